Context: an optimization exercise on an open-source flow, tuned for small area, a short achievable clock period and few clock cycles per item. The choices shown serve that exercise and are no tape-out recipe. Function was checked by simulation only, so behaviour that the tests miss may differ from the original. The runs stand in the order in which they began. Some may have run side by side, so a run need not build on the results above it, and the first need not be the original design. Some runs may be left out. An edit can pass the tests and still lose a function that they never use.

`flow/design.v`:
```
module chacha20_keystream_sequencer #(
    parameter int WORDS_PER_BLOCK = 16
) (
    input  logic         clock,
    input  logic         clear,
    input  logic [255:0] key,
    input  logic [95:0]  nonce,
    input  logic [31:0]  initial_counter,
    input  logic         load,
    input  logic         enable,
    output logic         core_start,
    output logic [511:0] core_round_input,
    input  logic         core_finished,
    input  logic [511:0] core_round_output,
    output logic         ks_valid,
    input  logic         ks_ready,
    output logic [31:0]  ks_data,
    output logic [31:0]  block_counter,
    output logic         busy,
    output logic         error
);
    localparam logic [127:0] SIGMA = 128'h6b206574_79622d32_3320646e_61707865;
    logic [255:0] r_key;
    logic [95:0]  r_nonce;
    logic [31:0]  r_ectr;       
    logic [31:0]  r_ctr;        
    logic         r_loaded;
    logic         r_error;
    logic         r_busy;
    logic         r_start;      
    logic         r_run;        
    logic         r_want;       
    logic         r_bufv;       
    logic [31:0]  r_raw [2:WORDS_PER_BLOCK-1];
    logic [31:0]  r_opa;        
    logic [31:0]  r_opb;        
    logic [4:0]   r_k;          
    logic         r_outv;       
    logic [31:0]  r_data;       
    logic w_wrap, w_take_load, w_cap, w_window, w_adv, w_xfer, w_end, w_idle_n;
    logic w_busy_n, w_run_n, w_want_n, w_bufv_n, w_start_n;
    logic [4:0]  w_k1;
    logic [31:0] w_raw_next, w_state_next;
    assign w_wrap      = (r_ctr == 32'hFFFF_FFFF);
    assign w_take_load = !r_busy && load;
    assign w_window    = r_run && r_want && !r_bufv;
    assign w_cap       = w_window && core_finished;
    assign w_xfer      = r_outv && ks_ready;
    assign w_adv       = r_bufv && !r_k[4] && (!r_outv || ks_ready);
    assign w_end       = w_xfer && r_k[4];
    always_comb begin
        if (r_busy) w_busy_n = !(w_end && (w_wrap || !enable));
        else        w_busy_n = enable && (r_loaded || load) && !r_error;
    end
    assign w_idle_n = r_busy && !w_busy_n;
    assign w_run_n   = r_start || (r_run && !core_finished);
    assign w_want_n  = !w_idle_n && (r_start || (r_want && !(r_run && core_finished)));
    assign w_bufv_n  = w_cap || (r_bufv && !w_end);
    assign w_start_n = w_busy_n && !w_run_n && !w_want_n &&
                       (!w_bufv_n || (enable && !w_wrap));
    always_ff @(posedge clock or posedge clear) begin
        if (clear) begin
            r_busy   <= 1'b0;
            r_error  <= 1'b0;
            r_loaded <= 1'b0;
            r_ctr    <= '0;
            r_start  <= 1'b0;
            r_run    <= 1'b0;
            r_want   <= 1'b0;
            r_bufv   <= 1'b0;
            r_outv   <= 1'b0;
        end else begin
            r_busy  <= w_busy_n;
            r_start <= w_start_n;
            r_run   <= w_run_n;
            r_want  <= w_want_n;
            r_bufv  <= w_bufv_n;
            if (w_take_load) begin
                r_loaded <= 1'b1;
                r_ctr    <= initial_counter;
            end else if (w_end && !w_wrap) begin
                r_ctr    <= r_ectr;
            end
            if (w_end && w_wrap) r_error <= 1'b1;
            if (w_cap || w_adv)  r_outv <= 1'b1;
            else if (w_xfer)     r_outv <= 1'b0;
        end
    end
    assign w_k1 = r_k + 5'd1;
    always_comb begin
        w_raw_next = r_raw[2];
        for (int i = 2; i < WORDS_PER_BLOCK; i++)
            if (w_k1[3:0] == 4'(i)) w_raw_next = r_raw[i];
    end
    always_comb begin
        case (w_k1[3:0])
            4'd2:  w_state_next = SIGMA[95:64];
            4'd3:  w_state_next = SIGMA[127:96];
            4'd12: w_state_next = r_ctr;
            4'd13: w_state_next = r_nonce[31:0];
            4'd14: w_state_next = r_nonce[63:32];
            4'd15: w_state_next = r_nonce[95:64];
            default: w_state_next = r_key[32*(w_k1[3:0]-4) +: 32];
        endcase
    end
    always_ff @(posedge clock) begin
        if (w_take_load) begin
            r_key   <= key;
            r_nonce <= nonce;
            r_ectr  <= initial_counter;
        end else if (w_cap) begin
            r_ectr  <= r_ctr + 32'd1;
        end
        if (w_window)
            for (int i = 2; i < WORDS_PER_BLOCK; i++) r_raw[i] <= core_round_output[32*i +: 32];
        if (w_cap) begin
            r_data <= core_round_output[31:0] + SIGMA[31:0];
            r_opa  <= core_round_output[63:32];
            r_opb  <= SIGMA[63:32];
            r_k    <= 5'd1;
        end else if (w_adv) begin
            r_data <= r_opa + r_opb;
            r_opa  <= w_raw_next;
            r_opb  <= w_state_next;
            r_k    <= w_k1;
        end
    end
    assign core_start       = r_start;
    assign core_round_input = {r_nonce, r_ectr, r_key, SIGMA};
    assign ks_valid         = r_outv;
    assign ks_data          = r_data;
    assign block_counter    = r_ctr;
    assign busy             = r_busy;
    assign error            = r_error;
endmodule
```
`flow/run.sh`:
```
#!/bin/bash
# synth_recipe.tcl (not shown) runs the flow's synth.tcl, then flattens the netlist and writes it again
# the make line also repeats each setting of config.mk as NAME=value (left out here)
make -C /OpenROAD-flow-scripts/flow DESIGN_CONFIG=/design/flow/config.mk WORK_HOME=/design/flow/orfs CLKGATE_MAP_FILE= SYNTH_SCRIPT=/design/flow/synth_recipe.tcl finish
```
`flow/config.mk`:
```
export PLATFORM = sky130hd
export DESIGN_NAME = chacha20_keystream_sequencer
export DESIGN_NICKNAME = chacha20_keystream_sequencer
export VERILOG_FILES = /design/flow/design.v
export SDC_FILE = /design/flow/constraint.sdc
export NUM_CORES = 4
export LEC_CHECK = 0
export ABC_CLOCK_PERIOD_IN_PS = 2000
export CAP_MARGIN = 20
export CORE_AREA = 70 70 450 450
export DIE_AREA = 0 0 520 520
export SETUP_SLACK_MARGIN = 3.9
export SLEW_MARGIN = 20
```
`flow/constraint.sdc`:
```
create_clock -name core_clock -period 6.0 [get_ports {clock}]
set_input_delay 1.2000 -clock core_clock [delete_from_list [all_inputs] [get_ports {clock}]]
set_output_delay 1.2000 -clock core_clock [all_outputs]
set_load 0.01 [all_outputs]
```
==> results by group, run 1 <==
STA
  – Worst slew pin tran: 736.2 ps
  – Setup TNS after final layout: 0 ps
  – Fin crit period: 3008 ps
  – RSZ-0062 raised after global routing: yes
  – Final Skew: 67.09 ps
  – Max Clock Freq: 332.4 MHz
  – Relative slew margins: 0.5089
  – Final setup fails: 0
  – Final period util: 0.5013
  – Pins Over Slew Limit: 0
  – Final Hold Vio Count: 0

Critical path
  – Critical path arrival: 3490 ps
  – CP required: 6480 ps
  – CP endpoint kind: flop
  – Crit path kind: flop to flop
  – Slowest CP cell: edfxtp_1
  – Worst Path Buf+Inv: 0
  – Crit-path max cell delay: 580 ps
  – CP Launch Type: flop
  – Critical path cell sequence: ha_4, a21oi_2, o21ai_0, a221o_1, and3_1, a21oi_4, a311oi_2, or3_1, a31o_1
  – CP delay by family, top: compound AO/OA/AOI/OAI gates
  – Crit-path max FO: 5

Synthesis
  – Post-synthesis async set-or-reset flop share: 0.04111
  – Post-synthesis instance area: 40,660 um2
  – Cell count after synthesis: 2,810
  – Netlist cell types: 81
  – Sequential share of the synthesized area: 0.7046
  – Synth Flop Type: edfxtp_1
  – Ys Warns: 2
  – Post-synth EDFFs: 896
  – #FFs+latches synth: 973
  – Syn_area_per_cell: 14.47 um2

Detailed routing
  – DR vias: 38.13k
  – WL final: 375,400 um
  – DRC: 0
  – TritonRoute pass-1 iters: 6
  – Iteration-0 DRC Markers: 5,338
  – Antenna Nets Post-Route: 0
  – Vias/cell: 5.559
  – WL/cell: 54.73 um

Global routing
  – First-pass GRT wire length: 449,900 um
  – Met2 global-route usage: 0.3783
  – Total grt overflow: 0
  – GR Util met1: 0.2435
  – Vias in the first global route: 35.38k
  – Largest net degree at the start of global routing: 107
  – Antenna violations before repair: 512
  – Top Usage Layer GRT: met2
  – Met3 Use GR: 0.1725
  – Overall Global Routing Usage: 0.2433

Place
  – Final GP Congestion: 0.9359
  – Post-DP HPWL: 298,200 um
  – IO buf count: 1,353
  – Placed cell area: 55,950 um2

Clock network
  – Sink Count: 973
  – Clk buf depth: 3
  – Clk slew on worst S/H paths: 60 ps
  – Root Driver: clkbuf_16
  – H-tree depth: 3
  – Clock latency (worst-skew pair): 780 ps
  – CTS tree: built
  – CTS buffer count: 113

Cells and area
  – Fin nets: 5,664
  – Area growth syn-to-layout: 70.86%
  – Fraction of layout cells with a size suffix above 1: 0.3705
  – Final core occ: 0.4841
  – Post-route cell area: 69,470 um2

Die
  – Die height: 520 um
  – Die W: 520 um
  – Io pins: 1,482
  – Die area: 270,400 um2
  – Initial Util: 0.2834
  – Core area: 143,500 um2
  – FP Rows: 139

Job
  – Max Cap Viol: 0

Run status
  – Status: timing/DRC/antenna clean

Min path
  – Hold Path Class: flop to flop
[layer usage]
layer  wire, um  up-vias
met3      59250     1143
met1     126500    18700
met4      16630      394
li1           -    14740
met2     170500     3160
met5       2503        -
[sequential cells by signal, summed over array words and instances (netlist names), 5 cells and up]
register / flops
r_ectr: 32
r_opa: 32
r_nonce: 96
r_data: 32
r_k: 5
r_opb: 32
r_ctr: 32
r_raw: 448
r_key: 256
[final timing paths]
path	from	endpoint	slack (ps)	cells past startpoint
min in group asynchronous	clear	r_ctr[0]	940	3
min reg2reg	r_loaded	r_loaded	480	1
max	r_opa[15]	r_data[28]	2990	9
max reg2reg	r_opa[15]	r_data[28]	2990	9
max in group asynchronous	clear	r_busy	4520	3
min	r_loaded	r_loaded	480	1
[synthesized netlist by cell type, drive strengths merged, types with 12 or more instances]
master    n  area, um2
xnor2    40      350.3
nand3    66      342.8
o21ai   113      588.1
o221ai   33      289.0
a21oi   228       1141
mux4     64       1441
nor3     17      85.08
xor2     39      341.6
o22ai    41      256.5
inv      20      75.07
nand4    12      75.07
a311oi   35      306.5
nand2   244      915.9
buf     158       1141
edfxtp  896      26910
nor2    176      668.1
a221o    33      330.3
dfxtp    37      740.7
a211o    31      271.5
a22oi    53      397.9
dfrtp    40       1001
and3     38      240.2
a31oi    37      246.5
a21o     12      92.59
ha       42      525.5
clkbuf  133      520.5
a211oi   40      300.3
[worst reg2reg max path, cell delays in order (launching register included)]
cell and delay (ps):
edfxtp_1 580, ha_4 360, a21oi_2 250, o21ai_0 120, a221o_1 350, and3_1 230, a21oi_4 180, a311oi_2 130
or3_1 320, a31o_1 220
[cells in the final DEF, fill, tap and decap left out, types with 55 or more instances in the layout]
cell             netlist  layout
clkdlybuf4s50_1        0     893
diode_2                0     141
edfxtp_1             896     896
conb_1                 2     128
nand2_1              244     169
buf_4                128     412
a21oi_2                0      79
nand2_2                0      56
mux4_2                64      64
buf_6                  8     515
nor2_1               175     139
o21ai_0              104      55
a21oi_1              228     135
clkbuf_16              1     120
[cells by family (layout without fill, tap and decap cells)]
logic type	Yosys count	after routing	share of synthesized area
multiplexers	70	70	0.03693
AND/OR/NAND/NOR	603	625	0.06592
buffers and inverters	315	2171	0.04324
AO/OA/AOI/OAI	725	726	0.1187
other	2	269	0.0001847
flip-flops	973	973	0.7046
adder cells (fa/ha/maj)	43	43	0.01342
XOR/XNOR	79	79	0.01702
[through the flow]
stage / worst slack (ps) / hold WS [ps] / cells
2_1_floorplan: -2721 / 429.1 / 2936
4_1_cts: 2934 / 472.6 / 6590
6_report: 2992 / 475.8 / 6859
3_3_place_gp: 1396 / 451.4 / 5935
3_5_place_dp: 1449 / 453.0 / 5935
5_1_grt: 2810 / 517.3 / 6819
[cell type report]
class / count / area [um2]
fill: 12390 / 74020
sequential: 973 / 28690
timing repair buffer: 1932 / 20300
multi-input combinational: 1671 / 13680
clock buffer: 137 / 2979
tap: 1903 / 2381
clock inverter: 74 / 845.8
antenna: 141 / 352.8
inverter: 23 / 143.9
timing repair inverter: 5 / 90.09
[timing repair]
| action | CTS | global route |
|---|---|---|
| pin swaps | 224 | 184 |
| setup endpoints to repair | 1404 | 786 |
| gates cloned | 61 | 5 |
| hold buffers | 0 | 0 |
| resized for setup | 3539 | 245 |
| setup buffers | 383 | 123 |
Testbench counts, summed over its fixed seeds: cycles 5,037, items 3,216.
Power of run 1 is not shown: the default activity estimate is doubtful for this run.
==> run 2: changes to the inputs <==
--- a/flow/config.mk
+++ b/flow/config.mk
@@ -5,9 +5,9 @@
 export SDC_FILE = /design/flow/constraint.sdc
 export NUM_CORES = 4
 export LEC_CHECK = 0
-export ABC_CLOCK_PERIOD_IN_PS = 2000
+export ABC_CLOCK_PERIOD_IN_PS = 2500
 export CAP_MARGIN = 20
 export CORE_AREA = 70 70 450 450
 export DIE_AREA = 0 0 520 520
-export SETUP_SLACK_MARGIN = 3.9
+export SETUP_SLACK_MARGIN = 3.5
 export SLEW_MARGIN = 20
==> run 2 against run 1 <==
Critical path type unchanged. Count of clock-buffer cells in the layout down 2. Sequential share of layout area up 0.54 points. Critical path depth up 5. Synthesized cell count unchanged.
==> results by group, run 2 <==
Run status
  – Status: timing/DRC/antenna clean

Place
  – Final GP Congestion: 0.9525
  – Placed cell area: 55,970 um2
  – IO buf count: 1,353
  – Post-DP HPWL: 300,700 um

STA
  – Max Clock Freq: 334.7 MHz
  – Setup TNS after final layout: 0 ps
  – Final period util: 0.4980
  – Pins Over Slew Limit: 0
  – Relative slew margins: 0.2379
  – Final setup fails: 0
  – RSZ-0062 raised after global routing: yes
  – Final Skew: 70.05 ps
  – Final Hold Vio Count: 0
  – Fin crit period: 2988 ps
  – Worst slew pin tran: 1143 ps

Critical path
  – Most common cell on crit path: buf_6
  – CP required: 6530 ps
  – Crit-path max cell delay: 490 ps
  – Worst Path Buf+Inv: 4
  – Slowest CP cell: edfxtp_1
  – Critical path arrival: 3520 ps
  – CP Launch Type: flop
  – CP endpoint kind: flop
  – Critical path cell sequence: ha_2, inv_2, fa_2, nor2b_2, o31a_1, o21ai_4, o31ai_4, buf_6, buf_4, buf_6, a21boi_2, o21ai_1, nor2_1, o31ai_1
  – Crit-path max FO: 3
  – CP delay by family, top: compound AO/OA/AOI/OAI gates
  – Crit path kind: flop to flop

Min path
  – Hold Path Class: flop to flop

Cells and area
  – Post-route cell area: 68,570 um2
  – Largest Register: r_raw
  – Commonest non-fill, non-tap cell in the layout: clkdlybuf4s50_1
  – Footprint of the multi-input gates: 13,520 um2
  – Largest registers: r_raw x448, r_key x256, r_nonce x96
  – Area growth syn-to-layout: 68.65%
  – Max reg flops: 448
  – Reg area: 28,700 um2
  – Most frequent cells in the layout: clkdlybuf4s50_1, edfxtp_1, buf_6
  – FILL cells: 12.57k
  – Final core occ: 0.4779
  – Fraction of layout cells with a size suffix above 1: 0.3531
  – Fin nets: 5,635

Clock network
  – Clk slew on worst S/H paths: 60 ps
  – Sink Count: 973
  – Clock latency (worst-skew pair): 780 ps
  – H-tree depth: 3
  – Root Driver: clkbuf_16
  – # hold bufs at CTS: 0
  – CTS tree: built
  – Clk buf depth: 3
  – CTS buffer count: 111

Detailed routing
  – WL final: 369,200 um
  – Metal2 WL: 166,700 um
  – DRC: 0
  – TritonRoute pass-1 iters: 5
  – Iteration-0 DRC Markers: 4,935
  – DR vias: 37.58k
  – Antenna Nets Post-Route: 0
  – Uppermost layer routed: met5
  – WL/cell: 54.03 um
  – Vias/cell: 5.499
  – Metal3 WL: 63,180 um
  – Met1 WL: 122,700 um

Synthesis
  – Post-synthesis async set-or-reset flop share: 0.04111
  – Synth top area share: 0.6618
  – Post-synth EDFFs: 896
  – Synth top cells by count: edfxtp_1, nand2_1, a21oi_1, nor2_1, clkbuf_1
  – Post-synthesis instance area: 40,660 um2
  – Ys Warns: 2
  – Count leader, synth: edfxtp_1
  – Cell count after synthesis: 2,810
  – #FFs+latches synth: 973
  – Syn_area_per_cell: 14.47 um2
  – Sequential share of the synthesized area: 0.7046
  – Netlist cell types: 81
  – Synth top area cells: edfxtp_1, mux4_2, a21oi_1
  – Cell taking the most area after synthesis: edfxtp_1
  – Synth Flop Type: edfxtp_1

Die
  – Core area: 143,500 um2
  – Die W: 520 um
  – Initial Util: 0.2834
  – FP Rows: 139
  – Die area: 270,400 um2
  – Io pins: 1,482
  – Die height: 520 um

Global routing
  – Largest net degree at the start of global routing: 167
  – First-pass GRT wire length: 440,800 um
  – Overall Global Routing Usage: 0.2386
  – Total grt overflow: 0
  – Vias in the first global route: 34.73k
  – Antenna violations before repair: 504

Job
  – Max Cap Viol: 0
==> run 2: cell counts after synthesis <==
Identical to the previous run, type by type.
==> run 2: final timing paths <==
| kind | slack [ps] | endpoint | cells after the start | startpoint |
|---|---|---|---|---|
| max | 3010 | r_data[18] | 14 | r_opa[0] |
| min | 490 | r_loaded | 1 | r_loaded |
| max reg2reg | 3010 | r_data[18] | 14 | r_opa[0] |
| min reg2reg | 490 | r_loaded | 1 | r_loaded |
| max in group asynchronous | 4490 | r_busy | 3 | clear |
| min in group asynchronous | 960 | r_ctr[0] | 3 | clear |
==> run 2: cells by family (layout without fill, tap and decap cells) <==
group | Yosys count | after routing | synth area share
AOI/OAI and AO/OA | 725 | 726 | 0.1187
buffers and inverters | 315 | 2141 | 0.04324
DFF | 973 | 973 | 0.7046
xor gates and xnor gates | 79 | 79 | 0.01702
adders and majority gates | 43 | 43 | 0.01342
muxes | 70 | 70 | 0.03693
other | 2 | 272 | 0.0001847
and+or+nand+nor | 603 | 626 | 0.06592
==> run 2: area by class of cell <==
| cell class | instances | area share |
|---|---|---|
| sequential | 973 | 0.4185 |
| inverter | 23 | 0.001880 |
| antenna | 144 | 0.005255 |
| multi-input combinational | 1672 | 0.1971 |
| tap | 1903 | 0.03473 |
| clock buffer | 135 | 0.04212 |
| timing repair buffer | 1909 | 0.2881 |
| clock inverter | 74 | 0.01226 |
==> run 2: per-layer routing <==
metal | global-route usage | up-vias
li1 | - | 14700
met2 | 0.3675 | 3065
met3 | 0.1833 | 1084
met5 | 0 | -
met4 | 0.09736 | 374
met1 | 0.2367 | 18360
==> run 2: timing repair <==
item,CTS,global route
pin swaps,193,140
setup buffers,382,113
cloned,37,9
endpoints found under the setup margin,684,720
resized for setup,3415,250
==> run 2: per-stage QoR <==
step	setup WS (ps)	hold WS (ps)	cells
after global placement	1833	450.4	5939
final	3012	488.8	6833
after floorplan	-2721	429.1	2936
after detailed placement	1784	467.9	5939
after global routing	2854	494.7	6792
after CTS	3036	480.8	6567
Power of run 2 is not shown: the default activity estimate is doubtful for this run.
==> run 3: changes to the inputs <==
==> flow/flow/run.sh (new file) <==
#!/bin/bash
# Standard ORFS layout, except that the port buffers are the smallest plain buffer
# (sky130_fd_sc_hd__buf_1) instead of the flow's default pick; timing repair resizes them
# where needed. Each tool's output goes to its own log in this folder.
set -euo pipefail
bash standard.sh BUFFER_PORTS_ARGS="-buffer_cell sky130_fd_sc_hd__buf_1" finish > make_layout.log 2>&1
cp orfs/logs/sky130hd/chacha20_keystream_sequencer/base/*.log . 2>/dev/null || true
==> flow/standard.sh (new file) <==
#!/bin/bash
# synth_recipe.tcl (not shown) runs the flow's synth.tcl, then flattens the netlist and writes it again
# the make line also repeats each setting of config.mk as NAME=value (left out here)
make -C /OpenROAD-flow-scripts/flow DESIGN_CONFIG=/design/flow/config.mk WORK_HOME=/design/flow/orfs CLKGATE_MAP_FILE= SYNTH_SCRIPT=/design/flow/synth_recipe.tcl "${@:-finish}"
--- a/flow/config.mk
+++ b/flow/config.mk
@@ -5,9 +5,9 @@
 export SDC_FILE = /design/flow/constraint.sdc
 export NUM_CORES = 4
 export LEC_CHECK = 0
-export ABC_CLOCK_PERIOD_IN_PS = 2500
 export CAP_MARGIN = 20
 export CORE_AREA = 70 70 450 450
 export DIE_AREA = 0 0 520 520
-export SETUP_SLACK_MARGIN = 3.5
+export SETUP_SLACK_MARGIN = 3.1
 export SLEW_MARGIN = 20
+export TNS_END_PERCENT = 10
removed: flow/run.sh
==> run 3 against run 2 <==
Maximum frequency decreased by 4.8%. Cell count is 7.3% lower. Core utilization decreased by 11 points. Global-route usage shrank 1.7 points. Cell area is 23% lower. Synthesized area is the same. Register-to-register slack worse by 150 ps. Clock skew down 40 ps. Via count shrank 6.2%. Count of clock-buffer cells in the layout down 4. Sequential share of layout area is 13 points higher. Hold slack worse by 17 ps. Highest routed layer unchanged.
==> results by group, run 3 <==
Run status
  – Status: timing/DRC/antenna clean

Global routing
  – Antenna violations before repair: 515
  – Total grt overflow: 0
  – First-pass GRT wire length: 411,400 um
  – Largest net degree at the start of global routing: 172
  – Overall Global Routing Usage: 0.2221
  – Vias in the first global route: 32.60k

Clock network
  – Sink Count: 973
  – Clk slew on worst S/H paths: 70 ps
  – CTS buffer count: 110
  – Clk buf depth: 3
  – H-tree depth: 3
  – Clock latency (worst-skew pair): 730 ps
  – CTS tree: built
  – Root Driver: clkbuf_16

Cells and area
  – Final core occ: 0.3656
  – Fin nets: 5,136
  – Largest Register: r_raw
  – Largest registers: r_raw x448, r_key x256, r_nonce x96
  – Most frequent cells in the layout: buf_1, edfxtp_1, nand2_1
  – Area growth syn-to-layout: 29.03%
  – Fraction of layout cells with a size suffix above 1: 0.09568
  – Non-filler cells, final: 6,331
  – Commonest non-fill, non-tap cell in the layout: buf_1
  – Max reg flops: 448

Place
  – Place WS: 1789 ps
  – Final GP Congestion: 0.9737
  – IO buf count: 1,353
  – Post-DP HPWL: 291,300 um
  – Dpl cells: 5,940

Synthesis
  – Cell count after synthesis: 2,810
  – Sequential share of the synthesized area: 0.7046
  – Xor-xnor portion of the synthesized cell area: 0.01702
  – #FFs+latches synth: 973
  – Syn_area_per_cell: 14.47 um2
  – Synth top cells by count: edfxtp_1, nand2_1, a21oi_1, nor2_1, clkbuf_1
  – Largest family of logic cells by synthesized area: compound AO/OA/AOI/OAI gates
  – Netlist cell types: 81
  – Cell taking the most area after synthesis: edfxtp_1
  – Synth top area cells: edfxtp_1, mux4_2, a21oi_1
  – Post-synthesis mux area share: 0.03693
  – Adder-cell share of the synthesized area: 0.01342
  – Post-synth EDFFs: 896
  – Synth top area share: 0.6618
  – Ys Warns: 2
  – Post-synthesis compound-gate area fraction: 0.1187
  – Count leader, synth: edfxtp_1
  – Post-synthesis async set-or-reset flop share: 0.04111
  – Post-synthesis instance area: 40,660 um2
  – Simple-gate share of the synthesized area: 0.06592
  – Synth Flop Type: edfxtp_1

Critical path
  – Reg2Reg Depth: 12
  – Critical path cell sequence: ha_1, inv_1, fa_1, nor2b_1, o31a_1, o21ai_4, o31ai_4, buf_4, a21boi_0, o21ai_1, nor2_1, o31ai_1
  – CP delay by family, top: compound AO/OA/AOI/OAI gates
  – R2R Setup Slk: 2860 ps
  – Worst Path Buf+Inv: 2
  – Critical R2R Launch: r_opa[0]
  – CP Launch Type: flop
  – Crit-path max cell delay: 510 ps
  – CP endpoint kind: flop
  – FF-to-FF End: r_data[18]
  – Crit path kind: flop to flop
  – Critical path arrival: 3630 ps
  – CP required: 6490 ps
  – Slowest CP cell: edfxtp_1
  – Crit-path max FO: 6

Min path
  – Hold-critical path depth: 1
  – Hold Path End: r_loaded
  – Min-delay src: r_loaded
  – Hold Path Class: flop to flop

Detailed routing
  – DRC: 0
  – Iteration-0 DRC Markers: 4,950
  – WL/cell: 53.87 um
  – DR vias: 35.26k
  – Antenna Nets Post-Route: 0
  – WL final: 341,100 um
  – Vias/cell: 5.570
  – TritonRoute pass-1 iters: 6

STA
  – Max Clock Freq: 318.8 MHz
  – Setup TNS after final layout: 0 ps
  – Fin crit period: 3137 ps
  – Final period util: 0.5229
  – Final Hold Vio Count: 0
  – Final setup fails: 0
  – Pins Over Slew Limit: 0
  – Relative slew margins: 0.2477
  – Final WS setup: 2863 ps
  – RSZ-0062 raised after global routing: yes
  – Worst slew pin tran: 1128 ps
  – Final Skew: 30.27 ps

Die
  – Die area: 270,400 um2
  – Die W: 520 um
  – Core area: 143,500 um2
  – Initial Util: 0.2834
  – FP Rows: 139
  – Io pins: 1,482
  – Die height: 520 um

Job
  – Max Cap Viol: 0
==> run 3: cell types whose count changed in the layout (fill, tap and decap cells not counted), sizes merged, moves of 3 or more <==
| cell | previous run | this run |
|---|---|---|
| clkdlybuf4s50 | 898 | 0 |
| and2 | 22 | 18 |
| clkinvlp | 6 | 3 |
| clkinv | 51 | 54 |
| nand2 | 255 | 247 |
| buf | 996 | 1421 |
| clkbuf | 143 | 131 |
==> run 3: what timing repair did <==
| action | 4_1_cts | 5_1_grt |
|---|---|---|
| setup buffers | 18 | 11 |
| cloned | 13 | 0 |
| setup endpoints to repair | 277 | 338 |
| resized for setup | 79 | 43 |
| pin swaps | 10 | 12 |
| hold endpoints to repair | 0 | 0 |
| hold buffers | 0 | 0 |
==> run 3: worst max path at each step <==
stage	startpoint	endpoint	slack, ps	cells past startpoint
after global placement	r_k[0]	r_opa[14]	1930	13
after CTS	r_opa[6]	r_data[19]	2910	8
final	r_opa[0]	r_data[18]	2860	12
after detailed placement	r_k[1]	r_opa[9]	1790	13
after global routing	r_opa[11]	r_data[28]	2790	10
after floorplan	r_bufv	r_ectr[0]	-2720	5
==> run 3: logic make-up after synthesis <==
| family | Yosys count |
|---|---|
| other cells | 2 |
| xor+xnor | 79 |
| fa+ha+maj | 43 |
| mux | 70 |
| flops | 973 |
| compound gates | 725 |
| simple gates | 603 |
| buf+inv | 315 |
==> run 3: final cells by class <==
| cell class | count | area, um2 |
|---|---|---|
| antenna | 143 | 357.8 |
| fill | 14240 | 91020 |
| tap | 1903 | 2381 |
| inverter | 23 | 105.1 |
| clock inverter | 75 | 807.0 |
| multi-input combinational | 1659 | 11470 |
| sequential | 973 | 28650 |
| timing repair buffer | 1424 | 5826 |
| clock buffer | 131 | 2863 |
==> run 3: through the flow <==
| stage | area [um2] | hold slack, ps |
|---|---|---|
| after floorplan | 41200 | 429.1 |
| after global placement | 47400 | 451.8 |
| after detailed placement | 47400 | 453.1 |
| after CTS | 51770 | 471.4 |
| after global routing | 52300 | 512.7 |
| final | 52460 | 471.5 |
==> run 3: layer usage <==
metal	GRT usage	vias up	wire, um
met3	0.1819	1041	61490
met5	0	-	2487
met2	0.3454	3050	154900
met1	0.2160	17120	110700
met4	0.07730	380	11550
li1	-	13670	-
Power of run 3 is not shown: the default activity estimate is doubtful for this run.
==> run 4: changes to the inputs <==
--- a/flow/design.v
+++ b/flow/design.v
@@ -32,22 +32,22 @@
     logic         r_want;       
     logic         r_bufv;       
     logic [31:0]  r_raw [2:WORDS_PER_BLOCK-1];
-    logic [31:0]  r_opa;        
-    logic [31:0]  r_opb;        
-    logic [4:0]   r_k;          
+    logic [31:0]  r_p;          
+    logic [31:0]  r_g;          
+    logic [15:2]  r_sel;        
+    logic         r_pv;         
     logic         r_outv;       
     logic [31:0]  r_data;       
     logic w_wrap, w_take_load, w_cap, w_window, w_adv, w_xfer, w_end, w_idle_n;
     logic w_busy_n, w_run_n, w_want_n, w_bufv_n, w_start_n;
-    logic [4:0]  w_k1;
     logic [31:0] w_raw_next, w_state_next;
     assign w_wrap      = (r_ctr == 32'hFFFF_FFFF);
     assign w_take_load = !r_busy && load;
     assign w_window    = r_run && r_want && !r_bufv;
     assign w_cap       = w_window && core_finished;
     assign w_xfer      = r_outv && ks_ready;
-    assign w_adv       = r_bufv && !r_k[4] && (!r_outv || ks_ready);
-    assign w_end       = w_xfer && r_k[4];
+    assign w_adv       = r_bufv && r_pv && (!r_outv || ks_ready);
+    assign w_end       = w_xfer && !r_pv;
     always_comb begin
         if (r_busy) w_busy_n = !(w_end && (w_wrap || !enable));
         else        w_busy_n = enable && (r_loaded || load) && !r_error;
@@ -69,6 +69,7 @@
             r_want   <= 1'b0;
             r_bufv   <= 1'b0;
             r_outv   <= 1'b0;
+            r_pv     <= 1'b0;
         end else begin
             r_busy  <= w_busy_n;
             r_start <= w_start_n;
@@ -82,26 +83,38 @@
                 r_ctr    <= r_ectr;
             end
             if (w_end && w_wrap) r_error <= 1'b1;
+            if (w_cap)           r_pv <= 1'b1;
+            else if (w_adv)      r_pv <= |r_sel;
             if (w_cap || w_adv)  r_outv <= 1'b1;
             else if (w_xfer)     r_outv <= 1'b0;
         end
     end
-    assign w_k1 = r_k + 5'd1;
+    function automatic logic [31:0] pg_sum(input logic [31:0] p, input logic [31:0] g);
+        logic [31:0] gg, pp;
+        int j;
+        gg = g;
+        pp = p;
+        for (int s = 0; s < 5; s++) begin
+            for (int i = 0; i < 32; i++) begin
+                if ((i >> s) & 1) begin
+                    j = ((i >> s) << s) - 1;
+                    gg[i] = gg[i] | (pp[i] & gg[j]);
+                    pp[i] = pp[i] & pp[j];
+                end
+            end
+        end
+        pg_sum = p ^ {gg[30:0], 1'b0};
+    endfunction
     always_comb begin
-        w_raw_next = r_raw[2];
+        w_raw_next = '0;
         for (int i = 2; i < WORDS_PER_BLOCK; i++)
-            if (w_k1[3:0] == 4'(i)) w_raw_next = r_raw[i];
-    end
-    always_comb begin
-        case (w_k1[3:0])
-            4'd2:  w_state_next = SIGMA[95:64];
-            4'd3:  w_state_next = SIGMA[127:96];
-            4'd12: w_state_next = r_ctr;
-            4'd13: w_state_next = r_nonce[31:0];
-            4'd14: w_state_next = r_nonce[63:32];
-            4'd15: w_state_next = r_nonce[95:64];
-            default: w_state_next = r_key[32*(w_k1[3:0]-4) +: 32];
-        endcase
+            w_raw_next = w_raw_next | ({32{r_sel[i]}} & r_raw[i]);
+        w_state_next = ({32{r_sel[2]}} & SIGMA[95:64]) | ({32{r_sel[3]}} & SIGMA[127:96]) |
+                       ({32{r_sel[12]}} & r_ctr);
+        for (int i = 4; i < 12; i++)
+            w_state_next = w_state_next | ({32{r_sel[i]}} & r_key[32*(i-4) +: 32]);
+        for (int i = 13; i < 16; i++)
+            w_state_next = w_state_next | ({32{r_sel[i]}} & r_nonce[32*(i-13) +: 32]);
     end
     always_ff @(posedge clock) begin
         if (w_take_load) begin
@@ -115,14 +128,14 @@
             for (int i = 2; i < WORDS_PER_BLOCK; i++) r_raw[i] <= core_round_output[32*i +: 32];
         if (w_cap) begin
             r_data <= core_round_output[31:0] + SIGMA[31:0];
-            r_opa  <= core_round_output[63:32];
-            r_opb  <= SIGMA[63:32];
-            r_k    <= 5'd1;
+            r_p    <= core_round_output[63:32] ^ SIGMA[63:32];
+            r_g    <= core_round_output[63:32] & SIGMA[63:32];
+            r_sel  <= 14'd1;
         end else if (w_adv) begin
-            r_data <= r_opa + r_opb;
-            r_opa  <= w_raw_next;
-            r_opb  <= w_state_next;
-            r_k    <= w_k1;
+            r_data <= pg_sum(r_p, r_g);
+            r_p    <= w_raw_next ^ w_state_next;
+            r_g    <= w_raw_next & w_state_next;
+            r_sel  <= {r_sel[14:2], 1'b0};
         end
     end
     assign core_start       = r_start;
--- a/flow/config.mk
+++ b/flow/config.mk
@@ -8,6 +8,5 @@
 export CAP_MARGIN = 20
 export CORE_AREA = 70 70 450 450
 export DIE_AREA = 0 0 520 520
-export SETUP_SLACK_MARGIN = 3.1
+export SETUP_SLACK_MARGIN = 3.25
 export SLEW_MARGIN = 20
-export TNS_END_PERCENT = 10
==> run 4 against run 3 <==
Clock skew increased by 59 ps. Global-route usage increased by 1.8 points. Worst setup slack improved by 330 ps. Die area unchanged. Via count decreased by 3.6%. Hold slack got worse by 35 ps. Sequential share of layout area increased by 0.65 points. Count of clock-buffer cells in the layout increased by 2.
==> results by group, run 4 <==
Critical path
  – CP Launch Type: flop
  – R2R Setup Slk: 3190 ps
  – CP endpoint kind: flop
  – CP delay by family, top: compound AO/OA/AOI/OAI gates
  – CP required: 6470 ps
  – Critical path arrival: 3280 ps
  – Crit-path max cell delay: 460 ps
  – Critical path cell sequence: buf_4, buf_12, a22oi_1, nand2_1, a221oi_2, nand4_1, ha_1, nand2_1, o21ai_0
  – Reg2Reg Depth: 9
  – Stages on worst setup path: 9
  – FF-to-FF End: r_p[1]
  – Most common cell on crit path: nand2_1
  – Worst Path Buf+Inv: 2
  – Crit path kind: flop to flop
  – Crit-path max FO: 13
  – Critical R2R Launch: r_sel[11]
  – Slowest CP cell: nand4_1

STA
  – Fin crit period: 2810 ps
  – Final Hold Vio Count: 0
  – Max Clock Freq: 355.9 MHz
  – Final Skew: 89.05 ps
  – Relative slew margins: 0.3475
  – Final period util: 0.4684
  – Fin Hold WS: 436.1 ps
  – Worst slew pin tran: 978.7 ps
  – RSZ-0062 raised after global routing: yes
  – Pins Over Slew Limit: 0
  – Final setup fails: 0
  – Final WS setup: 3190 ps

Cells and area
  – Largest registers: r_raw x448, r_key x256, r_nonce x96
  – Reg area: 29,060 um2
  – Commonest non-fill, non-tap cell in the layout: buf_1
  – Largest Register: r_raw
  – Fraction of layout cells with a size suffix above 1: 0.1888
  – Most frequent cells in the layout: buf_1, edfxtp_1, nand2_1
  – Footprint of the multi-input gates: 9572 um2
  – Post-route cell area: 52,570 um2
  – FILL cells: 14.15k
  – Fin nets: 4,933
  – Non-filler cells, final: 6,156
  – Area growth syn-to-layout: 35.52%
  – Max reg flops: 448

Die
  – Initial Util: 0.2704
  – FP Rows: 139
  – Die height: 520 um
  – Die area: 270,400 um2
  – Core area: 143,500 um2
  – Die W: 520 um
  – Io pins: 1,482

Min path
  – Hold Path Class: input port to async pin

Place
  – Place WS: 1831 ps
  – Final GP Congestion: 0.9761
  – Post-DP HPWL: 312,300 um
  – Dpl cells: 5,662
  – IO buf count: 1,353
  – Placed cell area: 45,780 um2

Clock network
  – Clk buf depth: 3
  – Clock latency (worst-skew pair): 780 ps
  – Sink Count: 982
  – Clk slew on worst S/H paths: 70 ps
  – CTS tree: built
  – H-tree depth: 3
  – CTS buffer count: 109
  – Root Driver: clkbuf_16
  – # hold bufs at CTS: 0

Synthesis
  – Post-synthesis async set-or-reset flop share: 0.04175
  – Cell count after synthesis: 2,492
  – Post-synth EDFFs: 909
  – Synth top area cells: edfxtp_1, a221oi_1, a22o_1
  – #FFs+latches synth: 982
  – Syn_area_per_cell: 15.57 um2
  – Sequential share of the synthesized area: 0.7466
  – Count leader, synth: edfxtp_1
  – Netlist cell types: 63
  – Post-synthesis instance area: 38,790 um2
  – Synth Flop Type: edfxtp_1
  – Cell taking the most area after synthesis: edfxtp_1
  – Synth top cells by count: edfxtp_1, nand2_1, a22oi_1, a221oi_1, a22o_1
  – Ys Warns: 2
  – Synth top area share: 0.7036

Global routing
  – Overall Global Routing Usage: 0.2402
  – First-pass GRT wire length: 434,600 um
  – Vias in the first global route: 30.81k
  – Largest net degree at the start of global routing: 135
  – Total grt overflow: 0
  – Antenna violations before repair: 574

Detailed routing
  – Metal2 WL: 164,600 um
  – DR vias: 34.00k
  – Metal3 WL: 62,760 um
  – Antenna Nets Post-Route: 0
  – WL/cell: 59.90 um
  – WL final: 368,700 um
  – Vias/cell: 5.522
  – DRC: 0
  – Met1 WL: 119,900 um
  – TritonRoute pass-1 iters: 6
  – Iteration-0 DRC Markers: 5,268
  – Uppermost layer routed: met5

Job
  – Max Cap Viol: 0

Run status
  – Status: timing/DRC/antenna clean
## run 4: cell types whose count changed in the layout (fill, tap and decap cells not counted), moves of 83 or more
cell	before	now
a21oi_1	211	69
a221oi_1	1	84
a22o_1	9	133
a22oi_1	53	143
buf_1	1352	1104
buf_2	1	202
buf_4	49	150
nor2_1	169	40
## run 4: through the flow
stage	setup TNS (ps)	util
6_report	0	0.3664
5_1_grt	0	0.3653
4_1_cts	0	0.3606
3_5_place_dp	0	0.3191
3_3_place_gp	0	0.3189
2_1_floorplan	-955240	-
## run 4: routing by layer
metal / global-route usage / vias to the layer above
li1: - / 12940
met1: 0.2327 / 16420
met2: 0.3705 / 3071
met3: 0.1837 / 1165
met4: 0.1129 / 394
met5: 0 / -
## run 4: cell families after synthesis
group,count (synthesis),share of synthesized area
compound gates,664,0.1299
fa+ha+maj,38,0.01226
other cells,2,0.0001936
simple gates,443,0.05190
buf+inv,281,0.04054
xor+xnor,78,0.01761
flops,982,0.7466
mux,4,0.001032
## run 4: how the worst max path moves through the flow
stage	startpoint	endpoint	slack, ps
2_1_floorplan	r_run	r_data[21]	-3310
3_3_place_gp	ks_ready	r_p[3]	1880
3_5_place_dp	ks_ready	r_g[2]	1830
4_1_cts	r_sel[13]	r_p[26]	3150
5_1_grt	r_sel[6]	r_p[31]	3150
6_report	r_sel[11]	r_p[1]	3190
## run 4: area by class of cell
type                            instances  share of cell area
Clock buffer                          133             0.05438
Tap cell                             1903             0.04529
Timing Repair Buffer                 1528              0.1417
Sequential cell                       982              0.5527
Multi-Input combinational cell       1355              0.1821
Inverter                               16            0.001523
Timing Repair inverter                  1           0.0001428
Clock inverter                         69             0.01411
Antenna cell                          169            0.008044
## run 4: repair_timing
item / in CTS / in global routing
gates cloned: 5 / 1
pin swaps: 27 / 28
setup buffers: 104 / 12
resized for setup: 457 / 49
endpoints found under the setup margin: 936 / 228
Testbench counts for the RTL of run 4, summed over its fixed seeds: cycles 5,037, items 3,216.
Power of run 4 is not shown: the default activity estimate is doubtful for this run.
==> run 5: changes to the inputs <==
--- a/flow/config.mk
+++ b/flow/config.mk
@@ -7,6 +7,8 @@
 export LEC_CHECK = 0
 export CAP_MARGIN = 20
 export CORE_AREA = 70 70 450 450
+export CTS_CLUSTER_DIAMETER = 60
+export CTS_CLUSTER_SIZE = 18
 export DIE_AREA = 0 0 520 520
 export SETUP_SLACK_MARGIN = 3.25
 export SLEW_MARGIN = 20
==> run 5 against run 4 <==
Synthesized area is the same. Critical path depth shrank 5. Die area is the same.
==> results by group, run 5 <==
Run status
  – Status: timing/DRC/antenna clean

Critical path
  – Critical path arrival: 3090 ps
  – Crit-path max cell delay: 460 ps
  – Slowest CP cell: nand2b_4
  – Worst Path Buf+Inv: 3
  – CP delay by family, top: buffers and inverters
  – CP Launch Type: input port
  – Crit-path max FO: 134
  – Crit path kind: input port to flop
  – CP endpoint kind: flop
  – Critical path cell sequence: buf_1, nand2b_4, clkinv_16, buf_16
  – CP required: 6290 ps

Clock network
  – Root Driver: clkbuf_16
  – Clk slew on worst S/H paths: 80 ps
  – # hold bufs at CTS: 0
  – CTS buffer count: 100
  – H-tree depth: 3
  – Sink Count: 982
  – Clock latency (worst-skew pair): 750 ps
  – Clk buf depth: 3
  – CTS tree: built

Cells and area
  – Commonest non-fill, non-tap cell in the layout: buf_1
  – Largest registers: r_raw x448, r_key x256, r_nonce x96
  – Fraction of layout cells with a size suffix above 1: 0.1750
  – Max reg flops: 448
  – Post-route cell area: 52,230 um2
  – Final core occ: 0.3640
  – Area growth syn-to-layout: 34.65%
  – Largest Register: r_raw
  – Most frequent cells in the layout: buf_1, edfxtp_1, nand2_1
  – Fin nets: 4,899
  – Non-filler cells, final: 6,115

Min path
  – Hold Path Class: flop to flop

Synthesis
  – Synth top area cells: edfxtp_1, a221oi_1, a22o_1
  – Cell taking the most area after synthesis: edfxtp_1
  – Post-synth EDFFs: 909
  – Syn_area_per_cell: 15.57 um2
  – Post-synthesis instance area: 38,790 um2
  – Sequential share of the synthesized area: 0.7466
  – Cell count after synthesis: 2,492
  – Netlist cell types: 63
  – #FFs+latches synth: 982
  – Count leader, synth: edfxtp_1
  – Synth Flop Type: edfxtp_1
  – Synth top cells by count: edfxtp_1, nand2_1, a22oi_1, a221oi_1, a22o_1
  – Post-synthesis async set-or-reset flop share: 0.04175
  – Ys Warns: 2
  – Synth top area share: 0.7036

Global routing
  – Vias in the first global route: 30.55k
  – Antenna violations before repair: 565
  – Total grt overflow: 0
  – Overall Global Routing Usage: 0.2395
  – First-pass GRT wire length: 433,400 um
  – Largest net degree at the start of global routing: 135

Place
  – IO buf count: 1,353
  – Final GP Congestion: 0.9761
  – Post-DP HPWL: 312,300 um
  – Placed cell area: 45,780 um2
  – Dpl cells: 5,662

STA
  – Fin crit period: 2804 ps
  – Relative slew margins: 0.3340
  – Final Skew: 94.65 ps
  – Final setup fails: 0
  – RSZ-0062 raised after global routing: yes
  – Max Clock Freq: 356.6 MHz
  – Pins Over Slew Limit: 0
  – Final Hold Vio Count: 0
  – Worst slew pin tran: 997.6 ps
  – Final period util: 0.4674

Die
  – Io pins: 1,482
  – Die height: 520 um
  – FP Rows: 139
  – Die area: 270,400 um2
  – Initial Util: 0.2704
  – Core area: 143,500 um2
  – Die W: 520 um

Detailed routing
  – DRC: 0
  – Vias/cell: 5.490
  – WL final: 367,000 um
  – DR vias: 33.57k
  – WL/cell: 60.01 um
  – Antenna Nets Post-Route: 0
  – TritonRoute pass-1 iters: 5
  – Iteration-0 DRC Markers: 5,065

Job
  – Max Cap Viol: 0
## run 5: cells by family after synthesis
group	after synthesis	share of synthesized area
AO/OA/AOI/OAI	664	0.1299
XOR/XNOR	78	0.01761
adder cells (fa/ha/maj)	38	0.01226
buffers and inverters	281	0.04054
flip-flops	982	0.7466
multiplexers	4	0.001032
other	2	0.0001936
AND/OR/NAND/NOR	443	0.05190
## run 5: path summary, 6_finish.rpt
check / from / to / slack [ps] / cells past startpoint
worst max-delay path: load / r_key[165] / 3200 / 4
worst min-delay path: r_loaded / r_loaded / 470 / 1
worst max register to register: r_sel[5] / r_p[29] / 3210 / 6
worst min register to register: r_loaded / r_loaded / 470 / 1
max in group asynchronous: clear / r_busy / 4540 / 2
min in group asynchronous: clear / r_ctr[26] / 680 / 2
## run 5: area by class of cell
| type | count | area [um2] |
|---|---|---|
| Timing Repair Buffer | 1503 | 7009 |
| Timing Repair inverter | 1 | 7.507 |
| Multi-Input combinational cell | 1355 | 9605 |
| Antenna cell | 171 | 427.9 |
| Fill cell | 14140 | 91250 |
| Sequential cell | 982 | 29050 |
| Inverter | 16 | 90.09 |
| Clock buffer | 104 | 2539 |
| Tap cell | 1903 | 2381 |
| Clock inverter | 80 | 1120 |
## run 5: metrics by stage
stage | setup TNS [ps] | setup slack (ps) | hold slack [ps]
finish | 0 | 3196 | 470.3
global route | 0 | 3110 | 472.4
CTS | 0 | 3165 | 467.4
detailed placement | 0 | 1831 | 446.9
global placement | 0 | 1878 | 446.6
floorplan | -955240 | -3307 | 425.2
## run 5: what timing repair did
| item | in CTS | in global routing |
|---|---|---|
| gates resized for setup | 371 | 56 |
| setup endpoints to repair | 887 | 225 |
| setup buffers | 70 | 23 |
| gates cloned | 5 | 0 |
| pin swaps | 22 | 34 |
| hold endpoints to repair | 0 | 0 |
## run 5: per-layer routing
metal  track usage  vias to the layer above  wire [um]
met4        0.1140                      374      18910
met3        0.1761                     1127      59710
met2        0.3691                     2936     163600
met5             0                        -       2393
li1              -                    12870          -
met1        0.2359                    16260     122300
Power of run 5 is not shown: the default activity estimate is doubtful for this run.
==> run 6: changes to the inputs <==
--- a/flow/config.mk
+++ b/flow/config.mk
@@ -6,9 +6,7 @@
 export NUM_CORES = 4
 export LEC_CHECK = 0
 export CAP_MARGIN = 20
-export CORE_AREA = 70 70 450 450
-export CTS_CLUSTER_DIAMETER = 60
-export CTS_CLUSTER_SIZE = 18
+export CORE_AREA = 100 100 420 420
 export DIE_AREA = 0 0 520 520
 export SETUP_SLACK_MARGIN = 3.25
 export SLEW_MARGIN = 20
==> run 6 against run 5 <==
Die area unchanged. Register-to-register slack got worse by 50 ps. Highest routed layer unchanged. Cell area decreased by 2.7%. Routed wire length grew 9.7%. Via count grew 2.3%. Still clean on timing, DRC and antenna. Cell count is 8.7% lower. Largest cell class unchanged. Count of clock-buffer cells in the layout grew 22. Worst setup slack worse by 37 ps. Core utilization increased by 14 points. Synthesized area is the same. Global-route usage rose by 1.5 points. Hold slack worse by 11 ps.
==> results by group, run 6 <==
Run status
  – Status: timing/DRC/antenna clean

Critical path
  – CP Launch Type: flop
  – Crit-path max FO: 26
  – Crit path from: r_sel[11]
  – Crit path kind: flop to flop
  – Reg2Reg Depth: 6
  – Critical R2R Launch: r_sel[11]
  – CP endpoint kind: flop
  – Critical path arrival: 3290 ps
  – CP required: 6450 ps

Die
  – Io pins: 1,482
  – Die W: 520 um
  – Die height: 520 um
  – Initial Util: 0.3813
  – FP Rows: 117
  – Die area: 270,400 um2
  – Core area: 101,700 um2

Detailed routing
  – Antenna Nets Post-Route: 0
  – Iteration-0 DRC Markers: 5,140
  – DRC: 0
  – TritonRoute pass-1 iters: 8
  – DR vias: 34.34k
  – WL/cell: 72.08 um
  – WL final: 402,400 um
  – Vias/cell: 6.150

Place
  – Final GP Congestion: 1.010
  – Post-DP HPWL: 352,900 um
  – IO buf count: 1,353

Synthesis
  – Count leader, synth: edfxtp_1
  – Ys Warns: 2
  – Cell taking the most area after synthesis: edfxtp_1
  – Adder-cell share of the synthesized area: 0.01226
  – Post-synthesis async set-or-reset flop share: 0.04175
  – Synth top area share: 0.7036
  – Post-synthesis compound-gate area fraction: 0.1299
  – Simple-gate share of the synthesized area: 0.05189
  – Netlist cell types: 63
  – Synth top cells by count: edfxtp_1, nand2_1, a22oi_1, a221oi_1, a22o_1
  – Largest family of logic cells by synthesized area: compound AO/OA/AOI/OAI gates
  – #FFs+latches synth: 982
  – Sequential share of the synthesized area: 0.7466
  – Synth top area cells: edfxtp_1, a221oi_1, a22o_1
  – Post-synthesis instance area: 38,790 um2
  – Post-synthesis mux area share: 0.001032
  – Post-synth EDFFs: 909
  – Cell count after synthesis: 2,492
  – Syn_area_per_cell: 15.57 um2
  – Synth Flop Type: edfxtp_1
  – Xor-xnor portion of the synthesized cell area: 0.01761

Clock network
  – CTS tree: built
  – Clk slew on worst S/H paths: 60 ps
  – Clock latency (worst-skew pair): 710 ps
  – Root Driver: clkbuf_16
  – Clk buf depth: 3
  – CTS buffer count: 106
  – Sink Count: 982
  – H-tree depth: 3

Global routing
  – GR Util met1: 0.2121
  – Total grt overflow: 0
  – Met3 Use GR: 0.2420
  – Largest net degree at the start of global routing: 155
  – Met2 global-route usage: 0.3897
  – Overall Global Routing Usage: 0.2544
  – Top Usage Layer GRT: met2
  – Antenna violations before repair: 752
  – First-pass GRT wire length: 466,600 um
  – Vias in the first global route: 30.01k

STA
  – Final period util: 0.4736
  – RSZ-0062 raised after global routing: yes
  – Relative slew margins: 0.3923
  – Pins Over Slew Limit: 0
  – Fin crit period: 2841 ps
  – Max Clock Freq: 351.9 MHz
  – Final setup fails: 0
  – Final Skew: 32.01 ps
  – Setup TNS after final layout: 0 ps
  – Worst slew pin tran: 911.6 ps
  – Final Hold Vio Count: 0

Cells and area
  – Footprint of the multi-input gates: 9452 um2
  – Fraction of layout cells with a size suffix above 1: 0.1496
  – Largest registers: r_raw x448, r_key x256, r_nonce x96
  – Max reg flops: 448
  – Reg area: 29,040 um2
  – Largest Register: r_raw
  – Most frequent cells in the layout: buf_1, edfxtp_1, nand2_1
  – Area growth syn-to-layout: 30.96%
  – Final core occ: 0.4994
  – FILL cells: 9,174
  – Commonest non-fill, non-tap cell in the layout: buf_1
  – Fin nets: 4,840

Min path
  – Hold-critical path depth: 1
  – Hold Path Class: flop to flop
  – Min-delay src: r_loaded

Job
  – Max Cap Viol: 0
[run 6: cell types whose count changed in the layout (fill, tap and decap cells not counted), sizes merged]
| cell | previous run | this run |
|---|---|---|
| bufbuf | 3 | 0 |
| bufinv | 9 | 12 |
| inv | 46 | 21 |
| diode | 171 | 224 |
| buf | 1495 | 1417 |
| clkbuf | 109 | 148 |
| clkinvlp | 9 | 4 |
| clkinv | 33 | 52 |
[run 6: cell families (layout without fill, tap and decap cells)]
family | after synthesis | after routing
AO/OA/AOI/OAI | 664 | 664
other | 2 | 352
adder cells (fa/ha/maj) | 38 | 38
AND/OR/NAND/NOR | 443 | 443
XOR/XNOR | 78 | 78
buffers and inverters | 281 | 1654
flip-flops | 982 | 982
multiplexers | 4 | 4
[run 6: what timing repair did]
| item | in CTS | in global routing |
|---|---|---|
| setup buffers | 18 | 19 |
| setup endpoints to repair | 837 | 518 |
| hold buffers | 0 | 0 |
| gates resized for setup | 308 | 58 |
| pin swaps | 13 | 19 |
| cloned | 0 | 4 |
[run 6: metrics by stage]
step                      hold WS (ps)  setup WS (ps)  instance area (um2)  std cells
final                            459.7           3159                50810       5583
after global routing             489.4           3157                50620       5509
after CTS                        461.6           3179                49700       5336
after detailed placement         444.3           2195                45060       5119
after global placement           447.7           2217                45060       5119
after floorplan                  425.2          -3307                39420       2618
[run 6: final cells by class]
type	count	area share
diodes	224	0.01103
clock buffers	126	0.05554
clock inverters	73	0.01458
inverters	16	0.001576
multi-input cells	1355	0.1860
flip-flops and latches	982	0.5717
well taps	1368	0.03369
repair buffers	1439	0.1259
[run 6: worst paths after layout]
path / slack, ps / end
min: 460 / r_loaded
min reg2reg: 460 / r_loaded
max reg2reg: 3160 / r_p[19]
max: 3160 / r_p[19]
max in group asynchronous: 4890 / r_ctr[9]
min in group asynchronous: 630 / r_loaded
[run 6: per-layer routing]
metal  part of all wire  vias up
li1                   -    12820
met1               0.29    16140
met2               0.44     3363
met3               0.19     1594
met4              0.067      418
met5             0.0070        -
[run 6: critical path, cell delays in order (launching register included)]
cell	delay, ps
dfxtp_4	430
buf_4	340
a221oi_1	840
nand3_2	360
ha_1	400
nand2_1	110
nand2_1	70
Power of run 6 is not shown: the default activity estimate is doubtful for this run.
==> run 7: changes to the inputs <==
--- a/flow/config.mk
+++ b/flow/config.mk
@@ -7,6 +7,8 @@
 export LEC_CHECK = 0
 export CAP_MARGIN = 20
 export CORE_AREA = 100 100 420 420
+export CTS_CLUSTER_DIAMETER = 60
+export CTS_CLUSTER_SIZE = 18
 export DIE_AREA = 0 0 520 520
 export SETUP_SLACK_MARGIN = 3.25
 export SLEW_MARGIN = 20
==> run 7 against run 6 <==
Global-route usage barely moved. Critical path depth rose by 2. Cell count grew 0.30%. Still clean on timing, DRC and antenna.
==> results by group, run 7 <==
Clock network
  – Sink Count: 982
  – H-tree depth: 3
  – Clock latency (worst-skew pair): 710 ps
  – # hold bufs at CTS: 0
  – CTS buffer count: 94
  – Root Driver: clkbuf_16
  – Clk slew on worst S/H paths: 80 ps
  – Clk buf depth: 3
  – CTS tree: built

Synthesis
  – Count leader, synth: edfxtp_1
  – Synth top area cells: edfxtp_1, a221oi_1, a22o_1
  – Post-synthesis async set-or-reset flop share: 0.04175
  – Synth top cells by count: edfxtp_1, nand2_1, a22oi_1, a221oi_1, a22o_1
  – Syn_area_per_cell: 15.57 um2
  – #FFs+latches synth: 982
  – Synth Flop Type: edfxtp_1
  – Sequential share of the synthesized area: 0.7466
  – Ys Warns: 2
  – Netlist cell types: 63
  – Synth top area share: 0.7036
  – Post-synth EDFFs: 909
  – Post-synthesis instance area: 38,790 um2
  – Cell count after synthesis: 2,492
  – Cell taking the most area after synthesis: edfxtp_1

Critical path
  – CP required: 6450 ps
  – Crit path from: r_sel[11]
  – Critical R2R Launch: r_sel[11]
  – Critical path arrival: 3300 ps
  – CP endpoint kind: flop
  – CP Launch Type: flop
  – Crit path kind: flop to flop
  – Crit-path max FO: 26

Cells and area
  – Fraction of layout cells with a size suffix above 1: 0.1510
  – Footprint of the multi-input gates: 9472 um2
  – Reg area: 29,040 um2
  – Largest Register: r_raw
  – Area growth syn-to-layout: 30.42%
  – Fin nets: 4,828
  – Largest registers: r_raw x448, r_key x256, r_nonce x96
  – Commonest non-fill, non-tap cell in the layout: buf_1
  – FILL cells: 9,159
  – Most frequent cells in the layout: buf_1, edfxtp_1, nand2_1
  – Max reg flops: 448

Detailed routing
  – Iteration-0 DRC Markers: 5,206
  – WL/cell: 71.81 um
  – Antenna Nets Post-Route: 0
  – Vias/cell: 6.149
  – DR vias: 34.43k
  – DRC: 0
  – TritonRoute pass-1 iters: 8
  – WL final: 402,200 um

Place
  – Post-DP HPWL: 352,900 um
  – Final GP Congestion: 1.010
  – IO buf count: 1,353

Global routing
  – GR Util met1: 0.2146
  – Largest net degree at the start of global routing: 155
  – Vias in the first global route: 29.82k
  – Top Usage Layer GRT: met2
  – First-pass GRT wire length: 466,100 um
  – Antenna violations before repair: 757
  – Met3 Use GR: 0.2373
  – Total grt overflow: 0
  – Overall Global Routing Usage: 0.2540
  – Met2 global-route usage: 0.3887

STA
  – Fin crit period: 2849 ps
  – Max Clock Freq: 351.0 MHz
  – Relative slew margins: 0.3783
  – Final Hold Vio Count: 0
  – Final Skew: 36.06 ps
  – Final setup fails: 0
  – Pins Over Slew Limit: 0
  – RSZ-0062 raised after global routing: yes
  – Worst slew pin tran: 932.5 ps
  – Fin Hold WS: 463.7 ps
  – Final period util: 0.4748

Die
  – Core area: 101,700 um2
  – Initial Util: 0.3813
  – Io pins: 1,482
  – Die W: 520 um
  – FP Rows: 117
  – Die height: 520 um
  – Die area: 270,400 um2

Job
  – Max Cap Viol: 0

Min path
  – Min-delay src: r_loaded
  – Hold Path Class: flop to flop

Run status
  – Status: timing/DRC/antenna clean
run 7: cell types whose count changed in the layout (fill, tap and decap cells not counted), sizes merged:
cell      previous run  this run
diode              224       266
clkinv              52        33
inv                 21        40
clkbuf             148       136
buf               1417      1409
bufinv              12         5
clkinvlp             4         6
run 7: path summary, 6_finish.rpt:
check	to	slack (ps)	cells past startpoint
worst max-delay path	r_p[4]	3150	8
worst min-delay path	r_loaded	460	1
worst max register to register	r_p[4]	3150	8
worst min register to register	r_loaded	460	1
max in group asynchronous	r_ctr[6]	4900	3
min in group asynchronous	r_ctr[2]	640	3
run 7: kinds of logic (layout without fill, tap and decap cells):
| kind of cell | after synthesis | after routing | synth area share |
|---|---|---|---|
| AO/OA/AOI/OAI | 664 | 664 | 0.1299 |
| multiplexers | 4 | 4 | 0.001032 |
| other | 2 | 394 | 0.0001936 |
| AND/OR/NAND/NOR | 443 | 443 | 0.05190 |
| XOR/XNOR | 78 | 78 | 0.01761 |
| adder cells (fa/ha/maj) | 38 | 38 | 0.01226 |
| buffers and inverters | 281 | 1629 | 0.04054 |
| flip-flops | 982 | 982 | 0.7466 |
run 7: timing repair:
item	CTS	global route
resized for setup	283	84
hold endpoints to repair	0	0
pin swaps	9	28
setup endpoints to repair	840	560
cloned	0	2
setup buffers	14	25
run 7: through the flow:
stage | utilization | setup TNS (ps) | setup slack (ps) | std cells | cell area (um2)
finish | 0.4973 | 0 | 3151 | 5600 | 50590
global route | 0.4947 | 0 | 3176 | 5493 | 50330
CTS | 0.4838 | 0 | 3003 | 5307 | 49220
detailed placement | 0.4428 | 0 | 2195 | 5119 | 45060
global placement | 0.4428 | 0 | 2217 | 5119 | 45060
floorplan | - | -955240 | -3307 | 2618 | 39420
run 7: area by class of cell:
| cell class | instances | share of cell area |
|---|---|---|
| Multi-Input combinational cell | 1355 | 0.1872 |
| Inverter | 16 | 0.001583 |
| Tap cell | 1368 | 0.03383 |
| Sequential cell | 982 | 0.5740 |
| Antenna cell | 266 | 0.01316 |
| Clock inverter | 68 | 0.01486 |
| Clock buffer | 106 | 0.04924 |
| Timing Repair Buffer | 1439 | 0.1261 |
run 7: critical path: stages (launching register included):
cell      delay, ps
dfxtp_4         440
buf_4           350
a22oi_1         310
nand3_1         260
a221oi_4        410
nand3_2         310
ha_1            370
nand2_1          60
nand2_1          50
run 7: metal layers:
layer  share of wire  wire length, um
met4           0.062            25100
met1            0.29           118400
met5          0.0063             2538
met2            0.45           179500
met3            0.19            76660
Power of run 7 is not shown: the default activity estimate is doubtful for this run.
==> run 8: changes to the inputs <==
--- a/flow/design.v
+++ b/flow/design.v
@@ -32,7 +32,7 @@
     logic         r_want;       
     logic         r_bufv;       
     logic [31:0]  r_raw [2:WORDS_PER_BLOCK-1];
-    logic [31:0]  r_p;          
+    logic [31:0]  r_t;          
     logic [31:0]  r_g;          
     logic [15:2]  r_sel;        
     logic         r_pv;         
@@ -89,11 +89,11 @@
             else if (w_xfer)     r_outv <= 1'b0;
         end
     end
-    function automatic logic [31:0] pg_sum(input logic [31:0] p, input logic [31:0] g);
+    function automatic logic [31:0] gt_sum(input logic [31:0] t, input logic [31:0] g);
         logic [31:0] gg, pp;
         int j;
         gg = g;
-        pp = p;
+        pp = t;
         for (int s = 0; s < 5; s++) begin
             for (int i = 0; i < 32; i++) begin
                 if ((i >> s) & 1) begin
@@ -103,7 +103,7 @@
                 end
             end
         end
-        pg_sum = p ^ {gg[30:0], 1'b0};
+        gt_sum = (t & ~g) ^ {gg[30:0], 1'b0};
     endfunction
     always_comb begin
         w_raw_next = '0;
@@ -128,12 +128,12 @@
             for (int i = 2; i < WORDS_PER_BLOCK; i++) r_raw[i] <= core_round_output[32*i +: 32];
         if (w_cap) begin
             r_data <= core_round_output[31:0] + SIGMA[31:0];
-            r_p    <= core_round_output[63:32] ^ SIGMA[63:32];
+            r_t    <= core_round_output[63:32] | SIGMA[63:32];
             r_g    <= core_round_output[63:32] & SIGMA[63:32];
             r_sel  <= 14'd1;
         end else if (w_adv) begin
-            r_data <= pg_sum(r_p, r_g);
-            r_p    <= w_raw_next ^ w_state_next;
+            r_data <= gt_sum(r_t, r_g);
+            r_t    <= w_raw_next | w_state_next;
             r_g    <= w_raw_next & w_state_next;
             r_sel  <= {r_sel[14:2], 1'b0};
         end
--- a/flow/config.mk
+++ b/flow/config.mk
@@ -10,5 +10,5 @@
 export CTS_CLUSTER_DIAMETER = 60
 export CTS_CLUSTER_SIZE = 18
 export DIE_AREA = 0 0 520 520
-export SETUP_SLACK_MARGIN = 3.25
+export SETUP_SLACK_MARGIN = 3.4
 export SLEW_MARGIN = 20
==> run 8 against run 7 <==
Still clean on timing, DRC and antenna. Maximum frequency increased by 3.7%. Critical path depth increased by 1. Routed wire length decreased by 2.4%. First-iteration DRC count decreased by 1.9%. Critical path type unchanged.
==> results by group, run 8 <==
STA
  – Relative slew margins: 0.3624
  – Setup TNS after final layout: 0 ps
  – Pins Over Slew Limit: 0
  – Fin Hold WS: 454.8 ps
  – Final setup fails: 0
  – Final WS setup: 3254 ps
  – Max Clock Freq: 364.1 MHz
  – Fin crit period: 2746 ps
  – Worst slew pin tran: 956.4 ps
  – Final Hold Vio Count: 0
  – Final Skew: 44.97 ps
  – RSZ-0062 raised after global routing: yes
  – Final period util: 0.4577

Synthesis
  – Synth Flop Type: edfxtp_1
  – Cell count after synthesis: 2,573
  – Sequential share of the synthesized area: 0.7473
  – #FFs+latches synth: 983
  – Syn_area_per_cell: 15.00 um2
  – Post-synth EDFFs: 896
  – Count leader, synth: edfxtp_1
  – Synth top area cells: edfxtp_1, a22oi_1, dfrtp_1
  – Synth top cells by count: edfxtp_1, a22oi_1, nand2_1, buf_4, nand3_1
  – Post-synthesis instance area: 38,610 um2
  – Post-synthesis async set-or-reset flop share: 0.04171
  – Netlist cell types: 57
  – Cell taking the most area after synthesis: edfxtp_1
  – Synth top area share: 0.6969
  – Ys Warns: 2

Cells and area
  – Most frequent cells in the layout: buf_1, edfxtp_1, buf_2
  – Largest registers: r_raw x448, r_key x256, r_nonce x96
  – Area growth syn-to-layout: 32.37%
  – FILL cells: 9,262
  – Max reg flops: 448
  – Non-filler cells, final: 5,703
  – Largest Register: r_raw
  – Commonest non-fill, non-tap cell in the layout: buf_1
  – Fraction of layout cells with a size suffix above 1: 0.2032
  – Fin nets: 4,948

Place
  – Post-DP HPWL: 344,400 um
  – Place WS: 2213 ps
  – Final GP Congestion: 1.008
  – Dpl cells: 5,195
  – IO buf count: 1,353

Die
  – Die height: 520 um
  – Io pins: 1,482
  – Initial Util: 0.3795
  – Core area: 101,700 um2
  – FP Rows: 117
  – Die W: 520 um
  – Die area: 270,400 um2

Clock network
  – Root Driver: clkbuf_16
  – Sink Count: 983
  – Clock latency (worst-skew pair): 700 ps
  – Clk slew on worst S/H paths: 70 ps
  – CTS buffer count: 95
  – Clk buf depth: 3
  – H-tree depth: 3
  – CTS tree: built
  – # hold bufs at CTS: 0

Detailed routing
  – WL/cell: 68.80 um
  – WL final: 392,400 um
  – Vias/cell: 6.059
  – DR vias: 34.55k
  – TritonRoute pass-1 iters: 6
  – Antenna Nets Post-Route: 0
  – Iteration-0 DRC Markers: 5,105
  – DRC: 0

Critical path
  – Crit path from: r_t[9]
  – Reg2Reg Depth: 9
  – CP endpoint: r_data[30]
  – FF-to-FF End: r_data[30]
  – CP Launch Type: flop
  – CP endpoint kind: flop
  – Stages on worst setup path: 9
  – CP required: 6410 ps
  – Crit-path max cell delay: 430 ps
  – CP delay by family, top: compound AO/OA/AOI/OAI gates
  – Crit-path max FO: 4
  – Critical path arrival: 3160 ps
  – R2R Setup Slk: 3250 ps
  – Worst Path Buf+Inv: 0
  – Crit path kind: flop to flop
  – Slowest CP cell: edfxtp_1
  – Critical R2R Launch: r_t[9]
  – Critical path cell sequence: and4_4, and3_4, a221oi_4, o311ai_4, a31o_1, a221o_2, a211oi_4, xnor2_1, mux2i_1

Global routing
  – Vias in the first global route: 30.08k
  – First-pass GRT wire length: 458,000 um
  – Largest net degree at the start of global routing: 192
  – Total grt overflow: 0
  – Overall Global Routing Usage: 0.2491
  – Antenna violations before repair: 743

Min path
  – Hold Path Class: flop to flop

Run status
  – Status: timing/DRC/antenna clean

Job
  – Max Cap Viol: 0
[run 8: cell count changes in the layout (fill, tap and decap cells not counted), sizes merged, moves of 51 or more]
cell / change
a221oi: -75
buf: +86
nand3: +63
a22oi: +101
a22o: -68
diode: -51
[run 8: worst min path at each step]
stage             from      end  depth (start not counted)
6_report       r_g[31]  r_g[31]                          2
5_1_grt        r_g[23]  r_g[23]                          2
4_1_cts        r_g[31]  r_g[31]                          2
3_5_place_dp   r_g[31]  r_g[31]                          2
3_3_place_gp   r_g[31]  r_g[31]                          2
2_1_floorplan  r_g[31]  r_g[31]                          2
[run 8: kinds of logic (layout without fill, tap and decap cells)]
family          after synthesis  after routing  synth area share
other cells                   2            343         0.0001945
mux                           5              5          0.001296
xor+xnor                     84             84           0.01906
simple gates                524            524           0.06103
compound gates              698            699            0.1311
fa+ha+maj                     2              2         0.0006481
buf+inv                     275           1695           0.03938
flops                       983            983            0.7473
[run 8: through the flow]
| step | utilization | area (um2) |
|---|---|---|
| 4_1_cts | 0.4929 | 50150 |
| 3_5_place_dp | 0.4416 | 44930 |
| 6_report | 0.5023 | 51110 |
| 3_3_place_gp | 0.4416 | 44930 |
| 5_1_grt | 0.5001 | 50880 |
| 2_1_floorplan | - | 39170 |
[run 8: cell type report]
type | instances | area [um2] | share of cell area
well taps | 1368 | 1712 | 0.03349
diodes | 215 | 538.0 | 0.01053
flip-flops and latches | 983 | 28940 | 0.5662
multi-input cells | 1442 | 9198 | 0.1800
repair buffers | 1513 | 7383 | 0.1445
clock buffers | 105 | 2499 | 0.04889
clock inverters | 68 | 784.5 | 0.01535
inverters | 9 | 53.80 | 0.001053
[run 8: per-layer routing]
| layer | wire length, um | share of wire | vias to the layer above | GRT usage |
|---|---|---|---|---|
| li1 | - | - | 13100 | - |
| met1 | 112800 | 0.29 | 16140 | 0.2059 |
| met2 | 177800 | 0.45 | 3311 | 0.3847 |
| met3 | 77550 | 0.20 | 1520 | 0.2448 |
| met4 | 20920 | 0.053 | 490 | 0.1302 |
| met5 | 3236 | 0.0082 | - | 0.001921 |
[run 8: worst register-to-register path, stage by stage (launching register included)]
cell	delay, ps
edfxtp_1	430
and4_4	210
and3_4	180
a221oi_4	290
o311ai_4	170
a31o_1	230
a221o_2	410
a211oi_4	290
xnor2_1	170
mux2i_1	100
[run 8: what timing repair did]
action	CTS	global route
cloned	1	2
endpoints found under the setup margin	654	562
setup buffers	92	25
gates resized for setup	598	60
pin swaps	23	20
endpoints found under the hold margin	0	0
Testbench counts for the RTL of run 8, summed over its fixed seeds: cycles 5,037, items 3,216.
Power of run 8 is not shown: the default activity estimate is doubtful for this run.
==> run 9: changes to the inputs <==
--- a/flow/config.mk
+++ b/flow/config.mk
@@ -10,5 +10,5 @@
 export CTS_CLUSTER_DIAMETER = 60
 export CTS_CLUSTER_SIZE = 18
 export DIE_AREA = 0 0 520 520
-export SETUP_SLACK_MARGIN = 3.4
+export SETUP_SLACK_MARGIN = 3.25
 export SLEW_MARGIN = 20
==> run 9 against run 8 <==
Maximum frequency fell by 2.4%. Global-route usage fell by 0.15 points. Die area unchanged. Hold slack about the same. Synthesized area stayed put. Worst setup slack worse by 67 ps. Critical endpoint is now r_t[0]. Largest cell class unchanged.
==> results by group, run 9 <==
Run status
  – Status: timing/DRC/antenna clean

Die
  – Io pins: 1,482
  – Die W: 520 um
  – Die height: 520 um
  – Core area: 101,700 um2
  – FP Rows: 117
  – Die area: 270,400 um2
  – Initial Util: 0.3795

Detailed routing
  – Antenna Nets Post-Route: 0
  – Vias/cell: 6.095
  – WL/cell: 69.69 um
  – TritonRoute pass-1 iters: 8
  – DRC: 0
  – DR vias: 34.07k
  – WL final: 389,500 um
  – Iteration-0 DRC Markers: 5,309

STA
  – Pins Over Slew Limit: 0
  – Final Hold Vio Count: 0
  – RSZ-0062 raised after global routing: yes
  – Max Clock Freq: 355.5 MHz
  – Final setup fails: 0
  – Final Skew: 44.97 ps
  – Final period util: 0.4688
  – Worst slew pin tran: 1185 ps
  – Relative slew margins: 0.2098
  – Fin Hold WS: 454.6 ps
  – Fin crit period: 2813 ps

Synthesis
  – Count leader, synth: edfxtp_1
  – Largest family of logic cells by synthesized area: compound AO/OA/AOI/OAI gates
  – Post-synthesis compound-gate area fraction: 0.1311
  – Simple-gate share of the synthesized area: 0.06103
  – Sequential share of the synthesized area: 0.7473
  – Synth top area share: 0.6969
  – Post-synthesis async set-or-reset flop share: 0.04171
  – Xor-xnor portion of the synthesized cell area: 0.01906
  – Synth top area cells: edfxtp_1, a22oi_1, dfrtp_1
  – Synth Flop Type: edfxtp_1
  – Cell taking the most area after synthesis: edfxtp_1
  – Synth top cells by count: edfxtp_1, a22oi_1, nand2_1, buf_4, nand3_1
  – Post-synth EDFFs: 896
  – Cell count after synthesis: 2,573
  – #FFs+latches synth: 983
  – Ys Warns: 2
  – Post-synthesis instance area: 38,610 um2
  – Post-synthesis mux area share: 0.001296
  – Syn_area_per_cell: 15.00 um2
  – Adder-cell share of the synthesized area: 0.0006482
  – Netlist cell types: 57

Clock network
  – CTS buffer count: 95
  – Clk buf depth: 3
  – H-tree depth: 3
  – Root Driver: clkbuf_16
  – Clk slew on worst S/H paths: 70 ps
  – Clock latency (worst-skew pair): 710 ps
  – # hold bufs at CTS: 0
  – Sink Count: 983
  – CTS tree: built

Cells and area
  – Non-filler cells, final: 5,589
  – Area growth syn-to-layout: 28.00%
  – Fin nets: 4,843
  – Commonest non-fill, non-tap cell in the layout: buf_1
  – Fraction of layout cells with a size suffix above 1: 0.1163
  – Max reg flops: 448
  – Largest registers: r_raw x448, r_key x256, r_nonce x96
  – Final core occ: 0.4857
  – Largest Register: r_raw
  – Post-route cell area: 49,420 um2
  – Most frequent cells in the layout: buf_1, edfxtp_1, a22oi_1

Critical path
  – CP Launch Type: flop
  – Slowest CP cell: a221oi_1
  – Critical path cell sequence: buf_4, a22o_1, a221oi_1, nand3_1, nand2_1, o211ai_1
  – CP delay by family, top: compound AO/OA/AOI/OAI gates
  – CP endpoint kind: flop
  – Crit path kind: flop to flop
  – Critical path arrival: 3210 ps
  – Worst Path Buf+Inv: 1
  – Crit-path max FO: 20
  – CP required: 6400 ps
  – Crit-path max cell delay: 630 ps

Place
  – Final GP Congestion: 1.008
  – Placed cell area: 44,930 um2
  – Dpl cells: 5,195
  – IO buf count: 1,353
  – Post-DP HPWL: 344,400 um

Min path
  – Hold Path Class: flop to flop

Global routing
  – Overall Global Routing Usage: 0.2475
  – Antenna violations before repair: 748
  – Total grt overflow: 0
  – First-pass GRT wire length: 454,600 um
  – Vias in the first global route: 29.49k
  – Largest net degree at the start of global routing: 192

Job
  – Max Cap Viol: 0
==> run 9: final timing paths <==
check	startpoint	to	slack, ps	depth (start not counted)
max	r_sel[9]	r_t[0]	3190	6
max reg2reg	r_sel[9]	r_t[0]	3190	6
min in group asynchronous	clear	r_ctr[17]	610	3
min reg2reg	r_g[31]	r_g[31]	450	2
min	r_g[31]	r_g[31]	450	2
max in group asynchronous	clear	r_ctr[9]	4910	3
==> run 9: timing repair <==
action,4_1_cts,5_1_grt
gates cloned,1,0
endpoints found under the hold margin,0,0
pin swaps,10,9
setup endpoints to repair,257,161
setup buffers,6,8
gates resized for setup,205,45
==> run 9: through the flow <==
| stage | TNS, ps | worst slack [ps] |
|---|---|---|
| detailed placement | 0 | 2213 |
| global placement | 0 | 2249 |
| global route | 0 | 3133 |
| CTS | 0 | 3153 |
| finish | 0 | 3187 |
| floorplan | -840330 | -3299 |
==> run 9: final cells by class <==
type                       count  area, um2
clock buffer                 105       2499
sequential                   983      28910
timing repair buffer        1408       5852
antenna                      206      515.5
multi-input combinational   1442       9094
clock inverter                68      784.5
tap                         1368       1712
inverter                       9      48.80
fill                        9397      52320
==> run 9: kinds of logic after synthesis <==
family | after synthesis
flip-flops | 983
AO/OA/AOI/OAI | 698
AND/OR/NAND/NOR | 524
buffers and inverters | 275
XOR/XNOR | 84
multiplexers | 5
adder cells (fa/ha/maj) | 2
other | 2
==> run 9: worst reg2reg max path, cell delays in order, from the launching register on <==
cell      delay (ps)
dfxtp_4          460
buf_4            400
a22o_1           270
a221oi_1         630
nand3_1          450
nand2_1          210
o211ai_1         110
==> run 9: layer usage <==
metal	track usage	routed length, um	vias to the layer above
met5	0	3214	-
met4	0.1095	20220	464
met3	0.2327	75480	1471
met2	0.3897	175800	3377
met1	0.2120	114800	15860
li1	-	-	12890
Power of run 9 is not shown: the default activity estimate is doubtful for this run.
==> run 10: changes to the inputs <==
--- a/flow/config.mk
+++ b/flow/config.mk
@@ -6,7 +6,7 @@
 export NUM_CORES = 4
 export LEC_CHECK = 0
 export CAP_MARGIN = 20
-export CORE_AREA = 100 100 420 420
+export CORE_AREA = 115 115 405 405
 export CTS_CLUSTER_DIAMETER = 60
 export CTS_CLUSTER_SIZE = 18
 export DIE_AREA = 0 0 520 520
==> run 10 against run 9 <==
Clock skew fell by 7.3 ps. Sequential share of layout area is 0.94 points higher. Largest cell class unchanged. Non-clock buffer count is 7 higher. Routed wire length is 5.3% higher. Global-route usage rose by 0.97 points. Cell area down 1.6%. Critical path type unchanged. Still clean. Synthesized cell count stayed put. Count of clock-buffer cells in the layout down 14.
==> results by group, run 10 <==
Cells and area
  – Area growth syn-to-layout: 25.96%
  – Most frequent cells in the layout: buf_1, edfxtp_1, a22oi_1
  – FILL cells: 6,947
  – Non-filler cells, final: 5,321
  – Fraction of layout cells with a size suffix above 1: 0.1010
  – Largest Register: r_raw
  – Max reg flops: 448
  – Fin nets: 4,838
  – Largest registers: r_raw x448, r_key x256, r_nonce x96
  – Commonest non-fill, non-tap cell in the layout: buf_1

Synthesis
  – Synth top cells by count: edfxtp_1, a22oi_1, nand2_1, buf_4, nand3_1
  – Cell count after synthesis: 2,573
  – Post-synth EDFFs: 896
  – Syn_area_per_cell: 15.00 um2
  – #FFs+latches synth: 983
  – Sequential share of the synthesized area: 0.7473
  – Netlist cell types: 57
  – Synth top area share: 0.6969
  – Synth top area cells: edfxtp_1, a22oi_1, dfrtp_1
  – Count leader, synth: edfxtp_1
  – Synth Flop Type: edfxtp_1
  – Cell taking the most area after synthesis: edfxtp_1
  – Post-synthesis async set-or-reset flop share: 0.04171
  – Post-synthesis instance area: 38,610 um2
  – Ys Warns: 2

Global routing
  – Top Usage Layer GRT: met2
  – First-pass GRT wire length: 474,800 um
  – Antenna violations before repair: 836
  – Total grt overflow: 0
  – Met2 global-route usage: 0.4055
  – Overall Global Routing Usage: 0.2573
  – Largest net degree at the start of global routing: 189
  – GR Util met1: 0.2041
  – Vias in the first global route: 29.48k
  – Met3 Use GR: 0.2687

Detailed routing
  – DRC: 0
  – WL/cell: 77.11 um
  – Antenna Nets Post-Route: 0
  – TritonRoute pass-1 iters: 8
  – Vias/cell: 6.584
  – Iteration-0 DRC Markers: 6,012
  – DR vias: 35.04k
  – WL final: 410,300 um

Critical path
  – CP Launch Type: flop
  – CP endpoint kind: flop
  – Crit-path max FO: 34
  – Crit path kind: flop to flop
  – CP required: 6380 ps
  – Critical path arrival: 3210 ps

Min path
  – Hold Path Class: flop to flop

STA
  – Max Clock Freq: 354.3 MHz
  – Relative slew margins: 0.2246
  – Worst slew pin tran: 1163 ps
  – Final Hold Vio Count: 0
  – Setup TNS after final layout: 0 ps
  – RSZ-0062 raised after global routing: yes
  – Pins Over Slew Limit: 0
  – Final period util: 0.4704
  – Final Skew: 37.70 ps
  – Fin crit period: 2823 ps
  – Final setup fails: 0
  – Final WS setup: 3177 ps
  – Fin Hold WS: 451.9 ps

Clock network
  – # hold bufs at CTS: 0
  – CTS tree: built
  – Clk buf depth: 3
  – Clk slew on worst S/H paths: 80 ps
  – Clock latency (worst-skew pair): 690 ps
  – Root Driver: clkbuf_16
  – H-tree depth: 3
  – Sink Count: 983
  – CTS buffer count: 80

Place
  – Final GP Congestion: 0.9816
  – Place WS: 2213 ps
  – Post-DP HPWL: 365,200 um
  – Dpl cells: 4,895
  – IO buf count: 1,353

Run status
  – Status: timing/DRC/antenna clean

Die
  – Core area: 82,770 um2
  – Die height: 520 um
  – Die W: 520 um
  – Initial Util: 0.4665
  – Die area: 270,400 um2
  – FP Rows: 105
  – Io pins: 1,482

Job
  – Max Cap Viol: 0
run 10: cell count changes in the layout (fill, tap and decap cells not counted), moves of 4 or more:
cell / delta
a221oi_1: +4
diode_2: +55
a221oi_2: -4
buf_4: +6
clkinvlp_4: -5
dfrtp_2: -4
clkinv_8: -5
dfrtp_1: +4
clkbuf_16: -14
buf_2: -16
clkinv_4: -5
buf_1: +24
run 10: per-layer routing:
layer / routed length [um] / vias up
met5: 2933 / -
met4: 24460 / 446
met3: 90910 / 1675
met2: 183900 / 3901
met1: 108100 / 16100
li1: - / 12910
run 10: area by class of cell:
class                   count  area, um2  share of cell area
repair buffers           1415       5832              0.1199
well taps                1070       1339             0.02753
diodes                    261      653.1             0.01343
multi-input cells        1445       9106              0.1873
clock inverters            47      609.3             0.01253
clock buffers              91       2128             0.04377
flip-flops and latches    983      28910              0.5945
inverters                   9      53.80            0.001106
run 10: kinds of logic (layout without fill, tap and decap cells):
| group | count (synthesis) | count (layout) | share of synthesized area |
|---|---|---|---|
| compound gates | 698 | 701 | 0.1311 |
| xor+xnor | 84 | 84 | 0.01906 |
| fa+ha+maj | 2 | 2 | 0.0006481 |
| buf+inv | 275 | 1562 | 0.03938 |
| flops | 983 | 983 | 0.7473 |
| mux | 5 | 5 | 0.001296 |
| other cells | 2 | 389 | 0.0001945 |
| simple gates | 524 | 525 | 0.06103 |
run 10: critical path: stages, from the launching register on:
cell,delay (ps)
dfxtp_4,560
buf_4,430
a221oi_1,590
nand3_1,270
nor2_1,510
o31ai_1,110
run 10: stage by stage:
stage	util	instance area (um2)
floorplan	-	39170
global placement	0.5377	44500
detailed placement	0.5377	44500
CTS	0.5769	47750
global route	0.5836	48310
finish	0.5875	48630
run 10: timing repair:
action	4_1_cts	5_1_grt
gates cloned	4	0
setup buffers	13	10
endpoints found under the setup margin	392	288
pin swaps	14	13
resized for setup	165	50
run 10: worst paths after layout:
| check | startpoint | to | slack [ps] | depth (start not counted) |
|---|---|---|---|---|
| min in group asynchronous | clear | r_loaded | 660 | 3 |
| worst min-delay path | r_g[31] | r_g[31] | 450 | 2 |
| worst max register to register | r_sel[11] | r_g[14] | 3180 | 5 |
| worst max-delay path | r_sel[11] | r_g[14] | 3180 | 5 |
| max in group asynchronous | clear | r_ctr[28] | 4850 | 3 |
| worst min register to register | r_g[31] | r_g[31] | 450 | 2 |
Power of run 10 is not shown: the default activity estimate is doubtful for this run.
==> run 11: changes to the inputs <==
--- a/flow/config.mk
+++ b/flow/config.mk
@@ -6,9 +6,9 @@
 export NUM_CORES = 4
 export LEC_CHECK = 0
 export CAP_MARGIN = 20
-export CORE_AREA = 115 115 405 405
-export CTS_CLUSTER_DIAMETER = 60
-export CTS_CLUSTER_SIZE = 18
+export CORE_AREA = 100 100 420 420
+export CTS_CLUSTER_DIAMETER = 75
+export CTS_CLUSTER_SIZE = 16
 export DIE_AREA = 0 0 520 520
 export SETUP_SLACK_MARGIN = 3.25
 export SLEW_MARGIN = 20
==> run 11 against run 10 <==
Still clean. Synthesized area did not move. Count of clock-buffer cells in the layout up 2. First-iteration DRC count is 17% lower. Critical path depth is 4 lower. Sequential share of layout area grew 0.31 points. Clock skew is 3.4 ps lower. Die area stayed put. Cell area shrank 0.51%. Register-to-register slack gained 40 ps. Non-clock buffer count down 8.
==> results by group, run 11 <==
Detailed routing
  – TritonRoute pass-1 iters: 10
  – DR vias: 33.97k
  – WL/cell: 70.21 um
  – WL final: 388,800 um
  – DRC: 0
  – Vias/cell: 6.134
  – Antenna Nets Post-Route: 0
  – Iteration-0 DRC Markers: 5,008

Cells and area
  – Largest Register: r_raw
  – Final core occ: 0.4755
  – Most frequent cells in the layout: buf_1, edfxtp_1, a22oi_1
  – Commonest non-fill, non-tap cell in the layout: buf_1
  – Max reg flops: 448
  – Area growth syn-to-layout: 25.31%
  – Largest registers: r_raw x448, r_key x256, r_nonce x96
  – Fin nets: 4,822
  – FILL cells: 9,476
  – Fraction of layout cells with a size suffix above 1: 0.09158

Synthesis
  – Post-synthesis async set-or-reset flop share: 0.04171
  – Synth top area share: 0.6969
  – Adder-cell share of the synthesized area: 0.0006482
  – Sequential share of the synthesized area: 0.7473
  – Synth top cells by count: edfxtp_1, a22oi_1, nand2_1, buf_4, nand3_1
  – Post-synthesis compound-gate area fraction: 0.1311
  – Netlist cell types: 57
  – Xor-xnor portion of the synthesized cell area: 0.01906
  – Simple-gate share of the synthesized area: 0.06103
  – Syn_area_per_cell: 15.00 um2
  – Synth top area cells: edfxtp_1, a22oi_1, dfrtp_1
  – Post-synthesis mux area share: 0.001296
  – Ys Warns: 2
  – Cell taking the most area after synthesis: edfxtp_1
  – Post-synth EDFFs: 896
  – Count leader, synth: edfxtp_1
  – Cell count after synthesis: 2,573
  – Post-synthesis instance area: 38,610 um2
  – Largest family of logic cells by synthesized area: compound AO/OA/AOI/OAI gates
  – Synth Flop Type: edfxtp_1
  – #FFs+latches synth: 983

Critical path
  – Critical path arrival: 1580 ps
  – R2R Setup Slk: 3220 ps
  – Slowest CP cell: edfxtp_1
  – CP required: 4800 ps
  – Critical path cell sequence: buf_1
  – Critical R2R Launch: r_t[9]
  – Crit path kind: flop to output port
  – Crit-path max FO: 2
  – Crit path from: r_key[245]
  – Reg2Reg Depth: 10
  – FF-to-FF End: r_data[29]
  – CP delay by family, top: flip-flops
  – CP endpoint: core_round_input[373]
  – CP endpoint kind: output port
  – Worst Path Buf+Inv: 1
  – Crit-path max cell delay: 510 ps
  – Stages on worst setup path: 1
  – CP Launch Type: flop

STA
  – Relative slew margins: 0.2097
  – Final Skew: 34.31 ps
  – Final Hold Vio Count: 0
  – Pins Over Slew Limit: 0
  – Max Clock Freq: 359.1 MHz
  – Worst slew pin tran: 1185 ps
  – RSZ-0062 raised after global routing: yes
  – Final period util: 0.4641
  – Fin crit period: 2784 ps
  – Final setup fails: 0

Global routing
  – Vias in the first global route: 29.27k
  – Total grt overflow: 0
  – Overall Global Routing Usage: 0.2472
  – Largest net degree at the start of global routing: 192
  – First-pass GRT wire length: 453,200 um
  – Antenna violations before repair: 750

Place
  – IO buf count: 1,353
  – Final GP Congestion: 1.008
  – Post-DP HPWL: 344,400 um

Clock network
  – Clk slew on worst S/H paths: 90 ps
  – Sink Count: 983
  – CTS buffer count: 75
  – Clock latency (worst-skew pair): 690 ps
  – Clk buf depth: 3
  – H-tree depth: 3
  – Root Driver: clkbuf_16
  – CTS tree: built
  – # hold bufs at CTS: 0

Die
  – Die height: 520 um
  – FP Rows: 117
  – Io pins: 1,482
  – Core area: 101,700 um2
  – Initial Util: 0.3795
  – Die area: 270,400 um2
  – Die W: 520 um

Min path
  – Hold Path Class: flop to flop

Job
  – Max Cap Viol: 0

Run status
  – Status: timing/DRC/antenna clean
[run 11: cell counts after synthesis]
No cell type changed its count.
[run 11: routing by layer]
layer / global-route usage / up-vias / wire length, um
met5: 0.009431 / - / 3241
li1: - / 12790 / -
met4: 0.1163 / 476 / 20990
met3: 0.2286 / 1495 / 75060
met2: 0.3869 / 3332 / 174900
met1: 0.2125 / 15880 / 114500
[run 11: timing repair]
action / CTS / global route
setup buffers: 6 / 7
gates resized for setup: 176 / 43
pin swaps: 6 / 8
setup endpoints to repair: 232 / 152
gates cloned: 1 / 0
[run 11: worst register-to-register path: cells and delay by family, from the launching register on]
family	cells	cell delay, ps
AO/OA/AOI/OAI	6	1380
XOR/XNOR	1	150
buffers and inverters	1	160
flip-flops	1	440
AND/OR/NAND/NOR	2	410
[run 11: kinds of logic (layout without fill, tap and decap cells)]
kind of cell | count (synthesis) | after routing
flops | 983 | 983
compound gates | 698 | 699
simple gates | 524 | 524
buf+inv | 275 | 1528
xor+xnor | 84 | 84
mux | 5 | 5
fa+ha+maj | 2 | 2
other cells | 2 | 344
[run 11: area by class of cell]
cell class              instances  area (um2)  area share
clock buffers                  93        1986     0.04104
clock inverters                19       226.5    0.004681
diodes                        216       540.5     0.01117
flip-flops and latches        983       28910      0.5976
well taps                    1368        1712     0.03538
inverters                       9       48.80    0.001009
multi-input cells            1442        9136      0.1888
repair buffers               1407        5821      0.1203
[run 11: through the flow]
stage               setup WS (ps)  instances  TNS (ps)  hold WS, ps  cell area, um2
floorplan                   -3299       2699   -840330        416.3           39170
global placement             2249       5195         0        440.2           44930
detailed placement           2213       5195         0        437.9           44930
CTS                          3159       5314         0        457.0           47630
global route                 3127       5434         0        515.2           48120
finish                       3216       5537         0        459.5           48380
[run 11: worst min-delay path by stage]
stage                       start  slack, ps  endpoint  cells past startpoint
after floorplan           r_g[31]        420   r_g[31]                      2
after global placement    r_g[31]        440   r_g[31]                      2
after detailed placement  r_g[31]        440   r_g[31]                      2
after CTS                 r_g[31]        460   r_g[31]                      2
after global routing      r_g[23]        520   r_g[23]                      2
final                     r_g[31]        460   r_g[31]                      2
Power of run 11 is not shown: the default activity estimate is doubtful for this run.
==> run 12: changes to the inputs <==
--- a/flow/config.mk
+++ b/flow/config.mk
@@ -7,8 +7,8 @@
 export LEC_CHECK = 0
 export CAP_MARGIN = 20
 export CORE_AREA = 100 100 420 420
-export CTS_CLUSTER_DIAMETER = 75
-export CTS_CLUSTER_SIZE = 16
+export CTS_CLUSTER_DIAMETER = 90
+export CTS_CLUSTER_SIZE = 22
 export DIE_AREA = 0 0 520 520
 export SETUP_SLACK_MARGIN = 3.25
 export SLEW_MARGIN = 20
==> run 12 against run 11 <==
Hold slack improved by 0.59 ps. Cell area shrank 1.3%. Routed wire length about the same. Critical path depth rose by 8. Global-route usage down 0.055 points. Count of clock-buffer cells in the layout fell by 23. Via count shrank 0.57%. Cell count is 0.76% lower. Clock skew rose by 17 ps. Still clean on timing, DRC and antenna. First-iteration DRC count grew 1.1%. Core utilization down 0.62 points. Die area is the same.
==> results by group, run 12 <==
STA
  – Final setup fails: 0
  – Relative slew margins: 0.1951
  – Pins Over Slew Limit: 0
  – Final Skew: 51.19 ps
  – Final Hold Vio Count: 0
  – RSZ-0062 raised after global routing: yes
  – Final period util: 0.4671
  – Fin crit period: 2802 ps
  – Max Clock Freq: 356.8 MHz
  – Worst slew pin tran: 1207 ps

Critical path
  – Crit-path max FO: 4
  – Critical path arrival: 3200 ps
  – CP endpoint kind: flop
  – Crit path kind: flop to flop
  – CP Launch Type: flop
  – CP required: 6400 ps

Global routing
  – Overall Global Routing Usage: 0.2467
  – Total grt overflow: 0
  – Antenna violations before repair: 753
  – Vias in the first global route: 29.03k
  – Largest net degree at the start of global routing: 192
  – First-pass GRT wire length: 452,600 um

Detailed routing
  – Vias/cell: 6.146
  – TritonRoute pass-1 iters: 6
  – DR vias: 33.77k
  – WL/cell: 70.68 um
  – DRC: 0
  – WL final: 388,400 um
  – Iteration-0 DRC Markers: 5,064
  – Antenna Nets Post-Route: 0

Die
  – Io pins: 1,482
  – Core area: 101,700 um2
  – FP Rows: 117
  – Die W: 520 um
  – Die height: 520 um
  – Initial Util: 0.3795
  – Die area: 270,400 um2

Cells and area
  – Largest Register: r_raw
  – Max reg flops: 448
  – Fraction of layout cells with a size suffix above 1: 0.09635
  – Most frequent cells in the layout: buf_1, edfxtp_1, a22oi_1
  – Fin nets: 4,802
  – Area growth syn-to-layout: 23.68%
  – Post-route cell area: 47,750 um2
  – FILL cells: 9,564
  – Largest registers: r_raw x448, r_key x256, r_nonce x96
  – Commonest non-fill, non-tap cell in the layout: buf_1

Clock network
  – CTS buffer count: 54
  – Root Driver: clkbuf_16
  – CTS tree: built
  – # hold bufs at CTS: 0
  – Clk buf depth: 3
  – Sink Count: 983
  – H-tree depth: 2
  – Clock latency (worst-skew pair): 710 ps
  – Clk slew on worst S/H paths: 90 ps

Place
  – Post-DP HPWL: 344,400 um
  – Final GP Congestion: 1.008
  – IO buf count: 1,353
  – Placed cell area: 44,930 um2

Synthesis
  – Netlist cell types: 57
  – Post-synthesis instance area: 38,610 um2
  – Cell taking the most area after synthesis: edfxtp_1
  – Synth top area cells: edfxtp_1, a22oi_1, dfrtp_1
  – Synth Flop Type: edfxtp_1
  – Post-synthesis async set-or-reset flop share: 0.04171
  – Count leader, synth: edfxtp_1
  – Synth top cells by count: edfxtp_1, a22oi_1, nand2_1, buf_4, nand3_1
  – #FFs+latches synth: 983
  – Ys Warns: 2
  – Cell count after synthesis: 2,573
  – Sequential share of the synthesized area: 0.7473
  – Synth top area share: 0.6969
  – Post-synth EDFFs: 896
  – Syn_area_per_cell: 15.00 um2

Job
  – Max Cap Viol: 0

Min path
  – Hold Path Class: flop to flop

Run status
  – Status: timing/DRC/antenna clean
-- run 12: cell count changes in the layout (fill, tap and decap cells not counted), sizes merged --
cell / before / now
buf: 1393 / 1391
clkbuf: 107 / 87
clkinv: 9 / 6
clkinvlp: 2 / 1
diode: 216 / 204
inv: 16 / 12
-- run 12: cell type report --
class / instances / area [um2] / share of cell area
antenna: 204 / 510.5 / 0.01069
sequential: 983 / 28910 / 0.6056
clock inverter: 11 / 170.2 / 0.003564
clock buffer: 70 / 1454 / 0.03045
multi-input combinational: 1442 / 9076 / 0.1901
inverter: 9 / 48.80 / 0.001022
timing repair buffer: 1408 / 5863 / 0.1228
tap: 1368 / 1712 / 0.03585
-- run 12: through the flow --
stage,instances,util,setup TNS [ps],hold WS (ps),worst slack [ps]
after CTS,5284,0.4629,0,459.1,3168
after floorplan,2699,-,-840330,416.3,-3299
after detailed placement,5195,0.4416,0,437.9,2213
after global placement,5195,0.4416,0,440.2,2249
after global routing,5407,0.4671,0,519.7,3095
final,5495,0.4693,0,460.1,3198
-- run 12: worst paths after layout --
kind                               from  cells past startpoint          to  slack [ps]
max in group asynchronous         clear                      3    r_ctr[9]        4910
worst max register to register   r_t[8]                      9  r_data[30]        3200
min in group asynchronous         clear                      3   r_ctr[17]         630
worst max-delay path             r_t[8]                      9  r_data[30]        3200
worst min register to register  r_g[31]                      2     r_g[31]         460
worst min-delay path            r_g[31]                      2     r_g[31]         460
-- run 12: cell families (layout without fill, tap and decap cells) --
kind of cell / count (synthesis) / count (layout) / synth area share
other: 2 / 332 / 0.0001945
muxes: 5 / 5 / 0.001296
adders and majority gates: 2 / 2 / 0.0006481
AOI/OAI and AO/OA: 698 / 699 / 0.1311
DFF: 983 / 983 / 0.7473
and+or+nand+nor: 524 / 524 / 0.06103
xor gates and xnor gates: 84 / 84 / 0.01906
buffers and inverters: 275 / 1498 / 0.03938
-- run 12: routing by layer --
| layer | track usage | vias to the layer above | wire length [um] |
|---|---|---|---|
| met1 | 0.2126 | 15740 | 113400 |
| met4 | 0.1107 | 464 | 20050 |
| met3 | 0.2270 | 1487 | 75960 |
| met2 | 0.3890 | 3361 | 175800 |
| li1 | - | 12720 | - |
| met5 | 0.004366 | - | 3179 |
-- run 12: worst max-delay path: stages (launching register included) --
cell	delay [ps]
edfxtp_1	430
and4_4	230
and3_4	180
a221oi_4	270
o311ai_4	180
a31o_1	260
a221o_2	410
a211oi_4	290
xnor2_1	170
mux2i_1	100
-- run 12: timing repair --
action,in CTS,in global routing
cloned,1,0
hold endpoints to repair,0,0
setup endpoints to repair,269,148
pin swaps,6,6
setup buffers,7,7
resized for setup,223,33
Power of run 12 is not shown: the default activity estimate is doubtful for this run.

## separate check: timing with driven ports
The flow's constraints put no driver on any port. The routed layouts listed below were extracted and timed again, unchanged, in two steps.
Step 1 sets driving cells, clkbuf_16 on the clock port and buf_2 on the other inputs (assumed; they add their load-dependent delay and slew).
Step 2 also shifts input and output timing later by t, the mid clock arrival at the registers, as if the neighbouring blocks saw the same clock.
Three values: no drivers, after step 1, after step 2; two values: the first two.
run | shift t [ns] | setup WS [ns] | hold slack, ns
run 1 | 0.831 | 2.992 / 2.992 / 2.188 | 0.476 / 0.476 / 0.476
run 2 | 0.830 | 3.012 / 3.012 / 2.232 | 0.489 / 0.489 / 0.489
run 3 | 0.792 | 2.863 / 2.863 / 2.189 | 0.472 / 0.472 / 0.472
run 4 | 0.836 | 3.190 / 3.158 / 2.506 | 0.436 / 0.397 / 0.462
run 5 | 0.802 | 3.196 / 3.109 / 2.437 | 0.470 / 0.470 / 0.470
run 6 | 0.779 | 3.159 / 3.155 / 2.490 | 0.460 / 0.460 / 0.460
run 7 | 0.772 | 3.151 / 3.151 / 2.436 | 0.464 / 0.464 / 0.464
run 8 | 0.756 | 3.254 / 3.254 / 2.544 | 0.455 / 0.455 / 0.455
run 9 | 0.759 | 3.187 / 3.187 / 2.504 | 0.455 / 0.455 / 0.455
run 10 | 0.760 | 3.177 / 3.126 / 2.459 | 0.452 / 0.452 / 0.452
run 11 | 0.736 | 3.216 / 3.147 / 2.532 | 0.459 / 0.459 / 0.459
run 12 | 0.752 | 3.198 / 3.141 / 2.520 | 0.460 / 0.460 / 0.460
After both steps every run listed still meets setup and hold. The setup slack of run 1, which loses most, moves by 0.000 ns with the drivers and by -0.804 ns with both steps.
